Context: an optimization exercise on an open-source flow, tuned for small area. The choices shown serve that exercise and are no tape-out recipe.
Where RTL was checked, it was by simulation tests only, not by an equivalence proof against the original.
Order is by start time. A run may have started before the one above it ended, and the first run may already hold edits.
Not every run is shown, and edits may drop behaviour that the tests do not exercise.
The RTL of run 2 was laid out without a check of its function.
Power figures rest on the tool's default switching activity, not on a simulated workload.

File: design.v
module exec_mem_display #(
    parameter int SCAN_BITS = 17
) (
    input  logic        clk,
    input  logic        rst,
    input  logic [31:0] alu_x,
    input  logic [31:0] alu_y,
    input  logic [3:0]  alu_op,
    output logic [31:0] alu_r,
    output logic [31:0] alu_r2,
    output logic        alu_of,
    output logic        alu_cf,
    output logic        alu_eq,
    input  logic [5:0]  ram_addr,
    input  logic [5:0]  ram_addr_display,
    input  logic [31:0] ram_din,
    input  logic        ram_we,
    input  logic [1:0]  ram_mode,
    input  logic [1:0]  ram_byte,
    output logic [31:0] ram_dout,
    output logic [31:0] ram_display,
    input  logic [2:0]  display,
    input  logic [31:0] total_cycles,
    input  logic [31:0] condi_num,
    input  logic [31:0] uncondi_num,
    input  logic [31:0] condi_suc_num,
    input  logic [31:0] syscall_out,
    input  logic [31:0] show_pc,
    output logic [7:0]  an,
    output logic [7:0]  seg
);
    logic [32:0] w_sum;
    logic [32:0] w_diff;
    assign w_sum  = {1'b0, alu_x} + {1'b0, alu_y};
    assign w_diff = {1'b0, alu_x} - {1'b0, alu_y};
    always_comb begin
        alu_r  = 32'd0;
        alu_r2 = 32'd0;
        alu_of = 1'b0;
        alu_cf = 1'b0;
        alu_eq = (alu_x == alu_y);
        case (alu_op)
            4'd0: alu_r = alu_x << alu_y[4:0];
            4'd1: alu_r = $signed(alu_x) >>> alu_y[4:0];
            4'd2: alu_r = alu_x >> alu_y[4:0];
            4'd5: begin
                alu_r  = w_sum[31:0];
                alu_cf = w_sum[32];
                alu_of = (alu_x[31] == alu_y[31]) && (w_sum[31] != alu_x[31]);
            end
            4'd6: begin
                alu_r  = w_diff[31:0];
                alu_cf = w_diff[32];
                alu_of = (alu_x[31] != alu_y[31]) && (w_diff[31] != alu_x[31]);
            end
            4'd7:  alu_r = alu_x & alu_y;
            4'd8:  alu_r = alu_x | alu_y;
            4'd9:  alu_r = alu_x ^ alu_y;
            4'd10: alu_r = ~(alu_x | alu_y);
            4'd11: alu_r = {31'd0, $signed(alu_x) < $signed(alu_y)};
            4'd12: alu_r = {31'd0, alu_x < alu_y};
            default: alu_r = 32'd0;
        endcase
    end
    logic [31:0] r_mem [64];
    logic [31:0] w_wdata;
    assign ram_dout    = r_mem[ram_addr];
    assign ram_display = r_mem[ram_addr_display];
    always_comb begin
        w_wdata = ram_dout;
        case (ram_mode)
            2'b00: begin
                case (ram_byte)
                    2'd0: w_wdata[7:0]   = ram_din[7:0];
                    2'd1: w_wdata[15:8]  = ram_din[7:0];
                    2'd2: w_wdata[23:16] = ram_din[7:0];
                    default: w_wdata[31:24] = ram_din[7:0];
                endcase
            end
            2'b01: begin
                if (ram_byte[1]) w_wdata[31:16] = ram_din[15:0];
                else             w_wdata[15:0]  = ram_din[15:0];
            end
            default: w_wdata = ram_din;
        endcase
    end
    always_ff @(posedge clk) begin
        if (rst) begin
            for (int i = 0; i < 64; i++) r_mem[i] <= 32'd0;
        end else if (ram_we) begin
            r_mem[ram_addr] <= w_wdata;
        end
    end
    logic [SCAN_BITS+2:0] r_scan;
    always_ff @(posedge clk) begin
        if (rst) r_scan <= '0;
        else     r_scan <= r_scan + 1'b1;
    end
    logic [2:0]  w_digit;
    logic [31:0] w_val;
    logic [3:0]  w_nib;
    assign w_digit = r_scan[SCAN_BITS+2:SCAN_BITS];
    assign an      = ~(8'b1 << w_digit);
    assign w_nib   = w_val[{w_digit, 2'b00} +: 4];
    always_comb begin
        w_val = 32'd0;
        case (display)
            3'd0: w_val = ram_display;
            3'd1: w_val = total_cycles;
            3'd2: w_val = condi_num;
            3'd3: w_val = uncondi_num;
            3'd4: w_val = condi_suc_num;
            3'd5: w_val = syscall_out;
            3'd6: w_val = show_pc;
            default: w_val = 32'd0;
        endcase
    end
    always_comb begin
        seg = 8'hC0;
        case (w_nib)
            4'h0: seg = 8'hC0;
            4'h1: seg = 8'hF9;
            4'h2: seg = 8'hA4;
            4'h3: seg = 8'hB0;
            4'h4: seg = 8'h99;
            4'h5: seg = 8'h92;
            4'h6: seg = 8'h82;
            4'h7: seg = 8'hF8;
            4'h8: seg = 8'h80;
            4'h9: seg = 8'h90;
            4'hA: seg = 8'h88;
            4'hB: seg = 8'h83;
            4'hC: seg = 8'hC6;
            4'hD: seg = 8'hA1;
            4'hE: seg = 8'h86;
            default: seg = 8'h8E;
        endcase
    end
endmodule
File: run.sh
#!/bin/bash
# synth_recipe.tcl (not shown) runs the flow's synth.tcl, then flattens the netlist and writes it again
# the make line also repeats each setting of config.mk as NAME=value (left out here)
make -C /OpenROAD-flow-scripts/flow DESIGN_CONFIG=/design/flow/config.mk WORK_HOME=/design/flow/orfs CLKGATE_MAP_FILE= SYNTH_SCRIPT=/design/flow/synth_recipe.tcl finish
File: config.mk
export PLATFORM = sky130hd
export DESIGN_NAME = exec_mem_display
export DESIGN_NICKNAME = exec_mem_display
export VERILOG_FILES = /design/flow/design.v
export SDC_FILE = /design/flow/constraint.sdc
export NUM_CORES = 4
export LEC_CHECK = 0
export CAP_MARGIN = 20
export CELL_PAD_IN_SITES_DETAIL_PLACEMENT = 1
export CELL_PAD_IN_SITES_GLOBAL_PLACEMENT = 2
export CORE_MARGIN = 2
export CORE_UTILIZATION = 30
export PLACE_DENSITY = 0.5
export SLEW_MARGIN = 20
File: constraint.sdc
create_clock -name core_clock -period 12.0 [get_ports {clk}]
set_input_delay 2.4000 -clock core_clock [delete_from_list [all_inputs] [get_ports {clk}]]
set_output_delay 2.4000 -clock core_clock [all_outputs]
set_load 0.01 [all_outputs]
==> results of run 1 <==
-- flip-flops by register name (all words and copies together) (netlist names) --
signal / cells
r_scan: 20
r_mem: 2048
-- critical path: stages --
cell             delay, ns
buf_8                 0.29
buf_4                 0.46
nand2b_2              0.67
nor2_1                0.23
a32oi_1               1.05
nand4_1               0.56
mux2_2                0.49
mux2i_1               0.56
a311oi_1              0.26
o32ai_4               0.81
buf_4                 0.29
and2_1                0.16
o2bb2ai_1             0.15
clkdlybuf4s50_1       0.59
-- cells in the final DEF, fill, tap and decap left out, types with 161 or more instances in the layout --
| cell type | count |
|---|---|
| a21oi_1 | 231 |
| a221oi_1 | 161 |
| a22oi_1 | 1060 |
| buf_4 | 413 |
| clkbuf_16 | 274 |
| clkdlybuf4s50_1 | 414 |
| edfxtp_1 | 2048 |
| mux2i_1 | 322 |
| mux4_2 | 434 |
| nand2_1 | 204 |
| nand4_1 | 190 |
| nor2_1 | 2281 |
-- metal layers --
metal | up-vias | part of all wire [%] | GRT usage, % | routed length, um
met5 | - | 0.024 | 0 | 176
met4 | 28 | 6.3 | 19.3 | 45900
li1 | 37331 | - | - | -
met2 | 6032 | 44 | 56.3 | 316000
met3 | 1223 | 9.5 | 8.63 | 69100
met1 | 52400 | 41 | 49.0 | 295000
-- cells by family after synthesis --
| group | Yosys count | synth area share [%] |
|---|---|---|
| simple gates | 3233 | 12.2 |
| compound gates | 2219 | 14.4 |
| flops | 2068 | 54.9 |
| buf+inv | 1156 | 4.56 |
| mux | 820 | 12.5 |
| fa+ha+maj | 118 | 1.32 |
| xor+xnor | 18 | 0.140 |
| other cells | 2 | 0.00666 |
-- power groups by stage --
stage | registers, W | clock network (W) | logic, W
finish | 0.00835 | 0.00813 | 0.00338
global route | 0.00837 | 0.00843 | 0.00339
CTS | 0.00834 | 0.00818 | 0.00330
detailed placement | 0.00849 | 0 | 0.00329
global placement | 0.00848 | 0 | 0.00328
floorplan | 0.00842 | 0 | 0.00143
-- per-stage QoR --
step	worst slack, ns	power, W	area [sq um]
after global routing	0.795	0.0202	132000
after detailed placement	0.913	0.0118	124000
after global placement	-0.0101	0.0118	124000
after CTS	0.891	0.0198	132000
final	0.318	0.0199	132000
after floorplan	3.17	0.00985	113000
-- layout make-up --
cell class / instances / area share, %
inverter: 114 / 0.323
antenna: 24 / 0.0453
tap: 4994 / 4.72
sequential: 2068 / 46.7
multi-input combinational: 6441 / 35.5
clock inverter: 140 / 1.03
timing repair buffer: 890 / 6.33
clock buffer: 334 / 5.35
-- how the worst min path moves through the flow --
stage / start / to / slack (ns) / depth (start not counted)
after floorplan: r_scan[0]$_SDFF_PP0_ / r_scan[0]$_SDFF_PP0_ / 0.43 / 1
after global placement: r_scan[0]$_SDFF_PP0_ / r_scan[0]$_SDFF_PP0_ / 0.44 / 1
after detailed placement: r_scan[0]$_SDFF_PP0_ / r_scan[0]$_SDFF_PP0_ / 0.46 / 1
after CTS: r_scan[0]$_SDFF_PP0_ / r_scan[0]$_SDFF_PP0_ / 0.47 / 1
after global routing: r_scan[0]$_SDFF_PP0_ / r_scan[0]$_SDFF_PP0_ / 0.49 / 1
final: r_scan[0]$_SDFF_PP0_ / r_scan[0]$_SDFF_PP0_ / 0.46 / 1
==> impl_summary.txt, run 1 <==
----------------------------------------------------
[Finish]
  Fraction of layout instances using a drive strength above 1 ... 15.8%
  Storage cell area ... 61900 sq um
  Non-filler cells, final ... 15005
  End-of-flow core utilization ... 35.4%
  Layout-stage area growth over the synthesis result ... 17.5%
  Net count, final ... 10215
  Filler cells ... 39835
  Footprint of the multi-input gates ... 47000 sq um

[Flow run]
  Number of maximum-capacitance violations ... 0

[Logic synthesis]
  Post-synthesis instance area ... 113000 sq um
  Cell with the most instances after synthesis ... nor2_1
  Synthesis Warnings ... 1
  Top cells by instance count after synthesis ... nor2_1, edfxtp_1, a22oi_1
  Fraction of registers with async set/reset ... 0%
  Leading register cell type out of synthesis ... edfxtp_1
  Biggest area contributors in the synthesized netlist ... edfxtp_1, mux4_2, nor2_1, a22oi_1, mux2i_1
  Average cell area after synthesis ... 11.7 sq um
  Post-synthesis instance total ... 9634
  Count of state elements after synthesis ... 2068
  Sequential fraction of the synthesis area ... 54.9%
  Area share of the largest cell type after synthesis ... 54.6%
  Number of enable-type register cells in the synthesized netlist ... 2048
  Cell taking the most area after synthesis ... edfxtp_1
  Number of distinct library cells after synthesis ... 97

[STA]
  Number of endpoints with negative hold slack in the final report ... 0
  Achievable clock frequency ... 85.6 MHz
  Rel. slew slack ... 8.22%
  Time the final worst path needs with I/O delays and setup ... 11.68 ns
  Slew Viols, Final ... 0
  Hold Slack ... 0.460 ns
  Slew at the pin with the worst max-slew slack ... 1.38 ns
  Unrepaired setup endpoints after global routing ... no
  Post-route clock period utilization ... 97.3%
  Worst setup skew after layout ... 0.0511 ns
  Total negative setup slack ... 0 ns
  # setup viols final ... 0

[Global routing]
  GR Overflow Total ... 0
  Vias in the first global route ... 93671
  GRT Total Usage ... 37.0%
  Number of antenna violations at the first check in global routing ... 61
  First-pass GRT wire length ... 944 mm
  Pin count of the biggest net entering global routing ... 66

[Floorplanning]
  Die Area ... 381000 sq um
  Area inside the core boundary ... 375000 sq um
  Ports placed on the boundary ... 461
  Starting Density ... 30.1%
  Die W ... 617 um
  Vertical die dimension ... 617 um
  Std-Cell Rows ... 225

[CTS]
  Clock tree sinks ... 2068
  Post-cts resize count ... 0
  Quantity of hold-fixing buffers added after cts ... 0
  # H-tree levels ... 5
  Clock tree from TritonCTS ... built
  Master cell of the clock root buffer ... clkbuf_16
  Post-CTS Setup Repair Bufs ... 0
  Num CTS Buffers ... 268
  Clock transition at path regs ... 0.05 ns
  Max Buffers Root-to-Sink ... 4
  Clock latency at the later pin of the worst-skew pair ... 0.94 ns

[Power]
  Portion of total power attributed to the clock network ... 40.9%
  Standby leakage power ... 45.6 nW
  Maximum vdd drop ... 0.0953 mV
  Switching Fraction ... 31.0%
  Cell area power density ... 150 nW/um^2
  Comb pwr share ... 17.0%
  Total internal power ... 0.0137 W
  Reported net switching power ... 0.00615 W
  Proportion of power drawn by flip-flops and latches ... 42.1%

[Setup path]
  CP required ... 9.60 ns
  Capture point of the worst reg-to-reg path ... r_mem[4][25]$_SDFFCE_PN0P_
  Startpoint types ... primary input
  Cells on worst reg2reg path ... 10
  Endpoint type of the worst setup path ... output pin
  Setup Crit Path Kind ... in2out
  Highest net fanout along the worst path ... 52
  R2R setup slack ... 6.67 ns
  Launch point of the worst reg-to-reg path ... r_mem[49][25]$_SDFFCE_PN0P_
  Critical path data arrival time ... 9.28 ns
  CP startpoint ... ram_addr_display[1]
  Capture point of the critical path ... seg[6]

[Route]
  Post-route antenna net violation count ... 0
  Via-per-instance ratio ... 6.47
  Overall routed net length ... 726 mm
  Count of unresolved DRC violations after routing ... 0
  Vias post-DR ... 97014
  First drt pass iteration count ... 8
  Iteration-0 DRC Markers ... 14547
  WL per Instance ... 48.4 um

[Placement]
  Estimated wirelength of the detail-placed design ... 486 mm
  Weighted congestion at the end of routability-driven global placement ... 0.971
  Count of placed standard cells including taps ... 14505
  Count of port buffers added during placement ... 427

[Run status]
  Outcome ... complete, no violations

[Worst hold path]
  Type of the most critical hold path ... reg2reg

----------------------------------------------------
==> run 2, diff against run 1 <==
--- a/design.v
+++ b/design.v
@@ -66,4 +66,21 @@
     logic [31:0] w_wdata;
-    assign ram_dout    = r_mem[ram_addr];
-    assign ram_display = r_mem[ram_addr_display];
+    logic [31:0] w_bus;
+    logic [63:0] w_sel_a;
+    logic [63:0] w_sel_d;
+    logic [63:0] w_wen;
+    always_comb begin
+        for (int i = 0; i < 64; i++) begin
+            w_sel_a[i] = (ram_addr == i[5:0]);
+            w_sel_d[i] = (ram_addr_display == i[5:0]);
+            w_wen[i]   = rst | (ram_we & w_sel_a[i]);
+        end
+    end
+    always_comb begin
+        ram_dout    = 32'd0;
+        ram_display = 32'd0;
+        for (int i = 0; i < 64; i++) begin
+            ram_dout    = ram_dout    | (r_mem[i] & {32{w_sel_a[i]}});
+            ram_display = ram_display | (r_mem[i] & {32{w_sel_d[i]}});
+        end
+    end
     always_comb begin
@@ -86,8 +103,6 @@
     end
+    assign w_bus = w_wdata & {32{~rst}};
     always_ff @(posedge clk) begin
-        if (rst) begin
-            for (int i = 0; i < 64; i++) r_mem[i] <= 32'd0;
-        end else if (ram_we) begin
-            r_mem[ram_addr] <= w_wdata;
-        end
+        for (int i = 0; i < 64; i++)
+            if (w_wen[i]) r_mem[i] <= w_bus;
     end
==> run 2 against run 1 <==
  * Still clean
  * Clock skew increased by 0.0014 ns
  * Clock power decreased by 3.4%
  * Non-clock buffer count decreased by 25
  * Setup slack improved by 0.52 ns
  * Synthesized area decreased by 8.1%
  * Power decreased by 1.2%
  * Register-to-register slack improved by 1.5 ns
  * Global-route usage increased by 6.8 points
  * Core utilization increased by 0.49 points
  * Die area decreased by 8.0%
  * Clock-buffer cell count decreased by 47
  * Routed wire length increased by 9.2%
  * Critical path type unchanged
  * Critical endpoint unchanged
==> impl_summary.txt, run 2 <==
----------------------------------------------------
[Run status]
  Outcome ... complete, no violations

[Floorplanning]
  Die Area ... 350000 sq um (-8.0%)
  Die W ... 592 um (-4.1%)
  Vertical die dimension ... 592 um (-4.1%)
  Starting Density ... 30.2% (+0.10 points)
  Std-Cell Rows ... 215 (-4.4%)
  Area inside the core boundary ... 343000 sq um (-8.4%)
  Ports placed on the boundary ... 461 (unchanged)

[CTS]
  Post-CTS Setup Repair Bufs ... 0 (unchanged)
  Post-cts resize count ... 0 (unchanged)
  # H-tree levels ... 4 (-1)
  Clock transition at path regs ... 0.06 ns (about the same)
  Clock tree sinks ... 2068 (unchanged)
  Num CTS Buffers ... 241 (-10%)
  Quantity of hold-fixing buffers added after cts ... 0 (unchanged)
  Master cell of the clock root buffer ... clkbuf_16
  Clock tree from TritonCTS ... built
  Clock latency at the later pin of the worst-skew pair ... 1.01 ns (+0.07 ns)
  Max Buffers Root-to-Sink ... 4 (unchanged)

[Global routing]
  GR Layer Usage met3 ... 12.2% (+3.6 points)
  Met2 capacity usage during global routing ... 64.5% (+8.2 points)
  First-pass GRT wire length ... 1010 mm (+7.2%)
  Vias in the first global route ... 96247 (+2.8%)
  GR Util met1 ... 57.1% (+8.1 points)
  GR Overflow Total ... 0 (unchanged)
  GRT Total Usage ... 43.9% (+6.8 points)
  Global-route layer with the greatest usage ... met2
  Number of antenna violations at the first check in global routing ... 103 (+69%)
  Pin count of the biggest net entering global routing ... 115 (+74%)

[Finish]
  Most frequent standard cell in the layout excluding fill and tap cells ... nand3_1
  Largest registers ... r_mem: 2048 flops, r_scan: 20 flops
  Commonest cells after routing, fill and taps aside ... nand3_1, edfxtp_1, a22oi_1, nand4_1, nand2_1
  Net count, final ... 9761 (-4.4%)
  Fraction of layout instances using a drive strength above 1 ... 11.5% (-4.3 points)
  Top register by number of flip-flops ... r_mem
  Layout-stage area growth over the synthesis result ... 18.8%
  Flip-flop count of the largest register after layout ... 2048 (unchanged)

[Placement]
  Pre-CTS setup slack ... 0.992 ns (+0.0792 ns)
  Weighted congestion at the end of routability-driven global placement ... 0.922 (-5.1%)
  Estimated wirelength of the detail-placed design ... 475 mm (-2.1%)
  Count of port buffers added during placement ... 427 (unchanged)

[Setup path]
  Highest net fanout along the worst path ... 29 (-44%)
  Setup Crit Path Kind ... in2out
  Endpoint type of the worst setup path ... output pin
  CP startpoint ... ram_addr_display[2]
  CP required ... 9.60 ns (about the same)
  Launch point of the worst reg-to-reg path ... r_mem[18][18]$_DFFE_PP_
  Startpoint types ... primary input
  Critical path data arrival time ... 8.76 ns (-0.52 ns)

[Route]
  Overall routed net length ... 793 mm (+9.2%)
  Via-per-instance ratio ... 7.29 (+13%)
  Post-route antenna net violation count ... 0 (unchanged)
  Vias post-DR ... 103009 (+6.2%)
  Iteration-0 DRC Markers ... 19758 (+36%)
  First drt pass iteration count ... 6 (-2)
  WL per Instance ... 56.1 um (+16%)
  Count of unresolved DRC violations after routing ... 0 (unchanged)

[STA]
  Slew at the pin with the worst max-slew slack ... 1.33 ns (-0.0427 ns)
  Post-route setup slack ... 0.836 ns (+0.518 ns)
  Worst setup skew after layout ... 0.0525 ns (+0.00144 ns)
  Post-route clock period utilization ... 93.0% (-4.3 points)
  Number of endpoints with negative hold slack in the final report ... 0 (unchanged)
  Slew Viols, Final ... 0 (unchanged)
  Total negative setup slack ... 0 ns (unchanged)
  # setup viols final ... 0 (unchanged)
  Time the final worst path needs with I/O delays and setup ... 11.16 ns (-0.518 ns)
  Rel. slew slack ... 11.1% (+2.8 points)
  Achievable clock frequency ... 89.6 MHz (+4.6%)
  Unrepaired setup endpoints after global routing ... no

[Power]
  Cell area power density ... 159 nW/um^2 (+6.4%)
  Maximum vdd drop ... 0.121 mV (+27%)
  Standby leakage power ... 42.3 nW (-7.1%)

[Logic synthesis]
  Biggest area contributors in the synthesized netlist ... edfxtp_1, nand3_1, a22oi_1, nand4_1, nand2_1
  Synthesis Warnings ... 2 (+1)
  Number of enable-type register cells in the synthesized netlist ... 2048 (unchanged)
  Average cell area after synthesis ... 11.4 sq um (-2.2%)
  Fraction of registers with async set/reset ... 0% (unchanged)
  Count of state elements after synthesis ... 2068 (unchanged)
  Leading register cell type out of synthesis ... edfxtp_1
  Number of distinct library cells after synthesis ... 94 (-3.1%)
  Cell with the most instances after synthesis ... nand3_1
  Sequential fraction of the synthesis area ... 59.7% (+4.8 points)
  Post-synthesis instance area ... 104000 sq um (-8.1%)
  Post-synthesis instance total ... 9058 (-6.0%)
  Top cells by instance count after synthesis ... nand3_1, edfxtp_1, a22oi_1
  Area share of the largest cell type after synthesis ... 59.4% (+4.8 points)
  Cell taking the most area after synthesis ... edfxtp_1

[Worst hold path]
  Type of the most critical hold path ... reg2reg
  Worst Min Path Start ... r_scan[0]$_SDFF_PP0_

[Flow run]
  Number of maximum-capacitance violations ... 0 (unchanged)

----------------------------------------------------
[run 2: cells by family after synthesis]
kind of cell | Yosys count | synth area share [%]
AND/OR/NAND/NOR | 3990 | 19.8
AO/OA/AOI/OAI | 1772 | 12.5
adder cells (fa/ha/maj) | 106 | 1.29
flip-flops | 2068 | 59.7
XOR/XNOR | 19 | 0.161
buffers and inverters | 964 | 4.62
other | 2 | 0.00725
multiplexers | 137 | 1.95
[run 2: final timing paths]
kind                            cells after the start                      end  slack [ns]
worst max-delay path                               16                   seg[6]        0.84
worst min-delay path                                1     r_scan[0]$_SDFF_PP0_        0.46
worst max register to register                      8  r_mem[51][18]$_DFFE_PP_        8.14
worst min register to register                      1     r_scan[0]$_SDFF_PP0_        0.46
[run 2: worst max-delay path, cell delays in order]
cell and delay (ns):
clkdlybuf4s50_1 0.92, and4b_4 0.69, buf_4 0.41, nand3_1 0.13, nand4_1 0.12, nor4_1 0.39
nand4_1 0.79, nor2_1 0.36, nor4_2 0.13, buf_4 0.20, o41ai_4 0.61, inv_1 0.17
ha_1 0.29, mux2_2 0.28, a22o_1 0.20, clkdlybuf4s50_1 0.49
[run 2: power by group]
part	switching [W]	leakage, nW	internal (W)	total, W
Combinational	0.00204	17.3	0.000625	0.00266
Clock	0.00339	3.91	0.00446	0.00785
Sequential	0.000414	21.1	0.00869	0.00910
[run 2: layer usage]
layer  part of all wire, %  wire length, um
met5                 0.060              478
met4                   7.2            57000
met3                    12            98800
met2                    42           336000
met1                    38           301000
[run 2: layout make-up]
| cell class | count | area (sq um) |
|---|---|---|
| Antenna cell | 43 | 108 |
| Timing Repair Buffer | 865 | 8470 |
| Clock buffer | 287 | 6320 |
| Tap cell | 4557 | 5700 |
| Sequential cell | 2068 | 61900 |
| Multi-Input combinational cell | 6057 | 38500 |
| Inverter | 108 | 405 |
| Fill cell | 36701 | 220000 |
| Clock inverter | 152 | 1680 |
[run 2: through the flow]
stage | hold WS [ns] | instances | util (%) | cell area, sq um | power (W)
after floorplan | 0.426 | 9089 | - | 104000 | 0.0100
after global routing | 0.490 | 14099 | 35.8 | 123000 | 0.0198
final | 0.462 | 14137 | 35.8 | 123000 | 0.0196
after global placement | 0.439 | 13647 | 33.4 | 115000 | 0.0118
after detailed placement | 0.453 | 13652 | 33.5 | 115000 | 0.0118
after CTS | 0.468 | 14091 | 35.8 | 123000 | 0.0195
==> run 3, diff against run 2 <==
--- a/design.v
+++ b/design.v
@@ -31,36 +31,76 @@
 );
-    logic [32:0] w_sum;
-    logic [32:0] w_diff;
-    assign w_sum  = {1'b0, alu_x} + {1'b0, alu_y};
-    assign w_diff = {1'b0, alu_x} - {1'b0, alu_y};
-    always_comb begin
-        alu_r  = 32'd0;
-        alu_r2 = 32'd0;
-        alu_of = 1'b0;
-        alu_cf = 1'b0;
-        alu_eq = (alu_x == alu_y);
+    logic        w_sub;
+    logic [31:0] w_yb;
+    logic [31:0] w_p;
+    logic [33:0] w_acc;
+    logic [31:0] w_s;
+    logic        w_co;
+    logic        w_ovf;
+    logic        w_lt_u;
+    logic        w_lt_s;
+    assign w_sub  = (alu_op != 4'd5);
+    assign w_yb   = alu_y ^ {32{w_sub}};
+    assign w_p    = alu_x ^ w_yb;
+    assign w_acc  = {1'b0, alu_x, 1'b1} + {1'b0, w_yb, w_sub};
+    assign w_s    = w_acc[32:1];
+    assign w_co   = w_acc[33];
+    assign w_ovf  = (alu_x[31] == w_yb[31]) && (w_s[31] != alu_x[31]);
+    assign w_lt_u = ~w_co;
+    assign w_lt_s = w_s[31] ^ w_ovf;
+    assign alu_eq = w_sub ? (&w_p) : ~(|w_p);
+    logic        w_left;
+    logic        w_fill;
+    logic [31:0] w_st [6];
+    logic [31:0] w_sh;
+    logic        w_right;
+    assign w_left  = (alu_op[1:0] == 2'd0);
+    assign w_right = ~w_left;
+    assign w_fill = (alu_op[1:0] == 2'd1) & alu_x[31];
+    for (genvar i = 0; i < 32; i++) begin : g_shin
+        emd_ao22 u_m (.a1(alu_x[i]), .a2(w_right), .b1(alu_x[31-i]), .b2(w_left), .y(w_st[0][i]));
+    end
+    for (genvar k = 0; k < 5; k++) begin : g_shst
+        logic w_fk;
+        assign w_fk = (k % 2 == 0) ? w_fill : ~w_fill;
+        for (genvar i = 0; i < 32; i++) begin : g_b
+            if (i + (1 << k) < 32) begin : g_m
+                emd_mux2i u_m (.a0(w_st[k][i]), .a1(w_st[k][i+(1<<k)]), .s(alu_y[k]), .y(w_st[k+1][i]));
+            end else begin : g_f
+                emd_mux2i u_m (.a0(w_st[k][i]), .a1(w_fk), .s(alu_y[k]), .y(w_st[k+1][i]));
+            end
+        end
+    end
+    for (genvar i = 0; i < 32; i++) begin : g_shout
+        emd_mux2i u_m (.a0(w_st[5][i]), .a1(w_st[5][31-i]), .s(w_left), .y(w_sh[i]));
+    end
+    logic [3:0] w_tt;
+    logic       w_en_sh;
+    logic       w_en_add;
+    logic       w_slt;
+    always_comb begin
         case (alu_op)
-            4'd0: alu_r = alu_x << alu_y[4:0];
-            4'd1: alu_r = $signed(alu_x) >>> alu_y[4:0];
-            4'd2: alu_r = alu_x >> alu_y[4:0];
-            4'd5: begin
-                alu_r  = w_sum[31:0];
-                alu_cf = w_sum[32];
-                alu_of = (alu_x[31] == alu_y[31]) && (w_sum[31] != alu_x[31]);
-            end
-            4'd6: begin
-                alu_r  = w_diff[31:0];
-                alu_cf = w_diff[32];
-                alu_of = (alu_x[31] != alu_y[31]) && (w_diff[31] != alu_x[31]);
-            end
-            4'd7:  alu_r = alu_x & alu_y;
-            4'd8:  alu_r = alu_x | alu_y;
-            4'd9:  alu_r = alu_x ^ alu_y;
-            4'd10: alu_r = ~(alu_x | alu_y);
-            4'd11: alu_r = {31'd0, $signed(alu_x) < $signed(alu_y)};
-            4'd12: alu_r = {31'd0, alu_x < alu_y};
-            default: alu_r = 32'd0;
+            4'd7:    w_tt = 4'b1000;
+            4'd8:    w_tt = 4'b1110;
+            4'd9:    w_tt = 4'b0110;
+            4'd10:   w_tt = 4'b0001;
+            default: w_tt = 4'b0000;
         endcase
     end
+    assign w_en_sh  = (alu_op <= 4'd2);
+    assign w_en_add = (alu_op == 4'd5) | (alu_op == 4'd6);
+    assign w_slt    = ((alu_op == 4'd11) & w_lt_s) | ((alu_op == 4'd12) & w_lt_u);
+    for (genvar i = 0; i < 32; i++) begin : g_res
+        logic w_lg;
+        emd_lut2 u_l (.t(w_tt), .x(alu_x[i]), .y(alu_y[i]), .o(w_lg));
+        if (i == 0) begin : g_0
+            assign alu_r[i] = (w_en_sh & w_sh[i]) | (w_en_add & w_s[i]) | w_lg | w_slt;
+        end else begin : g_n
+            assign alu_r[i] = (w_en_sh & w_sh[i]) | (w_en_add & w_s[i]) | w_lg;
+        end
+    end
+    assign alu_r2 = 32'd0;
+    assign alu_cf = ((alu_op == 4'd5) & w_co) | ((alu_op == 4'd6) & ~w_co);
+    assign alu_of = w_en_add & w_ovf;
     logic [31:0] r_mem [64];
+    logic [31:0] w_next [64];
     logic [31:0] w_wdata;
@@ -70,2 +110,6 @@
     logic [63:0] w_wen;
+    logic [63:0] w_keep;
+    logic [31:0] w_rd_a;
+    logic [31:0] w_rd_d;
+    logic        w_ph;
     always_comb begin
@@ -75,11 +119,32 @@
             w_wen[i]   = rst | (ram_we & w_sel_a[i]);
-        end
-    end
-    always_comb begin
-        ram_dout    = 32'd0;
-        ram_display = 32'd0;
-        for (int i = 0; i < 64; i++) begin
-            ram_dout    = ram_dout    | (r_mem[i] & {32{w_sel_a[i]}});
-            ram_display = ram_display | (r_mem[i] & {32{w_sel_d[i]}});
-        end
+            w_keep[i]  = ~w_wen[i];
+        end
+    end
+    for (genvar i = 0; i < 64; i++) begin : g_word
+        for (genvar b = 0; b < 32; b++) begin : g_bit
+            emd_hold u_hold (
+                .we(w_wen[i]), .keep(w_keep[i]), .wd(w_bus[b]), .q(r_mem[i][b]), .d(w_next[i][b])
+            );
+        end
+    end
+    always_ff @(posedge clk) begin
+        for (int i = 0; i < 64; i++) r_mem[i] <= w_next[i];
+    end
+    assign ram_dout    = w_rd_a ^ {32{w_ph}};
+    assign ram_display = w_rd_d ^ {32{w_ph}};
+    for (genvar b = 0; b < 32; b++) begin : g_col
+        logic [63:0] w_col;
+        logic [21:0] w_pa;
+        logic [21:0] w_pd;
+        for (genvar i = 0; i < 64; i++) begin : g_bit
+            assign w_col[i] = r_mem[i][b];
+        end
+        for (genvar k = 0; k < 21; k++) begin : g_aoi
+            emd_aoi222 u_a (.d(w_col[3*k+2:3*k]), .s(w_sel_a[3*k+2:3*k]), .y(w_pa[k]));
+            emd_aoi222 u_d (.d(w_col[3*k+2:3*k]), .s(w_sel_d[3*k+2:3*k]), .y(w_pd[k]));
+        end
+        assign w_pa[21] = ~(w_col[63] & w_sel_a[63]);
+        assign w_pd[21] = ~(w_col[63] & w_sel_d[63]);
+        emd_nand #(.N(22)) u_na (.a(w_pa), .y(w_rd_a[b]));
+        emd_nand #(.N(22)) u_nd (.a(w_pd), .y(w_rd_d[b]));
     end
@@ -103,7 +168,3 @@
     end
-    assign w_bus = w_wdata & {32{~rst}};
-    always_ff @(posedge clk) begin
-        for (int i = 0; i < 64; i++)
-            if (w_wen[i]) r_mem[i] <= w_bus;
-    end
+    assign w_bus = rst ? 32'hFFFF_FFFF : (w_wdata ^ {32{w_ph}});
     logic [SCAN_BITS+2:0] r_scan;
@@ -114,19 +175,34 @@
     logic [2:0]  w_digit;
-    logic [31:0] w_val;
     logic [3:0]  w_nib;
+    logic [31:0] w_src [8];
+    logic [55:0] w_dsel;
     assign w_digit = r_scan[SCAN_BITS+2:SCAN_BITS];
+    assign w_ph    = r_scan[0];
     assign an      = ~(8'b1 << w_digit);
-    assign w_nib   = w_val[{w_digit, 2'b00} +: 4];
-    always_comb begin
-        w_val = 32'd0;
-        case (display)
-            3'd0: w_val = ram_display;
-            3'd1: w_val = total_cycles;
-            3'd2: w_val = condi_num;
-            3'd3: w_val = uncondi_num;
-            3'd4: w_val = condi_suc_num;
-            3'd5: w_val = syscall_out;
-            3'd6: w_val = show_pc;
-            default: w_val = 32'd0;
-        endcase
+    assign w_src[0] = ram_display;
+    assign w_src[1] = total_cycles;
+    assign w_src[2] = condi_num;
+    assign w_src[3] = uncondi_num;
+    assign w_src[4] = condi_suc_num;
+    assign w_src[5] = syscall_out;
+    assign w_src[6] = show_pc;
+    assign w_src[7] = 32'd0;
+    always_comb begin
+        for (int v = 0; v < 7; v++)
+            for (int d = 0; d < 8; d++)
+                w_dsel[8*v+d] = (display == v[2:0]) & (w_digit == d[2:0]);
+    end
+    for (genvar j = 0; j < 4; j++) begin : g_nib
+        logic [55:0] w_in;
+        logic [18:0] w_pn;
+        for (genvar v = 0; v < 7; v++) begin : g_v
+            for (genvar d = 0; d < 8; d++) begin : g_d
+                assign w_in[8*v+d] = w_src[v][4*d+j];
+            end
+        end
+        for (genvar k = 0; k < 18; k++) begin : g_aoi
+            emd_aoi222 u_a (.d(w_in[3*k+2:3*k]), .s(w_dsel[3*k+2:3*k]), .y(w_pn[k]));
+        end
+        assign w_pn[18] = ~((w_in[54] & w_dsel[54]) | (w_in[55] & w_dsel[55]));
+        emd_nand #(.N(19)) u_n (.a(w_pn), .y(w_nib[j]));
     end
@@ -154 +230,50 @@
 endmodule
+module emd_hold (
+    input  logic we,
+    input  logic keep,
+    input  logic wd,
+    input  logic q,
+    output logic d
+);
+    assign d = ~((we & wd) | (keep & q));
+endmodule
+module emd_aoi222 (
+    input  logic [2:0] d,
+    input  logic [2:0] s,
+    output logic       y
+);
+    assign y = ~|(d & s);
+endmodule
+module emd_nand #(
+    parameter int N = 22
+) (
+    input  logic [N-1:0] a,
+    output logic         y
+);
+    assign y = ~&a;
+endmodule
+module emd_ao22 (
+    input  logic a1,
+    input  logic a2,
+    input  logic b1,
+    input  logic b2,
+    output logic y
+);
+    assign y = (a1 & a2) | (b1 & b2);
+endmodule
+module emd_mux2i (
+    input  logic a0,
+    input  logic a1,
+    input  logic s,
+    output logic y
+);
+    assign y = ~(s ? a1 : a0);
+endmodule
+module emd_lut2 (
+    input  logic [3:0] t,
+    input  logic       x,
+    input  logic       y,
+    output logic       o
+);
+    assign o = t[{x, y}];
+endmodule
==> flow/run.sh (new file) <==
#!/bin/bash
# The standard ORFS layout with three changes:
#  - after the standard synthesis, every a22oi_2 in the netlist (the memory
#    hold gates, which ABC maps at drive 2 because each is alone in its
#    module) is set back to drive strength 1; placement repair resizes any
#    that need more drive;
#  - the port-buffering step uses the smallest buffer (buf_1) for every input
#    and output port instead of the cell buffer_ports would pick by itself;
#  - clock tree synthesis gets large sink clusters of clkbuf_16 and no dummy
#    loads (the period leaves ample room for the resulting skew).
# Make/tool output goes to standard_synth.log and standard_finish.log here;
# ORFS keeps each step's own log under orfs/logs/.
set -euo pipefail
R=orfs/results/sky130hd/exec_mem_display/base
ARGS=(
  BUFFER_PORTS_ARGS="-buffer_cell sky130_fd_sc_hd__buf_1"
  CTS_ARGS="-sink_clustering_enable -repair_clock_nets -sink_clustering_size 25 -sink_clustering_max_diameter 60 -buf_list sky130_fd_sc_hd__clkbuf_16 -dont_use_dummy_load"
)
bash standard.sh "${ARGS[@]}" synth > standard_synth.log 2>&1
sed -i -E 's/^(\s*)sky130_fd_sc_hd__a22oi_2(\s)/\1sky130_fd_sc_hd__a22oi_1\2/' "$R/1_2_yosys.v"
grep -c "sky130_fd_sc_hd__a22oi_1 " "$R/1_2_yosys.v" > downsized_count.txt || true
bash standard.sh "${ARGS[@]}" finish > standard_finish.log 2>&1
==> standard.sh (new file) <==
#!/bin/bash
# synth_recipe.tcl (not shown) runs the flow's synth.tcl, then flattens the netlist and writes it again
# the make line also repeats each setting of config.mk as NAME=value (left out here)
make -C /OpenROAD-flow-scripts/flow DESIGN_CONFIG=/design/flow/config.mk WORK_HOME=/design/flow/orfs CLKGATE_MAP_FILE= SYNTH_SCRIPT=/design/flow/synth_recipe.tcl "${@:-finish}"
==> config.mk (replaced) <==
export PLATFORM = sky130hd
export DESIGN_NAME = exec_mem_display
export DESIGN_NICKNAME = exec_mem_display
export VERILOG_FILES = /design/flow/design.v
export SDC_FILE = /design/flow/constraint.sdc
export NUM_CORES = 4
export LEC_CHECK = 0
export CAP_MARGIN = 5
export CELL_PAD_IN_SITES_DETAIL_PLACEMENT = 0
export CELL_PAD_IN_SITES_GLOBAL_PLACEMENT = 1
export CORE_MARGIN = 2
export CORE_UTILIZATION = 35
export PLACE_DENSITY = 0.5
export SETUP_SLACK_MARGIN = 0.3
export SLEW_MARGIN = 5
export SYNTH_HIERARCHICAL = 1
removed: run.sh
==> run 3 against run 2 <==
  * Via count decreased by 12%
  * Clock-buffer cell count is 119 lower
  * Sequential share of layout area decreased by 8.4 points
  * Synthesized cell count shrank 16%
  * Non-clock buffer count is 29 lower
  * Still clean on timing, DRC and antenna
  * Cell area is 20% lower
  * First-iteration DRC count is 12% higher
  * Sequential cell count unchanged
==> impl_summary.txt, run 3 <==
----------------------------------------------------
[Finish]
  Most frequent standard cell in the layout excluding fill and tap cells ... dfxtp_1
  Final design instance area without fill ... 98800 sq um (-20%)
  Fraction of layout instances using a drive strength above 1 ... 10.2% (-1.3 points)
  Layout-stage area growth over the synthesis result ... 16.5%
  Largest registers ... r_mem: 2048 flops, r_scan: 20 flops
  Top register by number of flip-flops ... r_mem
  Commonest cells after routing, fill and taps aside ... dfxtp_1, a22oi_1, a222oi_1, buf_1, buf_4
  Flip-flop count of the largest register after layout ... 2048 (unchanged)
  Net count, final ... 8867 (-9.2%)

[Setup path]
  Highest net fanout along the worst path ... 24 (-17%)
  Startpoint types ... primary input
  R2R setup slack ... 6.15 ns (-1.99 ns)
  Endpoint type of the worst setup path ... output pin
  Setup Crit Path Kind ... in2out
  Critical path data arrival time ... 9.19 ns (+0.43 ns)
  CP required ... 9.60 ns (about the same)
  CP startpoint ... ram_addr_display[4]
  Launch point of the worst reg-to-reg path ... r_mem[36][26]$_DFF_P_

[Global routing]
  Met2 capacity usage during global routing ... 58.9% (-5.6 points)
  Number of antenna violations at the first check in global routing ... 65 (-37%)
  GR Layer Usage met3 ... 13.4% (+1.2 points)
  GR Overflow Total ... 0 (unchanged)
  Vias in the first global route ... 83440 (-13%)
  Pin count of the biggest net entering global routing ... 66 (-43%)
  Global-route layer with the greatest usage ... met2
  GR Util met1 ... 51.9% (-5.2 points)
  First-pass GRT wire length ... 708 mm (-30%)
  GRT Total Usage ... 40.6% (-3.3 points)

[Route]
  Count of unresolved DRC violations after routing ... 0 (unchanged)
  Overall routed net length ... 526 mm (-34%)
  Via-per-instance ratio ... 7.76 (+6.5%)
  Post-route antenna net violation count ... 0 (unchanged)
  Vias post-DR ... 90954 (-12%)
  Iteration-0 DRC Markers ... 22068 (+12%)
  First drt pass iteration count ... 14 (+8)
  WL per Instance ... 44.9 um (-20%)

[Floorplanning]
  Die Area ... 246000 sq um (-30%)
  Starting Density ... 35.2% (+5.0 points)
  Area inside the core boundary ... 241000 sq um (-30%)
  Std-Cell Rows ... 180 (-16%)
  Die W ... 496 um (-16%)
  Ports placed on the boundary ... 461 (unchanged)
  Vertical die dimension ... 496 um (-16%)

[CTS]
  Clock tree sinks ... 2068 (unchanged)
  Clock latency at the later pin of the worst-skew pair ... 0.87 ns (-0.14 ns)
  Clock transition at path regs ... 0.06 ns (about the same)
  Post-CTS Setup Repair Bufs ... 0 (unchanged)
  Max Buffers Root-to-Sink ... 3 (-1)
  Num CTS Buffers ... 168 (-30%)
  Post-cts resize count ... 0 (unchanged)
  Quantity of hold-fixing buffers added after cts ... 0 (unchanged)
  Master cell of the clock root buffer ... clkbuf_16
  # H-tree levels ... 4 (unchanged)
  Clock tree from TritonCTS ... built

[Flow run]
  Number of maximum-capacitance violations ... 0 (unchanged)

[Logic synthesis]
  Synthesis Warnings ... 13 (+11)
  Post-synthesis instance total ... 7606 (-16%)
  Post-synthesis instance area ... 84800 sq um (-18%)
  Average cell area after synthesis ... 11.1 sq um (-2.5%)

[Power]
  Maximum vdd drop ... 0.124 mV (+2.6%)
  Standby leakage power ... 36.6 nW (-13%)
  Cell area power density ... 170 nW/um^2 (+6.6%)

[STA]
  Post-route clock period utilization ... 96.6% (+3.6 points)
  Unrepaired setup endpoints after global routing ... no
  Time the final worst path needs with I/O delays and setup ... 11.59 ns (+0.428 ns)
  Slew at the pin with the worst max-slew slack ... 1.26 ns (-0.0782 ns)
  Hold Slack ... 0.464 ns (+0.00220 ns)
  Worst setup skew after layout ... 0.105 ns (+0.0523 ns)
  # setup viols final ... 0 (unchanged)
  Achievable clock frequency ... 86.3 MHz (-3.7%)
  Slew Viols, Final ... 0 (unchanged)
  Post-route setup slack ... 0.408 ns (-0.428 ns)
  Rel. slew slack ... 15.6% (+4.5 points)
  Number of endpoints with negative hold slack in the final report ... 0 (unchanged)
  Total negative setup slack ... 0 ns (unchanged)

[Placement]
  Weighted congestion at the end of routability-driven global placement ... 0.985 (+6.9%)
  Count of port buffers added during placement ... 427 (unchanged)
  Estimated wirelength of the detail-placed design ... 343 mm (-28%)
  Placed instance area ... 94500 sq um (-18%)
  Pre-CTS setup slack ... 0.362 ns (-0.630 ns)

[Run status]
  Outcome ... complete, no violations

[Worst hold path]
  Type of the most critical hold path ... reg2reg
  Worst Min Path Start ... r_mem[28][6]$_DFF_P_

----------------------------------------------------
[run 3: cell count changes in the layout (fill, tap and decap cells not counted), moves of 320 or more]
cell and change:
clkdlybuf4s50_1 -418, a222oi_1 +1414, dfxtp_1 +2048, buf_1 +420, nand3_1 -2084, edfxtp_1 -2048
nand4_1 -320, nand2_1 -334, a22oi_1 +989
[run 3: layout make-up]
cell class              instances  area [sq um]
flip-flops and latches       2068         41400
clock buffers                 168          4200
inverters                      85           319
well taps                    3185          3990
fillers                     23348        142000
diodes                         28          70.1
multi-input cells            5353         44100
repair buffers                836          4730
[run 3: per-stage QoR]
| stage | power (W) | std cells | util, % |
|---|---|---|---|
| 3_5_place_dp | 0.0117 | 11526 | 39.2 |
| 2_1_floorplan | 0.0100 | 7637 | - |
| 6_report | 0.0168 | 11723 | 41.0 |
| 4_1_cts | 0.0167 | 11694 | 41.0 |
| 5_1_grt | 0.0173 | 11709 | 41.0 |
| 3_3_place_gp | 0.0117 | 11526 | 39.2 |
[run 3: routing by layer]
layer	vias up	share of wire (%)
met5	-	0.047
met4	38	7.2
met3	1355	13
met2	7181	42
met1	45996	38
li1	36384	-
[run 3: power by group]
group / switching [W] / leakage [nW] / internal (W)
registers: 0.000779 / 17.4 / 0.00781
clock network: 0.00257 / 2.07 / 0.00246
logic: 0.00223 / 17.1 / 0.000947
[run 3: critical path: stages]
cell	delay (ns)
buf_1	0.23
nand2b_4	0.40
buf_4	0.34
nor2_4	0.13
buf_4	0.32
a222oi_1	0.37
nand4_1	0.50
nor4_2	0.54
buf_4	0.28
nand4_1	0.14
xor2_1	0.21
buf_4	0.17
a222oi_1	0.56
buf_4	0.25
nand4_1	0.27
nor4_1	0.39
buf_4	0.17
nand4_1	0.23
inv_1	0.23
ha_1	0.20
nor2_1	0.05
or3b_2	0.43
o21ai_0	0.14
buf_1	0.21
[run 3: path summary, 6_finish.rpt]
check	end	cells after the start
worst max-delay path	seg[0]	24
worst min-delay path	r_mem[28][6]$_DFF_P_	1
worst max register to register	r_mem[22][26]$_DFF_P_	11
worst min register to register	r_mem[28][6]$_DFF_P_	1
==> run 4, diff against run 3 <==
--- a/design.v
+++ b/design.v
@@ -148,3 +148,3 @@
         emd_nand #(.N(22)) u_na (.a(w_pa), .y(w_rd_a[b]));
-        emd_nand #(.N(22)) u_nd (.a(w_pd), .y(w_rd_d[b]));
+        emd_nand22f u_nd (.a(w_pd), .y(w_rd_d[b]));
     end
@@ -206,3 +206,3 @@
         assign w_pn[18] = ~((w_in[54] & w_dsel[54]) | (w_in[55] & w_dsel[55]));
-        emd_nand #(.N(19)) u_n (.a(w_pn), .y(w_nib[j]));
+        emd_nand19f u_n (.a(w_pn), .y(w_nib[j]));
     end
@@ -246,2 +246,46 @@
 endmodule
+module emd_nand22f (
+    input  logic [21:0] a,
+    output logic        y
+);
+    logic [5:0] w_g;
+    logic [2:0] w_h;
+    for (genvar k = 0; k < 5; k++) begin : g_l1
+        emd_gnand4 u_g (.a(a[4*k+3:4*k]), .y(w_g[k]));
+    end
+    emd_gnand2 u_g5 (.a(a[21:20]), .y(w_g[5]));
+    for (genvar k = 0; k < 3; k++) begin : g_l2
+        emd_gnor2 u_h (.a(w_g[2*k+1:2*k]), .y(w_h[k]));
+    end
+    emd_gnand3 u_y (.a(w_h), .y(y));
+endmodule
+module emd_nand19f (
+    input  logic [18:0] a,
+    output logic        y
+);
+    logic [4:0] w_g;
+    logic [1:0] w_h;
+    for (genvar k = 0; k < 4; k++) begin : g_l1
+        emd_gnand4 u_g (.a(a[4*k+3:4*k]), .y(w_g[k]));
+    end
+    emd_gnand3 u_g4 (.a(a[18:16]), .y(w_g[4]));
+    emd_gnor3 u_h0 (.a(w_g[2:0]), .y(w_h[0]));
+    emd_gnor2 u_h1 (.a(w_g[4:3]), .y(w_h[1]));
+    emd_gnand2 u_y (.a(w_h), .y(y));
+endmodule
+module emd_gnand4 (input logic [3:0] a, output logic y);
+    assign y = ~&a;
+endmodule
+module emd_gnand3 (input logic [2:0] a, output logic y);
+    assign y = ~&a;
+endmodule
+module emd_gnand2 (input logic [1:0] a, output logic y);
+    assign y = ~&a;
+endmodule
+module emd_gnor3 (input logic [2:0] a, output logic y);
+    assign y = ~|a;
+endmodule
+module emd_gnor2 (input logic [1:0] a, output logic y);
+    assign y = ~|a;
+endmodule
 module emd_nand #(
--- a/flow/run.sh
+++ b/flow/run.sh
@@ -8,3 +8,3 @@
 #    and output port instead of the cell buffer_ports would pick by itself;
-#  - clock tree synthesis gets large sink clusters of clkbuf_16 and no dummy
+#  - clock tree synthesis uses clkbuf_16 with sink clusters of up to 30 flops within 70 um and no dummy
 #    loads (the period leaves ample room for the resulting skew).
@@ -16,3 +16,3 @@
   BUFFER_PORTS_ARGS="-buffer_cell sky130_fd_sc_hd__buf_1"
-  CTS_ARGS="-sink_clustering_enable -repair_clock_nets -sink_clustering_size 25 -sink_clustering_max_diameter 60 -buf_list sky130_fd_sc_hd__clkbuf_16 -dont_use_dummy_load"
+  CTS_ARGS="-sink_clustering_enable -repair_clock_nets -sink_clustering_size 30 -sink_clustering_max_diameter 70 -buf_list sky130_fd_sc_hd__clkbuf_16 -dont_use_dummy_load"
 )
--- a/config.mk
+++ b/config.mk
@@ -13,3 +13,3 @@
 export PLACE_DENSITY = 0.5
-export SETUP_SLACK_MARGIN = 0.3
+export SETUP_SLACK_MARGIN = 0.4
 export SLEW_MARGIN = 5
==> run 4 against run 3 <==
  * Now fails the layout checks on max-slew violations
  * Setup slack lost 0.011 ns
  * Combinational power shrank 1%
  * Core utilization shrank 0.48 points
  * Critical path depth shrank 4
  * Critical path type unchanged
==> impl_summary.txt, run 4 <==
----------------------------------------------------
[Logic synthesis]
  Average cell area after synthesis ... 11.0 sq um (-1.1%)
  Synthesis Warnings ... 13 (unchanged)
  Post-synthesis instance area ... 85000 sq um (+0.24%)
  Post-synthesis instance total ... 7710 (+1.4%)

[Setup path]
  Critical Path, Cell by Cell ... buf_1, nor2b_1, nand3_1, nor2_2, buf_4, a222oi_1, nand4_1, nor2_1, nand3_1, xor2_1, a222oi_1, nand4_1, nor3_2, nand2_1, inv_1, ha_1, nor2b_1, or3b_2, o21ai_0, buf_1
  Count of cell instances traversed by the critical path ... 20 (-17%)
  Launch point of the worst reg-to-reg path ... r_mem[45][24]$_DFF_P_
  Startpoint types ... primary input
  Cells on worst reg2reg path ... 12 (+1)
  CP required ... 9.60 ns (about the same)
  Setup Crit Path Kind ... in2out
  CP startpoint ... ram_addr_display[0]
  Count of buffer and inverter cells on the critical path ... 4 (-5)
  Family with the most delay on the worst path ... simple AND/OR/NAND/NOR gates
  Capture point of the worst reg-to-reg path ... r_mem[24][24]$_DFF_P_
  R2R setup slack ... 6.08 ns (-0.07 ns)
  Largest stage delay, worst path ... 0.79 ns (+0.23 ns)
  Highest net fanout along the worst path ... 32 (+33%)
  Capture point of the critical path ... seg[0]
  Critical path data arrival time ... 9.20 ns (about the same)
  CP max-delay cell ... nor2_1
  Endpoint type of the worst setup path ... output pin

[Finish]
  Footprint of the multi-input gates ... 43600 sq um (-1.1%)
  Storage cell area ... 41400 sq um (unchanged)
  Commonest cells after routing, fill and taps aside ... dfxtp_1, a22oi_1, a222oi_1, buf_1, buf_4
  Final design instance area without fill ... 97700 sq um (-1.1%)
  Flip-flop count of the largest register after layout ... 2048 (unchanged)
  Largest registers ... r_mem: 2048 flops, r_scan: 20 flops
  Layout-stage area growth over the synthesis result ... 15.0%
  Fraction of layout instances using a drive strength above 1 ... 9.88% (-0.36 points)
  Net count, final ... 8958 (+1.0%)
  Most frequent standard cell in the layout excluding fill and tap cells ... dfxtp_1
  Top register by number of flip-flops ... r_mem
  Filler cells ... 23569 (+0.95%)

[Worst hold path]
  Type of the most critical hold path ... reg2reg
  WHS Path Cells ... 1 (unchanged)

[CTS]
  Clock transition at path regs ... 0.07 ns (about the same)
  Quantity of hold-fixing buffers added after cts ... 0 (unchanged)
  Max Buffers Root-to-Sink ... 3 (unchanged)
  # H-tree levels ... 4 (unchanged)
  Clock tree sinks ... 2068 (unchanged)
  Post-cts resize count ... 0 (unchanged)
  Master cell of the clock root buffer ... clkbuf_16
  Post-CTS Setup Repair Bufs ... 0 (unchanged)
  Clock tree from TritonCTS ... built
  Clock latency at the later pin of the worst-skew pair ... 0.86 ns (about the same)
  Num CTS Buffers ... 143 (-15%)

[STA]
  Rel. slew slack ... -10.2% (-26 points)
  Worst setup skew after layout ... 0.0774 ns (-0.0275 ns)
  Post-route clock period utilization ... 96.7% (about the same)
  Achievable clock frequency ... 86.2 MHz (about the same)
  Post-route setup slack ... 0.397 ns (-0.0113 ns)
  Slew Viols, Final ... 1 (+1)
  Time the final worst path needs with I/O delays and setup ... 11.60 ns (+0.0113 ns)
  Unrepaired setup endpoints after global routing ... no
  Total negative setup slack ... 0 ns (unchanged)
  Slew at the pin with the worst max-slew slack ... 1.65 ns (+0.397 ns)
  # setup viols final ... 0 (unchanged)
  Number of endpoints with negative hold slack in the final report ... 0 (unchanged)

[Placement]
  Count of port buffers added during placement ... 427 (unchanged)
  Estimated wirelength of the detail-placed design ... 366 mm (+6.7%)
  Placed instance area ... 94100 sq um (-0.41%)
  Weighted congestion at the end of routability-driven global placement ... 1.02 (+3.2%)
  Pre-CTS setup slack ... 0.624 ns (+0.263 ns)

[Route]
  Post-route antenna net violation count ... 0 (unchanged)
  First drt pass iteration count ... 15 (+1)
  Iteration-0 DRC Markers ... 22323 (+1.2%)
  Vias post-DR ... 91805 (+0.94%)
  Overall routed net length ... 548 mm (+4.1%)
  Count of unresolved DRC violations after routing ... 0 (unchanged)
  Via-per-instance ratio ... 7.78 (+0.22%)
  WL per Instance ... 46.4 um (+3.4%)

[Floorplanning]
  Area inside the core boundary ... 241000 sq um (about the same)
  Ports placed on the boundary ... 461 (unchanged)
  Die W ... 497 um (+0.12%)
  Std-Cell Rows ... 180 (unchanged)
  Vertical die dimension ... 497 um (+0.12%)
  Die Area ... 247000 sq um (+0.24%)
  Starting Density ... 35.3% (+0.050 points)

[Power]
  Reported net switching power ... 0.00554 W (-0.55%)
  Standby leakage power ... 36.7 nW (+0.16%)
  Portion of total power attributed to the clock network ... 28.4% (-1.5 points)
  Cell area power density ... 167 nW/um^2 (-1.4%)
  Comb pwr share ... 19.1% (+0.2 points)
  Switching Fraction ... 33.9% (+0.66 points)
  Total internal power ... 0.0108 W (-3.5%)
  Proportion of power drawn by flip-flops and latches ... 52.5% (+1.3 points)
  Maximum vdd drop ... 0.133 mV (+7.0%)

[Flow run]
  Number of maximum-capacitance violations ... 0 (unchanged)

[Global routing]
  Pin count of the biggest net entering global routing ... 76 (+15%)
  GRT Total Usage ... 42.1% (+1.5 points)
  GR Overflow Total ... 0 (unchanged)
  Vias in the first global route ... 81886 (-1.9%)
  First-pass GRT wire length ... 728 mm (+2.8%)
  Number of antenna violations at the first check in global routing ... 46 (-29%)

[Run status]
  Outcome ... failed layout checks
  Checks failing in the layout checks ... max-slew violations

----------------------------------------------------
[run 4: cell type report]
| type | instances | area share [%] |
|---|---|---|
| diodes | 21 | 0.0538 |
| repair buffers | 848 | 4.88 |
| multi-input cells | 5457 | 44.6 |
| well taps | 3185 | 4.08 |
| inverters | 85 | 0.326 |
| clock buffers | 143 | 3.66 |
| flip-flops and latches | 2068 | 42.4 |
[run 4: routing by layer]
layer | track usage (%) | share of wire [%] | routed length (um)
met3 | 16.9 | 15 | 81100
met2 | 56.7 | 39 | 215000
met1 | 56.1 | 39 | 214000
met4 | 24.1 | 6.9 | 38000
met5 | 0.907 | 0.022 | 123
[run 4: per-stage QoR]
step | power, W | hold WS, ns | cells | utilization [%]
CTS | 0.0162 | 0.464 | 11781 | 40.5
global placement | 0.0116 | 0.447 | 11637 | 39.0
finish | 0.0164 | 0.465 | 11807 | 40.6
detailed placement | 0.0117 | 0.453 | 11638 | 39.0
global route | 0.0168 | 0.478 | 11793 | 40.5
floorplan | 0.0100 | 0.437 | 7741 | -
[run 4: power groups by stage]
| stage | Combinational (W) | Sequential [W] | Clock, W |
|---|---|---|---|
| after floorplan | 0.00153 | 0.00848 | 0 |
| after global placement | 0.00294 | 0.00871 | 0 |
| after detailed placement | 0.00298 | 0.00870 | 0 |
| after CTS | 0.00298 | 0.00855 | 0.00466 |
| after global routing | 0.00321 | 0.00870 | 0.00489 |
| final | 0.00313 | 0.00860 | 0.00465 |
[run 4: worst min-delay path by stage]
stage	start	to
after detailed placement	r_mem[63][9]$_DFF_P_	r_mem[63][9]$_DFF_P_
after global routing	r_mem[49][14]$_DFF_P_	r_mem[49][14]$_DFF_P_
after CTS	r_mem[63][9]$_DFF_P_	r_mem[63][9]$_DFF_P_
after global placement	r_mem[63][9]$_DFF_P_	r_mem[63][9]$_DFF_P_
after floorplan	r_mem[0][0]$_DFF_P_	r_mem[0][0]$_DFF_P_
final	r_mem[63][23]$_DFF_P_	r_mem[63][23]$_DFF_P_
==> run 5, diff against run 4 <==
--- a/design.v
+++ b/design.v
@@ -148,3 +148,3 @@
         emd_nand #(.N(22)) u_na (.a(w_pa), .y(w_rd_a[b]));
-        emd_nand22f u_nd (.a(w_pd), .y(w_rd_d[b]));
+        emd_nand #(.N(22)) u_nd (.a(w_pd), .y(w_rd_d[b]));
     end
@@ -206,3 +206,3 @@
         assign w_pn[18] = ~((w_in[54] & w_dsel[54]) | (w_in[55] & w_dsel[55]));
-        emd_nand19f u_n (.a(w_pn), .y(w_nib[j]));
+        emd_nand #(.N(19)) u_n (.a(w_pn), .y(w_nib[j]));
     end
@@ -246,46 +246,2 @@
 endmodule
-module emd_nand22f (
-    input  logic [21:0] a,
-    output logic        y
-);
-    logic [5:0] w_g;
-    logic [2:0] w_h;
-    for (genvar k = 0; k < 5; k++) begin : g_l1
-        emd_gnand4 u_g (.a(a[4*k+3:4*k]), .y(w_g[k]));
-    end
-    emd_gnand2 u_g5 (.a(a[21:20]), .y(w_g[5]));
-    for (genvar k = 0; k < 3; k++) begin : g_l2
-        emd_gnor2 u_h (.a(w_g[2*k+1:2*k]), .y(w_h[k]));
-    end
-    emd_gnand3 u_y (.a(w_h), .y(y));
-endmodule
-module emd_nand19f (
-    input  logic [18:0] a,
-    output logic        y
-);
-    logic [4:0] w_g;
-    logic [1:0] w_h;
-    for (genvar k = 0; k < 4; k++) begin : g_l1
-        emd_gnand4 u_g (.a(a[4*k+3:4*k]), .y(w_g[k]));
-    end
-    emd_gnand3 u_g4 (.a(a[18:16]), .y(w_g[4]));
-    emd_gnor3 u_h0 (.a(w_g[2:0]), .y(w_h[0]));
-    emd_gnor2 u_h1 (.a(w_g[4:3]), .y(w_h[1]));
-    emd_gnand2 u_y (.a(w_h), .y(y));
-endmodule
-module emd_gnand4 (input logic [3:0] a, output logic y);
-    assign y = ~&a;
-endmodule
-module emd_gnand3 (input logic [2:0] a, output logic y);
-    assign y = ~&a;
-endmodule
-module emd_gnand2 (input logic [1:0] a, output logic y);
-    assign y = ~&a;
-endmodule
-module emd_gnor3 (input logic [2:0] a, output logic y);
-    assign y = ~|a;
-endmodule
-module emd_gnor2 (input logic [1:0] a, output logic y);
-    assign y = ~|a;
-endmodule
 module emd_nand #(
--- a/flow/run.sh
+++ b/flow/run.sh
@@ -8,3 +8,3 @@
 #    and output port instead of the cell buffer_ports would pick by itself;
-#  - clock tree synthesis uses clkbuf_16 with sink clusters of up to 30 flops within 70 um and no dummy
+#  - clock tree synthesis uses clkbuf_16 with sink clusters of up to 28 flops within 65 um and no dummy
 #    loads (the period leaves ample room for the resulting skew).
@@ -16,3 +16,3 @@
   BUFFER_PORTS_ARGS="-buffer_cell sky130_fd_sc_hd__buf_1"
-  CTS_ARGS="-sink_clustering_enable -repair_clock_nets -sink_clustering_size 30 -sink_clustering_max_diameter 70 -buf_list sky130_fd_sc_hd__clkbuf_16 -dont_use_dummy_load"
+  CTS_ARGS="-sink_clustering_enable -repair_clock_nets -sink_clustering_size 28 -sink_clustering_max_diameter 65 -buf_list sky130_fd_sc_hd__clkbuf_16 -dont_use_dummy_load"
 )
--- a/config.mk
+++ b/config.mk
@@ -7,10 +7,10 @@
 export LEC_CHECK = 0
-export CAP_MARGIN = 5
+export CAP_MARGIN = 20
 export CELL_PAD_IN_SITES_DETAIL_PLACEMENT = 0
-export CELL_PAD_IN_SITES_GLOBAL_PLACEMENT = 1
+export CELL_PAD_IN_SITES_GLOBAL_PLACEMENT = 0
 export CORE_MARGIN = 2
-export CORE_UTILIZATION = 35
-export PLACE_DENSITY = 0.5
+export CORE_UTILIZATION = 40
+export PLACE_DENSITY = 0.58
 export SETUP_SLACK_MARGIN = 0.4
-export SLEW_MARGIN = 5
+export SLEW_MARGIN = 30
 export SYNTH_HIERARCHICAL = 1
==> run 5 against run 4 <==
  * Now clean on timing, DRC and antenna
  * Core utilization rose by 5.3 points
  * Global-route usage fell by 1.7 points
  * Routed wire length fell by 15%
  * Clock power fell by 12%
  * Maximum frequency fell by 0.59%
  * Die area fell by 13%
  * Clock-buffer cell count fell by 25
  * Non-clock buffer count fell by 58
  * Critical endpoint unchanged
==> impl_summary.txt, run 5 <==
----------------------------------------------------
[Global routing]
  Pin count of the biggest net entering global routing ... 65 (-14%)
  GR Overflow Total ... 0 (unchanged)
  First-pass GRT wire length ... 641 mm (-12%)
  GRT Total Usage ... 40.4% (-1.7 points)
  Number of antenna violations at the first check in global routing ... 42 (-8.7%)
  Vias in the first global route ... 82881 (+1.2%)

[Floorplanning]
  Ports placed on the boundary ... 461 (unchanged)
  Die Area ... 216000 sq um (-13%)
  Area inside the core boundary ... 211000 sq um (-12%)
  Vertical die dimension ... 464 um (-6.5%)
  Die W ... 464 um (-6.5%)
  Std-Cell Rows ... 169 (-6.1%)
  Starting Density ... 40.1% (+4.8 points)

[Setup path]
  Highest net fanout along the worst path ... 20 (-38%)
  Critical path data arrival time ... 9.27 ns (+0.07 ns)
  Endpoint type of the worst setup path ... output pin
  CP required ... 9.60 ns (about the same)
  Setup Crit Path Kind ... in2out
  Startpoint types ... primary input

[CTS]
  Clock tree sinks ... 2068 (unchanged)
  Master cell of the clock root buffer ... clkbuf_16
  Num CTS Buffers ... 118 (-17%)
  Clock transition at path regs ... 0.06 ns (about the same)
  Clock tree from TritonCTS ... built
  # H-tree levels ... 3 (-1)
  Clock latency at the later pin of the worst-skew pair ... 0.90 ns (+0.04 ns)
  Max Buffers Root-to-Sink ... 3 (unchanged)

[Route]
  Count of unresolved DRC violations after routing ... 0 (unchanged)
  WL per Instance ... 41.3 um (-11%)
  Post-route antenna net violation count ... 0 (unchanged)
  Via-per-instance ratio ... 8.11 (+4.3%)
  Iteration-0 DRC Markers ... 24168 (+8.3%)
  Overall routed net length ... 464 mm (-15%)
  First drt pass iteration count ... 22 (+7)
  Vias post-DR ... 91218 (-0.64%)

[Finish]
  Top register by number of flip-flops ... r_mem
  End-of-flow core utilization ... 45.9% (+5.3 points)
  Fraction of layout instances using a drive strength above 1 ... 9.00% (-0.89 points)
  Most frequent standard cell in the layout excluding fill and tap cells ... dfxtp_1
  Net count, final ... 8771 (-2.1%)
  Layout-stage area growth over the synthesis result ... 14.4%
  Flip-flop count of the largest register after layout ... 2048 (unchanged)
  Commonest cells after routing, fill and taps aside ... dfxtp_1, a22oi_1, a222oi_1, buf_1, nand4_1
  Largest registers ... r_mem: 2048 flops, r_scan: 20 flops

[Logic synthesis]
  Post-synthesis instance total ... 7606 (-1.3%)
  Post-synthesis instance area ... 84800 sq um (-0.24%)
  Average cell area after synthesis ... 11.1 sq um (+1.1%)
  Synthesis Warnings ... 13 (unchanged)

[STA]
  Worst setup skew after layout ... 0.153 ns (+0.0754 ns)
  Post-route clock period utilization ... 97.3% (+0.58 points)
  Hold Slack ... 0.468 ns (+0.00280 ns)
  Slew Viols, Final ... 0 (-1)
  Rel. slew slack ... 20.3% (+31 points)
  Slew at the pin with the worst max-slew slack ... 1.19 ns (-0.461 ns)
  Time the final worst path needs with I/O delays and setup ... 11.67 ns (+0.0692 ns)
  # setup viols final ... 0 (unchanged)
  Number of endpoints with negative hold slack in the final report ... 0 (unchanged)
  Unrepaired setup endpoints after global routing ... no
  Achievable clock frequency ... 85.7 MHz (-0.59%)
  Total negative setup slack ... 0 ns (unchanged)

[Flow run]
  Number of maximum-capacitance violations ... 0 (unchanged)

[Placement]
  Count of port buffers added during placement ... 427 (unchanged)
  Weighted congestion at the end of routability-driven global placement ... 1.05 (+2.8%)
  Estimated wirelength of the detail-placed design ... 292 mm (-20%)

[Power]
  Maximum vdd drop ... 0.128 mV (-3.8%)
  Cell area power density ... 162 nW/um^2 (-3.3%)
  Standby leakage power ... 36.0 nW (-2.0%)
  Power Total ... 0.0157 W (-4.0%)

[Worst hold path]
  Type of the most critical hold path ... reg2reg

[Run status]
  Outcome ... complete, no violations

----------------------------------------------------
[run 5: changes by cell type in the layout (fill, tap and decap cells not counted), sizes merged, moves of 30 or more]
cell and change:
nand2 -36, clkbuf -30, and4 +32, nor4 +36
nand3 -36, buf -53, nor2 -100
[run 5: cell type report]
cell class / count / area, sq um
flip-flops and latches: 2068 / 41400
clock buffers: 118 / 2950
inverters: 85 / 319
diodes: 17 / 42.5
repair buffers: 790 / 4750
well taps: 2821 / 3530
fillers: 19773 / 114000
multi-input cells: 5353 / 44000
[run 5: worst max-delay path, cell delays in order]
cell	delay [ns]
buf_1	0.45
nand2b_4	0.49
nor2_4	0.25
buf_4	0.31
a222oi_1	0.36
nand4_1	0.48
nor4_4	0.61
buf_4	0.20
nand4_1	0.17
xor2_1	0.23
a222oi_1	0.81
nand4_1	0.40
nor4_2	0.45
buf_4	0.18
nand4_1	0.24
inv_1	0.24
ha_1	0.19
nor2_1	0.04
or3b_2	0.43
o21ai_0	0.11
buf_1	0.20
[run 5: report_power, final]
part           internal, W  leakage [nW]  switching [W]
registers          0.00781          17.4       0.000802
clock network      0.00173          1.45        0.00235
logic             0.000948          17.1        0.00208
total               0.0105          36.0        0.00523
[run 5: path summary, 6_finish.rpt]
| check | start | to | slack (ns) | cells past startpoint |
|---|---|---|---|---|
| worst min register to register | r_mem[21][27]$_DFF_P_ | r_mem[21][27]$_DFF_P_ | 0.47 | 1 |
| worst max register to register | r_mem[45][24]$_DFF_P_ | r_mem[21][24]$_DFF_P_ | 6.70 | 11 |
| worst max-delay path | ram_addr_display[4] | seg[0] | 0.33 | 21 |
| worst min-delay path | r_mem[21][27]$_DFF_P_ | r_mem[21][27]$_DFF_P_ | 0.47 | 1 |
[run 5: metrics by stage]
stage / cell area [sq um] / instances / worst slack [ns]
floorplan: 84900 / 7637 / 2.94
global placement: 93100 / 11082 / 0.0194
detailed placement: 93600 / 11095 / 0.0760
CTS: 96500 / 11213 / 0.434
global route: 97000 / 11239 / 0.400
finish: 97000 / 11252 / 0.328
[run 5: timing repair]
item | 4_1_cts | 5_1_grt
hold buffers | 0 | 0
pin swaps | 0 | 2
setup endpoints to repair | 5 | 7
setup buffers | 0 | 10
gates resized for setup | 2 | 6
[run 5: layer usage]
layer / wire length, um / vias up / track usage, %
li1: - / 36165 / -
met1: 166000 / 44698 / 51.5
met2: 184000 / 8508 / 56.3
met3: 74700 / 1825 / 15.3
met4: 39200 / 22 / 26.7
met5: 138 / - / 0.423
==> run 6, diff against run 5 <==
--- a/config.mk
+++ b/config.mk
@@ -9,7 +9,7 @@
 export CELL_PAD_IN_SITES_DETAIL_PLACEMENT = 0
-export CELL_PAD_IN_SITES_GLOBAL_PLACEMENT = 0
+export CELL_PAD_IN_SITES_GLOBAL_PLACEMENT = 1
 export CORE_MARGIN = 2
-export CORE_UTILIZATION = 40
-export PLACE_DENSITY = 0.58
-export SETUP_SLACK_MARGIN = 0.4
+export CORE_UTILIZATION = 35
+export PLACE_DENSITY = 0.5
+export SETUP_SLACK_MARGIN = 0.3
 export SLEW_MARGIN = 30
==> run 6 against run 5 <==
  * Cell area rose by 2.1%
  * Non-clock buffer count rose by 62
  * Sequential cell count stayed put
  * Global-route usage is 0.25 points higher
  * Clock power is 19% higher
  * Synthesized cell count stayed put
  * First-iteration DRC count down 9.3%
  * Worst hold slack lost 0.0036 ns
  * Critical endpoint unchanged
  * Highest routed layer unchanged
==> impl_summary.txt, run 6 <==
----------------------------------------------------
[Route]
  Total met3 wirelength after detailed routing ... 68.1 mm (-8.8%)
  Routed length on met2 ... 218 mm (+19%)
  Top sig layer ... met5
  WL per Instance ... 44.9 um (+8.9%)
  Post-route antenna net violation count ... 0 (unchanged)
  Count of unresolved DRC violations after routing ... 0 (unchanged)
  Detailed-route wire length on metal 1 ... 201 mm (+21%)
  Iteration-0 DRC Markers ... 21920 (-9.3%)
  Via-per-instance ratio ... 7.73 (-4.7%)
  Overall routed net length ... 527 mm (+13%)
  Vias post-DR ... 90582 (-0.70%)
  First drt pass iteration count ... 15 (-32%)

[Floorplanning]
  Die W ... 496 um (+6.8%)
  Std-Cell Rows ... 180 (+6.5%)
  Starting Density ... 35.2% (-4.9 points)
  Area inside the core boundary ... 241000 sq um (+14%)
  Vertical die dimension ... 496 um (+6.8%)
  Ports placed on the boundary ... 461 (unchanged)
  Die Area ... 246000 sq um (+14%)

[Power]
  Standby leakage power ... 36.7 nW (+2.2%)
  Switching Fraction ... 33.4% (+0.14 points)
  Maximum vdd drop ... 0.126 mV (-1.1%)
  Total internal power ... 0.0111 W (+5.9%)
  Comb pwr share ... 19.3% (about the same)
  Cell area power density ... 168 nW/um^2 (+3.9%)
  Reported net switching power ... 0.00557 W (+6.5%)
  Portion of total power attributed to the clock network ... 29.2% (+3.3 points)
  Proportion of power drawn by flip-flops and latches ... 51.5% (-3.3 points)

[Setup path]
  Count of buffer and inverter cells on the critical path ... 8 (+2)
  Startpoint types ... primary input
  Critical path data arrival time ... 9.32 ns (+0.05 ns)
  Endpoint type of the worst setup path ... output pin
  Largest stage delay, worst path ... 0.61 ns (-0.20 ns)
  R2R setup slack ... 6.61 ns (-0.09 ns)
  Setup Crit Path Kind ... in2out
  Family with the most delay on the worst path ... simple AND/OR/NAND/NOR gates
  Capture point of the worst reg-to-reg path ... r_mem[12][26]$_DFF_P_
  Most Frequent Cell on Critical Path ... buf_4
  Launch point of the worst reg-to-reg path ... r_mem[36][26]$_DFF_P_
  CP required ... 9.60 ns (about the same)
  CP max-delay cell ... nor4_2
  Critical Path, Cell by Cell ... buf_1, nor2_1, nand2_1, nor2_4, buf_4, a222oi_1, nand4_1, nor4_2, buf_4, nand4_1, xor2_1, buf_4, a222oi_1, buf_4, nand4_1, nor4_1, buf_4, nand4_1, inv_1, ha_1, nor2_1, or3b_2, o21ai_0, buf_1
  Highest net fanout along the worst path ... 18 (-10%)
  Cells on worst reg2reg path ... 11 (unchanged)

[CTS]
  Quantity of hold-fixing buffers added after cts ... 0 (unchanged)
  Clock tree from TritonCTS ... built
  Post-CTS Setup Repair Bufs ... 0 (unchanged)
  Clock tree sinks ... 2068 (unchanged)
  Num CTS Buffers ... 158 (+34%)
  Clock latency at the later pin of the worst-skew pair ... 0.88 ns (-0.02 ns)
  Max Buffers Root-to-Sink ... 3 (unchanged)
  Master cell of the clock root buffer ... clkbuf_16
  # H-tree levels ... 4 (+1)
  Clock transition at path regs ... 0.07 ns (about the same)

[Placement]
  Count of port buffers added during placement ... 427 (unchanged)
  Count of placed standard cells including taps ... 11542 (+4.0%)
  Placed instance area ... 94900 sq um (+1.4%)
  Estimated wirelength of the detail-placed design ... 346 mm (+19%)
  Weighted congestion at the end of routability-driven global placement ... 0.985 (-5.7%)

[Global routing]
  GR Overflow Total ... 0 (unchanged)
  Pin count of the biggest net entering global routing ... 66 (+1.5%)
  First-pass GRT wire length ... 708 mm (+11%)
  Number of antenna violations at the first check in global routing ... 58 (+38%)
  Vias in the first global route ... 82847 (-0.041%)
  GRT Total Usage ... 40.6% (+0.25 points)

[Finish]
  Filler cells ... 23267 (+18%)
  Final design instance area without fill ... 99000 sq um (+2.1%)
  Flip-flop count of the largest register after layout ... 2048 (unchanged)
  Largest registers ... r_mem: 2048 flops, r_scan: 20 flops
  Top register by number of flip-flops ... r_mem
  Non-filler cells, final ... 11723 (+4.2%)
  Footprint of the multi-input gates ... 44200 sq um (+0.37%)
  Storage cell area ... 41400 sq um (unchanged)
  Commonest cells after routing, fill and taps aside ... dfxtp_1, a22oi_1, a222oi_1, buf_1, buf_4
  Net count, final ... 8873 (+1.2%)
  Layout-stage area growth over the synthesis result ... 16.8%
  Fraction of layout instances using a drive strength above 1 ... 10.3% (+1.3 points)
  Most frequent standard cell in the layout excluding fill and tap cells ... dfxtp_1

[Logic synthesis]
  Post-synthesis instance total ... 7606 (unchanged)
  Synthesis Warnings ... 13 (unchanged)
  Average cell area after synthesis ... 11.1 sq um (unchanged)
  Post-synthesis instance area ... 84800 sq um (unchanged)

[STA]
  Post-route clock period utilization ... 97.6% (+0.36 points)
  Slew at the pin with the worst max-slew slack ... 1.13 ns (-0.0654 ns)
  Slew Viols, Final ... 0 (unchanged)
  Number of endpoints with negative hold slack in the final report ... 0 (unchanged)
  Time the final worst path needs with I/O delays and setup ... 11.72 ns (+0.0427 ns)
  Hold Slack ... 0.464 ns (-0.00360 ns)
  Rel. slew slack ... 24.2% (+3.9 points)
  Unrepaired setup endpoints after global routing ... no
  Achievable clock frequency ... 85.4 MHz (-0.36%)
  Worst setup skew after layout ... 0.105 ns (-0.0482 ns)
  Total negative setup slack ... 0 ns (unchanged)
  # setup viols final ... 0 (unchanged)

[Run status]
  Outcome ... complete, no violations

[Worst hold path]
  Type of the most critical hold path ... reg2reg
  WHS Path Cells ... 1 (unchanged)
  Worst Min Path Start ... r_mem[9][5]$_DFF_P_
  Hold Crit Endpoint ... r_mem[9][5]$_DFF_P_

[Flow run]
  Number of maximum-capacitance violations ... 0 (unchanged)

----------------------------------------------------
[run 6: worst max path at each step]
stage	startpoint	to	slack, ns	depth (start not counted)
after global routing	ram_addr_display[3]	seg[0]	0.31	24
after floorplan	ram_addr_display[5]	seg[0]	2.94	18
after global placement	ram_addr_display[4]	seg[0]	0.27	22
after CTS	ram_addr_display[4]	seg[0]	0.39	22
after detailed placement	ram_addr_display[4]	seg[0]	0.42	22
final	ram_addr_display[3]	seg[0]	0.28	24
[run 6: power by group through the flow]
stage                     sequential [W]  combinational, W  clock [W]
after floorplan                  0.00848           0.00153          0
final                            0.00859           0.00321    0.00487
after detailed placement         0.00869           0.00309          0
after CTS                        0.00855           0.00309    0.00490
after global placement           0.00870           0.00301          0
after global routing             0.00869           0.00330    0.00514
[run 6: what timing repair did]
action / 4_1_cts / 5_1_grt
endpoints found under the hold margin: 0 / 0
setup endpoints to repair: 0 / 4
gates resized for setup: 0 / 9
[run 6: area by class of cell]
class / count / area share (%)
antenna: 22 / 0.0556
clock buffer: 158 / 3.99
inverter: 85 / 0.322
multi-input combinational: 5353 / 44.6
sequential: 2068 / 41.8
tap: 3185 / 4.02
timing repair buffer: 852 / 5.19
[run 6: per-layer routing]
metal | global-route usage (%) | vias to the layer above
li1 | - | 36402
met1 | 52.0 | 45812
met2 | 58.6 | 7044
met3 | 13.4 | 1282
met4 | 25.2 | 42
met5 | 0 | -
[run 6: stage by stage]
stage | total power [W] | setup WS (ns) | util [%]
finish | 0.0167 | 0.285 | 41.1
global route | 0.0171 | 0.315 | 41.1
CTS | 0.0165 | 0.389 | 41.1
detailed placement | 0.0118 | 0.422 | 39.4
global placement | 0.0117 | 0.271 | 39.2
floorplan | 0.0100 | 2.94 | -

## afterwards: timing with drivers on the ports
No port has a modelled driver above. Below, the same layouts with a new extraction and two added sets of constraints. Step 1 sets driving cells, clkbuf_16 on the clock port and buf_2 on the other inputs (assumed; they add their load-dependent delay and slew). Step 2 adds t to the input delays and takes it off the output delays; t is the mean of the earliest and latest rising clock arrival at the registers after step 1. Input paths then give back, and output paths get back, about the clock's delay inside the block. Three values: ideal ports, drivers, drivers and shift; two values: the first two.
| run | t, ns | slack for setup (ns) | worst setup path at the end |
|---|---|---|---|
| run 1 | 1.020 | 0.318 / 0.279 / 0.279 | input to output |
| run 2 | 1.095 | 0.836 / 0.803 / 0.803 | input to output |
| run 3 | 0.924 | 0.408 / 0.239 / 0.239 | input to output |
| run 4 | 0.923 | 0.397 / 0.362 / 0.362 | input to output |
| run 5 | 0.900 | 0.328 / 0.240 / 0.240 | input to output |
| run 6 | 0.928 | 0.285 / 0.186 / 0.186 | input to output |
For run 3, which loses most, drivers alone change the setup slack by -0.169 ns; drivers and shift together by -0.169 ns.
